What follows belongs to an exercise in optimizing a design on an open flow for a short achievable clock period and few clock cycles; a production flow would make more cautious choices.
In this exercise RTL edits were held to simulation tests only and were not proved equivalent to the original.
Runs are listed by start time; runs that overlapped did not see each other's results, and the first one shown may already differ from the original design.
The series may have gaps, and a smaller design here may also do less where the tests do not look.
No driver is modelled on the clock port, so clocking that relies on it looks cheaper here than on a real chip.
Power and IR drop assume default switching activity.

===== flow/run.sh =====
#!/bin/bash
# synth_recipe.tcl (not shown) runs the flow's synth.tcl, then flattens the netlist and writes it again
# the make line also repeats each setting of config.mk as NAME=value (left out here)
make -C /OpenROAD-flow-scripts/flow DESIGN_CONFIG=/design/flow/config.mk WORK_HOME=/design/flow/orfs CLKGATE_MAP_FILE= SYNTH_SCRIPT=/design/flow/synth_recipe.tcl finish

===== flow/config.mk =====
export PLATFORM = sky130hd
export DESIGN_NAME = rv_core
export DESIGN_NICKNAME = rv_core
export VERILOG_FILES = /design/flow/design.v
export SDC_FILE = /design/flow/constraint.sdc
export NUM_CORES = 4
export LEC_CHECK = 0
export ABC_CLOCK_PERIOD_IN_PS = 2700
export CAP_MARGIN = 20
export CORE_MARGIN = 2
export CORE_UTILIZATION = 40
export CTS_CLUSTER_SIZE = 30
export PLACE_DENSITY = 0.5
export SETUP_SLACK_MARGIN = 5
export SLEW_MARGIN = 20
export TNS_END_PERCENT = 100

===== flow/constraint.sdc =====
create_clock -name core_clock -period 7.7 [get_ports {clk}]
set_input_delay 1.5400 -clock core_clock [delete_from_list [all_inputs] [get_ports {clk}]]
set_output_delay 1.5400 -clock core_clock [all_outputs]
set_load 0.01 [all_outputs]

===== flow/design.v =====
`timescale 1ns/1ps
package rv_pkg;
    localparam int xlen       = 32;               
    localparam int reg_addr_w = 5;                
    localparam logic [xlen-1:0] reset_pc = 32'h0000_0000;   
    localparam logic [6:0] opc_op     = 7'b0110011;
    localparam logic [6:0] opc_op_imm = 7'b0010011;
    localparam logic [6:0] opc_lui    = 7'b0110111;
    localparam logic [6:0] opc_auipc  = 7'b0010111;
    localparam logic [6:0] opc_jal    = 7'b1101111;
    localparam logic [6:0] opc_jalr   = 7'b1100111;
    localparam logic [6:0] opc_branch = 7'b1100011;
    localparam logic [6:0] opc_load   = 7'b0000011;
    localparam logic [6:0] opc_store  = 7'b0100011;
    localparam logic [6:0] opc_system = 7'b1110011;    
    localparam int btb_iw = 5;                    
    localparam int btb_tw = 8;                    
endpackage
`timescale 1ns/1ps
module reg_file (
    input  logic                          clk,
    input  logic                          arst_n,
    input  logic [rv_pkg::reg_addr_w-1:0] rs1,
    input  logic [rv_pkg::reg_addr_w-1:0] rs2,
    output logic [rv_pkg::xlen-1:0]       rs1_data,
    output logic [rv_pkg::xlen-1:0]       rs2_data,
    output logic [rv_pkg::xlen-1:0]       x1_data,     
    input  logic                          we,          
    input  logic [rv_pkg::reg_addr_w-1:0] rd,
    input  logic [rv_pkg::xlen-1:0]       wd
);
    logic [rv_pkg::xlen-1:0] regs [0:31];
    logic [31:0]             vld;
    assign regs[0] = '0;
    assign vld[0]  = 1'b0;
    genvar i;
    generate
        for (i = 1; i < 32; i++) begin : g_reg
            always_ff @(posedge clk) begin
                if (we && (rd == i)) regs[i] <= wd;
            end
            always_ff @(posedge clk or negedge arst_n) begin
                if (!arst_n)                 vld[i] <= 1'b0;
                else if (we && (rd == i))    vld[i] <= 1'b1;
            end
        end
    endgenerate
    assign rs1_data = vld[rs1] ? regs[rs1] : '0;
    assign rs2_data = vld[rs2] ? regs[rs2] : '0;
    assign x1_data  = vld[1]   ? regs[1]   : '0;
endmodule
`timescale 1ns/1ps
module fetch_stage (
    input  logic                    clk,
    input  logic                    arst_n,
    input  logic [rv_pkg::xlen-1:0] pc,
    input  logic [rv_pkg::xlen-1:0] x1_data,
    output logic                    pred_taken,
    output logic [rv_pkg::xlen-1:0] pred_target,
    input  logic                    upd_valid,     
    input  logic                    upd_inval,     
    input  logic [rv_pkg::xlen-1:0] upd_pc,
    input  logic                    upd_taken,
    input  logic [rv_pkg::xlen-1:0] upd_target,
    input  logic                    upd_jump,      
    input  logic                    upd_ret        
);
    localparam int n  = 1 << rv_pkg::btb_iw;
    localparam int iw = rv_pkg::btb_iw;
    localparam int tw = rv_pkg::btb_tw;
    logic [n-1:0]    v;
    logic [tw-1:0]   tag  [0:n-1];
    logic [31:1]     tgt  [0:n-1];
    logic [1:0]      ctr  [0:n-1];
    logic [n-1:0]    jmp;
    logic [n-1:0]    ret;
    logic [iw-1:0]   idx;
    logic [tw-1:0]   ptag;
    logic [n-1:0]    sel;       
    logic [n-1:0]    take;      
    logic [31:1]     t;
    logic            r;
    assign idx  = pc[iw+1:2] ^ pc[2*iw+1:iw+2];
    assign ptag = pc[iw+tw+1:iw+2];
    always_comb begin
        for (int i = 0; i < n; i++) begin
            sel[i]  = (idx == i);
            take[i] = v[i] && (tag[i] == ptag) && (jmp[i] || ctr[i][1]);
        end
    end
    always_comb begin
        t = '0;
        r = 1'b0;
        for (int i = 0; i < n; i++) begin
            t = t | ({31{sel[i]}} & tgt[i]);
            r = r | (sel[i] & ret[i]);
        end
    end
    assign pred_taken  = |(sel & take);
    assign pred_target = r ? {x1_data[31:1], 1'b0} : {t, 1'b0};
    logic [iw-1:0]   uidx;
    logic [tw-1:0]   utag;
    logic            uhit;
    logic [1:0]      uctr;
    assign uidx = upd_pc[iw+1:2] ^ upd_pc[2*iw+1:iw+2];
    assign utag = upd_pc[iw+tw+1:iw+2];
    assign uhit = v[uidx] && (tag[uidx] == utag);
    assign uctr = ctr[uidx];
    genvar i;
    generate
        for (i = 0; i < n; i++) begin : g_ent
            always_ff @(posedge clk or negedge arst_n) begin
                if (!arst_n) begin
                    v[i] <= 1'b0;
                end else if (uidx == i) begin
                    if (upd_inval)                    v[i] <= 1'b0;
                    else if (upd_valid && upd_taken)  v[i] <= 1'b1;
                end
            end
            always_ff @(posedge clk) begin
                if (uidx == i && upd_valid) begin
                    if (upd_taken) begin
                        tag[i] <= utag;
                        tgt[i] <= upd_target[31:1];
                        jmp[i] <= upd_jump;
                        ret[i] <= upd_ret;
                        ctr[i] <= !uhit ? 2'b11 : (uctr == 2'b11) ? 2'b11 : uctr + 2'b01;
                    end else if (uhit) begin
                        ctr[i] <= (uctr == 2'b00) ? 2'b00 : uctr - 2'b01;
                    end
                end
            end
        end
    endgenerate
endmodule
`timescale 1ns/1ps
module decode_stage (
    input  logic [31:0] instr,
    input  logic [31:0] pc,
    input  logic        pred_taken,
    input  logic [31:0] pred_target,
    output logic [4:0]  rs1,
    output logic [4:0]  rs2,
    output logic [4:0]  rd,
    output logic        uses_rs1,
    output logic        uses_rs2,
    output logic        rf_we,        
    output logic        is_op,
    output logic        is_load,
    output logic        is_store,
    output logic        is_branch,
    output logic        is_jal,
    output logic        is_jalr,
    output logic        is_ret,       
    output logic        is_sys,
    output logic [31:0] imm_b_op,     
    output logic        sub,
    output logic        sel_add,
    output logic        sel_slt,
    output logic        sel_sltu,
    output logic        sel_sll,
    output logic        sel_sr,
    output logic        sra,
    output logic        sel_xor,
    output logic        sel_or,
    output logic        sel_and,
    output logic        sel_dval,
    output logic [31:0] dval,         
    output logic        beq,
    output logic        bne,
    output logic        blt,
    output logic        bge,
    output logic [31:0] pc4,
    output logic [31:0] target_t,     
    output logic        pred_ok_t,    
    output logic        pred_bad      
);
    logic [6:0]  opc;
    logic [2:0]  f3;
    logic        alt;
    logic        is_opi, is_lui, is_auipc, is_alu;
    logic [31:0] imm_i, imm_s, imm_b, imm_u, imm_j;
    assign opc = instr[6:0];
    assign rd  = instr[11:7];
    assign f3  = instr[14:12];
    assign rs1 = instr[19:15];
    assign rs2 = instr[24:20];
    assign alt = instr[30];
    assign is_op     = (opc == rv_pkg::opc_op);
    assign is_opi    = (opc == rv_pkg::opc_op_imm);
    assign is_lui    = (opc == rv_pkg::opc_lui);
    assign is_auipc  = (opc == rv_pkg::opc_auipc);
    assign is_jal    = (opc == rv_pkg::opc_jal);
    assign is_jalr   = (opc == rv_pkg::opc_jalr);
    assign is_branch = (opc == rv_pkg::opc_branch);
    assign is_load   = (opc == rv_pkg::opc_load);
    assign is_store  = (opc == rv_pkg::opc_store);
    assign is_sys    = (opc == rv_pkg::opc_system);
    assign is_alu    = is_op | is_opi;
    assign is_ret    = is_jalr & (rs1 == 5'd1);
    assign rf_we    = (is_alu | is_lui | is_auipc | is_jal | is_jalr | is_load) & (rd != 5'd0);
    assign uses_rs1 = is_alu | is_jalr | is_branch | is_load | is_store;
    assign uses_rs2 = is_op | is_branch | is_store;
    assign imm_i = {{20{instr[31]}}, instr[31:20]};
    assign imm_s = {{20{instr[31]}}, instr[31:25], instr[11:7]};
    assign imm_b = {{19{instr[31]}}, instr[31], instr[7], instr[30:25], instr[11:8], 1'b0};
    assign imm_u = {instr[31:12], 12'b0};
    assign imm_j = {{11{instr[31]}}, instr[31], instr[19:12], instr[20], instr[30:21], 1'b0};
    assign imm_b_op = is_store ? imm_s : imm_i;
    assign sub      = (is_op & (f3 == 3'b000) & alt) | (is_alu & (f3 == 3'b010 || f3 == 3'b011));
    assign sel_add  = (is_alu & (f3 == 3'b000)) | is_load | is_store;
    assign sel_slt  = is_alu & (f3 == 3'b010);
    assign sel_sltu = is_alu & (f3 == 3'b011);
    assign sel_sll  = is_alu & (f3 == 3'b001);
    assign sel_sr   = is_alu & (f3 == 3'b101);
    assign sra      = alt;
    assign sel_xor  = is_alu & (f3 == 3'b100);
    assign sel_or   = is_alu & (f3 == 3'b110);
    assign sel_and  = is_alu & (f3 == 3'b111);
    assign sel_dval = is_lui | is_auipc | is_jal | is_jalr;
    assign beq = is_branch & (f3 == 3'b000);
    assign bne = is_branch & (f3 == 3'b001);
    assign blt = is_branch & (f3 == 3'b100);
    assign bge = is_branch & (f3 == 3'b101);
    logic [31:0] sum_b, sum_j, sum_u;
    logic        co_b, co_j, co_u;
    logic        ok_b, ok_j;
    rv_adder add_b_i (.a(pc), .b(imm_b), .ci(1'b0), .s(sum_b), .co(co_b));
    rv_adder add_j_i (.a(pc), .b(imm_j), .ci(1'b0), .s(sum_j), .co(co_j));
    assign sum_u = {pc[31:12] + instr[31:12], pc[11:0]};
    assign pc4   = pc + 32'd4;
    assign dval  = is_lui ? imm_u : is_auipc ? sum_u : pc4;
    assign target_t = is_jal ? sum_j : is_branch ? sum_b : pc4;
    rv_sum_eq teq_b_i (.a(pc), .b(imm_b), .k(pred_target), .eq(ok_b));
    rv_sum_eq teq_j_i (.a(pc), .b(imm_j), .k(pred_target), .eq(ok_j));
    assign pred_ok_t = pred_taken & (is_jal ? ok_j : ok_b);
    assign pred_bad  = is_jal ? ~(pred_taken & ok_j) : (~is_branch & ~is_jalr & pred_taken);
endmodule
`timescale 1ns/1ps
module rv_adder (
    input  logic [31:0] a,
    input  logic [31:0] b,
    input  logic        ci,
    output logic [31:0] s,
    output logic        co
);
    logic [6*33-1:0] g;
    logic [6*33-1:0] p;
    assign g[32:0] = {a & b, ci};
    assign p[32:0] = {a ^ b, 1'b0};
    genvar l, i;
    generate
        for (l = 0; l < 5; l++) begin : g_lvl
            for (i = 0; i < 33; i++) begin : g_bit
                if (i < (1 << l)) begin : g_pass
                    assign g[(l+1)*33 + i] = g[l*33 + i];
                    assign p[(l+1)*33 + i] = p[l*33 + i];
                end else begin : g_op
                    assign g[(l+1)*33 + i] = g[l*33 + i] | (p[l*33 + i] & g[l*33 + i - (1 << l)]);
                    assign p[(l+1)*33 + i] = p[l*33 + i] & p[l*33 + i - (1 << l)];
                end
            end
        end
    endgenerate
    assign s  = (a ^ b) ^ g[5*33 +: 32];
    assign co = g[5*33 + 32] | (p[5*33 + 32] & g[5*33]);
endmodule
module rv_sum_eq (
    input  logic [31:0] a,
    input  logic [31:0] b,
    input  logic [31:0] k,
    output logic        eq
);
    logic [31:1] c;     
    assign c[1]    = a[0] & b[0];
    assign c[31:2] = (a[30:1] & b[30:1]) | ((a[30:1] ^ b[30:1]) & ~k[30:1]);
    assign eq      = ((a[31:1] ^ b[31:1] ^ c[31:1]) == k[31:1]);
endmodule
module rv_lt (
    input  logic [31:0] a,
    input  logic [31:0] b,
    output logic        lt
);
    logic [31:0] d;
    logic        co;
    rv_adder sub_i (.a(a), .b(~b), .ci(1'b1), .s(d), .co(co));
    assign lt = (a[31] ^ b[31]) ? a[31] : ~co;
endmodule
module execute_stage (
    input  logic [31:0] e_a,         
    input  logic [31:0] e_b,         
    input  logic [31:0] e_s,         
    input  logic        e_sub,
    input  logic        e_sel_add,
    input  logic        e_sel_slt,
    input  logic        e_sel_sltu,
    input  logic        e_sel_sll,
    input  logic        e_sel_sr,
    input  logic        e_sra,
    input  logic        e_sel_xor,
    input  logic        e_sel_or,
    input  logic        e_sel_and,
    input  logic        e_sel_dval,
    input  logic [31:0] e_dval,
    input  logic [31:0] e_ptgt,
    output logic [31:0] result,
    output logic [31:0] jalr_target,
    output logic        eq,
    output logic        lt,
    output logic        jalr_ok      
);
    logic [31:0] a, b, bx, sum;
    logic        co;
    logic        slt, sltu;
    logic [31:0] sll, sr;
    assign a = e_a;
    assign b = e_b;
    assign bx = b ^ {32{e_sub}};
    rv_adder add_i (.a(a), .b(bx), .ci(e_sub), .s(sum), .co(co));
    assign slt  = (a[31] ^ b[31]) ? a[31] : sum[31];
    assign sltu = ~co;
    assign sll  = a << b[4:0];
    assign sr   = 32'($signed({e_sra & a[31], a}) >>> b[4:0]);
    always_comb begin
        result = ({32{e_sel_add}}  & sum)
               | ({32{e_sel_slt}}  & {31'b0, slt})
               | ({32{e_sel_sltu}} & {31'b0, sltu})
               | ({32{e_sel_sll}}  & sll)
               | ({32{e_sel_sr}}   & sr)
               | ({32{e_sel_xor}}  & (a ^ b))
               | ({32{e_sel_or}}   & (a | b))
               | ({32{e_sel_and}}  & (a & b))
               | ({32{e_sel_dval}} & e_dval);
    end
    assign eq = (e_a == e_s);
    rv_lt lt_i (.a(e_a), .b(e_s), .lt(lt));
    logic [31:0] jt;
    logic        jco;
    rv_adder jadd_i (.a(e_a), .b(e_b), .ci(1'b0), .s(jt), .co(jco));
    rv_sum_eq jeq_i (.a(e_a), .b(e_b), .k(e_ptgt), .eq(jalr_ok));
    assign jalr_target = {jt[31:1], 1'b0};
endmodule
`timescale 1ns/1ps
module memory_stage (
    input  logic        m_load,
    input  logic [31:0] m_res,
    input  logic [31:0] dmem_rdata,
    output logic [31:0] wb_data
);
    assign wb_data = m_load ? dmem_rdata : m_res;
endmodule
`timescale 1ns/1ps
module rv_core (
    input  logic                    clk,
    input  logic                    arst_n,
    output logic [rv_pkg::xlen-1:0] imem_addr,
    input  logic [rv_pkg::xlen-1:0] imem_rdata,
    output logic [rv_pkg::xlen-1:0] dmem_addr,
    output logic [rv_pkg::xlen-1:0] dmem_wdata,
    output logic                    dmem_we,
    input  logic [rv_pkg::xlen-1:0] dmem_rdata,
    output logic                    halt
);
    logic [31:0] pc;
    logic        pred_taken;
    logic [31:0] pred_target;
    logic        fd_valid;
    logic [31:0] fd_instr;
    logic [31:0] fd_pc;
    logic        fd_pt;
    logic [31:0] fd_ptgt;
    logic [4:0]  d_rs1, d_rs2, d_rd;
    logic        d_uses_rs1, d_uses_rs2, d_rf_we;
    logic        d_is_op, d_is_load, d_is_store, d_is_branch, d_is_jal, d_is_jalr, d_is_ret, d_is_sys;
    logic [31:0] d_imm_b_op;
    logic        d_sub, d_sel_add, d_sel_slt, d_sel_sltu, d_sel_sll, d_sel_sr, d_sra;
    logic        d_sel_xor, d_sel_or, d_sel_and, d_sel_dval;
    logic [31:0] d_dval;
    logic        d_beq, d_bne, d_blt, d_bge;
    logic [31:0] d_pc4, d_target_t;
    logic        d_pred_ok_t, d_pred_bad;
    logic [31:0] rf_rs1, rf_rs2, x1_data;
    logic [31:0] d_rs1v, d_rs2v;
    logic        d_fa, d_fb, d_fs;
    logic        stall;
    logic        e_valid;
    logic [31:0] e_a, e_b, e_s;
    logic [4:0]  e_rd;
    logic        e_rf_we, e_load, e_store, e_branch, e_jal, e_jalr, e_ret, e_sys;
    logic        e_sub, e_sel_add, e_sel_slt, e_sel_sltu, e_sel_sll, e_sel_sr, e_sra;
    logic        e_sel_xor, e_sel_or, e_sel_and, e_sel_dval;
    logic [31:0] e_dval;
    logic        e_beq, e_bne, e_blt, e_bge;
    logic [31:0] e_pc, e_pc4, e_target_t, e_ptgt;
    logic        e_pt;
    logic [31:0] x_result, x_jalr_target;
    logic        x_eq, x_lt, x_br_taken, x_jalr_ok;
    logic        d_next_valid;
    logic        e_m_eq1, e_m_eq0, e_m_lt1, e_m_lt0, e_m_oth, e_m_jalr;
    logic        e_alt_pc4, e_rt_dyn;
    logic        mispredict, sys_e, flush;
    logic [31:0] redirect_pc;
    logic [31:0] m_res;
    logic [31:0] m_store_data;
    logic        m_we;
    logic [4:0]  m_rd;
    logic        m_load;
    logic        m_store;
    logic        halt_r;
    logic [31:0] m_wd;
    logic        u_valid, u_inval, u_taken, u_jump, u_ret;
    logic [31:0] u_pc, u_target;
    assign imem_addr = pc;
    fetch_stage fetch_i (
        .clk         (clk),
        .arst_n      (arst_n),
        .pc          (pc),
        .x1_data     (x1_data),
        .pred_taken  (pred_taken),
        .pred_target (pred_target),
        .upd_valid   (u_valid),
        .upd_inval   (u_inval),
        .upd_pc      (u_pc),
        .upd_taken   (u_taken),
        .upd_target  (u_target),
        .upd_jump    (u_jump),
        .upd_ret     (u_ret)
    );
    always_ff @(posedge clk or negedge arst_n) begin
        if (!arst_n) begin
            pc <= rv_pkg::reset_pc;
        end else if (flush) begin
            pc <= redirect_pc;
        end else if (!stall) begin
            pc <= pred_taken ? pred_target : pc + 32'd4;
        end
    end
    always_ff @(posedge clk or negedge arst_n) begin
        if (!arst_n) begin
            fd_valid <= 1'b0;
        end else if (flush || halt_r) begin
            fd_valid <= 1'b0;
        end else if (!stall) begin
            fd_valid <= 1'b1;
        end
    end
    always_ff @(posedge clk) begin
        if (!stall) begin
            fd_instr <= imem_rdata;
            fd_pc    <= pc;
            fd_pt    <= pred_taken;
            fd_ptgt  <= pred_target;
        end
    end
    decode_stage decode_i (
        .instr       (fd_instr),
        .pc          (fd_pc),
        .pred_taken  (fd_pt),
        .pred_target (fd_ptgt),
        .rs1         (d_rs1),
        .rs2         (d_rs2),
        .rd          (d_rd),
        .uses_rs1    (d_uses_rs1),
        .uses_rs2    (d_uses_rs2),
        .rf_we       (d_rf_we),
        .is_op       (d_is_op),
        .is_load     (d_is_load),
        .is_store    (d_is_store),
        .is_branch   (d_is_branch),
        .is_jal      (d_is_jal),
        .is_jalr     (d_is_jalr),
        .is_ret      (d_is_ret),
        .is_sys      (d_is_sys),
        .imm_b_op    (d_imm_b_op),
        .sub         (d_sub),
        .sel_add     (d_sel_add),
        .sel_slt     (d_sel_slt),
        .sel_sltu    (d_sel_sltu),
        .sel_sll     (d_sel_sll),
        .sel_sr      (d_sel_sr),
        .sra         (d_sra),
        .sel_xor     (d_sel_xor),
        .sel_or      (d_sel_or),
        .sel_and     (d_sel_and),
        .sel_dval    (d_sel_dval),
        .dval        (d_dval),
        .beq         (d_beq),
        .bne         (d_bne),
        .blt         (d_blt),
        .bge         (d_bge),
        .pc4         (d_pc4),
        .target_t    (d_target_t),
        .pred_ok_t   (d_pred_ok_t),
        .pred_bad    (d_pred_bad)
    );
    reg_file reg_file_i (
        .clk      (clk),
        .arst_n   (arst_n),
        .rs1      (d_rs1),
        .rs2      (d_rs2),
        .rs1_data (rf_rs1),
        .rs2_data (rf_rs2),
        .x1_data  (x1_data),
        .we       (m_we),
        .rd       (m_rd),
        .wd       (m_wd)
    );
    assign d_rs1v = (m_we && (m_rd == d_rs1)) ? m_wd : rf_rs1;
    assign d_rs2v = (m_we && (m_rd == d_rs2)) ? m_wd : rf_rs2;
    assign d_fa = e_valid && e_rf_we && (e_rd == d_rs1);
    assign d_fb = d_is_op && e_valid && e_rf_we && (e_rd == d_rs2);
    assign d_fs = e_valid && e_rf_we && (e_rd == d_rs2);
    assign stall = fd_valid && e_valid && e_load && e_rf_we &&
                   ((d_uses_rs1 && (e_rd == d_rs1)) || (d_uses_rs2 && (e_rd == d_rs2)));
    assign d_next_valid = fd_valid && !stall && !flush;
    always_ff @(posedge clk or negedge arst_n) begin
        if (!arst_n) begin
            e_valid  <= 1'b0;
            e_m_eq1  <= 1'b0;
            e_m_eq0  <= 1'b0;
            e_m_lt1  <= 1'b0;
            e_m_lt0  <= 1'b0;
            e_m_oth  <= 1'b0;
            e_m_jalr <= 1'b0;
        end else begin
            e_valid  <= d_next_valid;
            e_m_eq1  <= d_next_valid && ((d_beq && !d_pred_ok_t) || (d_bne && fd_pt));
            e_m_eq0  <= d_next_valid && ((d_beq && fd_pt) || (d_bne && !d_pred_ok_t));
            e_m_lt1  <= d_next_valid && ((d_blt && !d_pred_ok_t) || (d_bge && fd_pt));
            e_m_lt0  <= d_next_valid && ((d_blt && fd_pt) || (d_bge && !d_pred_ok_t));
            e_m_oth  <= d_next_valid && (d_pred_bad ||
                                         (d_is_branch && !(d_beq || d_bne || d_blt || d_bge) && fd_pt) ||
                                         (d_is_jalr && !fd_pt));
            e_m_jalr <= d_next_valid && d_is_jalr && fd_pt;
        end
    end
    always_ff @(posedge clk) begin
        e_a         <= d_fa ? x_result : d_rs1v;
        e_b         <= d_fb ? x_result : d_is_op ? d_rs2v : d_imm_b_op;
        e_s         <= d_fs ? x_result : d_rs2v;
        e_rd        <= d_rd;
        e_rf_we     <= d_rf_we;
        e_load      <= d_is_load;
        e_store     <= d_is_store;
        e_branch    <= d_is_branch;
        e_jal       <= d_is_jal;
        e_jalr      <= d_is_jalr;
        e_ret       <= d_is_ret;
        e_sys       <= d_is_sys;
        e_sub       <= d_sub;
        e_sel_add   <= d_sel_add;
        e_sel_slt   <= d_sel_slt;
        e_sel_sltu  <= d_sel_sltu;
        e_sel_sll   <= d_sel_sll;
        e_sel_sr    <= d_sel_sr;
        e_sra       <= d_sra;
        e_sel_xor   <= d_sel_xor;
        e_sel_or    <= d_sel_or;
        e_sel_and   <= d_sel_and;
        e_sel_dval  <= d_sel_dval;
        e_dval      <= d_dval;
        e_beq       <= d_beq;
        e_bne       <= d_bne;
        e_blt       <= d_blt;
        e_bge       <= d_bge;
        e_pc        <= fd_pc;
        e_pc4       <= d_pc4;
        e_target_t  <= d_target_t;
        e_ptgt      <= fd_ptgt;
        e_pt        <= fd_pt;
        e_alt_pc4   <= d_is_branch && fd_pt && d_pred_ok_t;
        e_rt_dyn    <= d_is_branch && fd_pt && !d_pred_ok_t;
    end
    execute_stage execute_i (
        .e_a        (e_a),
        .e_b        (e_b),
        .e_s        (e_s),
        .e_sub      (e_sub),
        .e_sel_add  (e_sel_add),
        .e_sel_slt  (e_sel_slt),
        .e_sel_sltu (e_sel_sltu),
        .e_sel_sll  (e_sel_sll),
        .e_sel_sr   (e_sel_sr),
        .e_sra      (e_sra),
        .e_sel_xor  (e_sel_xor),
        .e_sel_or   (e_sel_or),
        .e_sel_and  (e_sel_and),
        .e_sel_dval (e_sel_dval),
        .e_dval     (e_dval),
        .e_ptgt      (e_ptgt),
        .result      (x_result),
        .jalr_target (x_jalr_target),
        .eq          (x_eq),
        .lt          (x_lt),
        .jalr_ok     (x_jalr_ok)
    );
    assign x_br_taken = (e_beq && x_eq) || (e_bne && !x_eq) || (e_blt && x_lt) || (e_bge && !x_lt);
    assign mispredict = e_m_oth || (x_eq ? e_m_eq1 : e_m_eq0) || (x_lt ? e_m_lt1 : e_m_lt0) ||
                        (e_m_jalr && !x_jalr_ok);
    assign sys_e       = e_valid && e_sys;
    assign flush       = mispredict || sys_e;
    assign redirect_pc = e_jalr ? x_jalr_target :
                         (e_alt_pc4 || (e_rt_dyn && !x_br_taken)) ? e_pc4 : e_target_t;
    always_ff @(posedge clk) begin
        m_res        <= x_result;
        m_store_data <= e_s;
        m_rd         <= e_rd;
        m_load       <= e_load;
    end
    always_ff @(posedge clk or negedge arst_n) begin
        if (!arst_n) begin
            m_we    <= 1'b0;
            m_store <= 1'b0;
            halt_r  <= 1'b0;
        end else begin
            m_we    <= e_valid && e_rf_we;
            m_store <= e_valid && e_store;
            halt_r  <= halt_r || sys_e;
        end
    end
    always_ff @(posedge clk or negedge arst_n) begin
        if (!arst_n) begin
            u_valid <= 1'b0;
            u_inval <= 1'b0;
        end else begin
            u_valid <= e_valid && (e_branch || e_jal || e_jalr);
            u_inval <= e_valid && e_pt && !(e_branch || e_jal || e_jalr);
        end
    end
    always_ff @(posedge clk) begin
        u_pc     <= e_pc;
        u_taken  <= e_jal || e_jalr || x_br_taken;
        u_target <= e_jalr ? x_jalr_target : e_target_t;
        u_jump   <= e_jal || e_jalr;
        u_ret    <= e_ret;
    end
    memory_stage memory_i (
        .m_load     (m_load),
        .m_res      (m_res),
        .dmem_rdata (dmem_rdata),
        .wb_data    (m_wd)
    );
    assign dmem_addr  = m_res;
    assign dmem_wdata = m_store_data;
    assign dmem_we    = m_store;
    assign halt = halt_r || (sys_e && !m_store);
endmodule

==> results of run 1 <==
[final timing paths]
check	start	to	slack, ns
max reg2reg	pc[7]$_DFFE_PN0P_	pc[31]$_DFFE_PN0P_	3.25
max in group asynchronous	arst_n	pc[8]$_DFFE_PN0P_	5.43
min in group asynchronous	arst_n	fetch_i.v[17]$_DFFE_PN0P_	0.54
min reg2reg	e_pc[11]$_DFF_P_	u_pc[11]$_DFF_P_	0.26
max	pc[7]$_DFFE_PN0P_	pc[31]$_DFFE_PN0P_	3.25
min	e_pc[11]$_DFF_P_	u_pc[11]$_DFF_P_	0.26
[through the flow]
step	cell area, sq um	utilization (%)
after floorplan	136000	-
after global placement	144000	43.4
after detailed placement	144000	43.5
after CTS	174000	52.5
after global routing	179000	54.2
final	179000	54.2
[area by class of cell]
cell class | count | area (sq um) | share of cell area, %
multi-input combinational | 6393 | 55700 | 31.1
sequential | 2955 | 84800 | 47.2
timing repair inverter | 3 | 27.5 | 0.0153
inverter | 265 | 1060 | 0.591
antenna | 29 | 72.6 | 0.0404
timing repair buffer | 1879 | 21600 | 12.0
clock inverter | 180 | 1760 | 0.983
clock buffer | 419 | 8940 | 4.98
tap | 4366 | 5460 | 3.04
[sequential cells by signal (all words and copies together) (netlist names), 64 cells and up]
signal and cells:
fetch_i.tag 256, reg_file_i.regs 992, fetch_i.ctr 64, fetch_i.tgt 992
[power by group through the flow]
stage | Sequential, mW | Clock, mW | Combinational (mW)
final | 19.3 | 16.0 | 24.9
after detailed placement | 19.8 | 0 | 14.7
after CTS | 19.3 | 16.0 | 22.1
after global placement | 19.8 | 0 | 14.6
after floorplan | 19.3 | 0 | 8.10
after global routing | 19.3 | 16.6 | 24.8
[cell usage after synthesis (31+ instances only)]
library cell,instances,area (sq um)
a21o_1,59,443
mux2_2,104,1170
a22oi_1,929,6970
and3_1,114,713
ha_1,185,2310
o22ai_1,65,407
a222oi_1,116,1160
nand3_1,346,1730
xnor2_1,299,2620
o21a_1,45,338
a21oi_1,437,2190
o2111ai_1,34,298
o211ai_1,46,345
a2111oi_0,36,315
nor4_1,111,694
xor2_1,247,2160
or3_1,31,194
mux4_2,93,2090
a221oi_1,230,2010
nor2b_1,34,213
a211oi_1,102,766
clkbuf_1,494,1850
a31oi_1,70,438
a22o_1,187,1640
dfrtp_1,108,2700
edfxtp_1,2464,74000
nor2_1,501,1880
buf_2,91,455
mux2i_1,190,1900
buf_1,78,293
nand2_1,659,2470
nor3_1,212,1060
o21ai_0,261,1310
nand4_1,169,1060
and2_1,37,231
or2_2,45,282
dfxtp_1,383,7670
inv_1,263,987
[what timing repair did]
action	CTS	global route
pin swaps	480	317
resized for setup	2414	565
setup buffers	897	291
cloned	76	23
endpoints found under the setup margin	2175	990
[placed cells by master, fill, tap and decap left out, types with 91 or more instances in the layout]
cell type	n
a22oi_1	912
nand4_1	169
nand3_1	314
nor3_1	153
nor2_4	166
edfxtp_1	2464
inv_1	227
a221oi_1	145
ha_1	91
buf_12	244
xnor2_1	260
buf_6	378
a222oi_1	116
mux4_2	93
a21oi_1	266
a22o_1	186
nor2_1	303
buf_4	1008
mux2i_1	149
xor2_1	216
dfxtp_1	257
a21oi_2	91
clkbuf_16	355
nand2_1	590
and3_1	104
o21ai_0	176
[logic make-up after synthesis]
family	after synthesis	synth area share [%]
adders and majority gates	191	1.83
xor gates and xnor gates	557	3.73
buffers and inverters	948	2.81
DFF	2955	63.4
and+or+nand+nor	2386	8.68
AOI/OAI and AO/OA	2865	15.7
muxes	387	3.88
[metal layers]
layer  up-vias  GRT usage (%)
met5         -          0.411
met2     11247           59.1
met3      2719           16.8
met4        46           22.8
li1      43802              -
met1     59262           56.6
==> summary.txt, run 1 <==
* DR iter-0 viols at around 24000
* Max cap viols at 0
* CTS Buf Count at 330
* Antenna violations before repair at 58
* Clock power share at approximately a quarter
* Vias at 117076
* Maximum vdd drop at about 350 uV
* GP Congestion at ~1
* Combinational share of power at slightly above 40%
* Sw Ratio at between 30% and 40%
* Setup TNS at 0 ns
* CP max FO at 6
* RSZ-0062 raised after global routing: true
* Register share of total power at 32.1%
* Met2 wire len at about 300000 um
* Worst hold-check path type: flop to flop
* FILL cells at ~27000
* CP max-delay cell: a222oi_1
* CP dominant cell by count: buf_12
* Minimum clock period at ~4.5 ns
* CP peak stage delay at 0.64 ns
* Final worst slack at between 3 and 4 ns
* Hold Path Depth at 0
* Internal cell power at 37.6 mW
* Switching power at about 23 mW
* Synth Warn # at 8
* Post-synthesis sequential area ratio at between 60 and 70%
* Leakage at approximately 64 nW
* Status: no timing/DRC/antenna violations
* Top_reg_cell synth: edfxtp_1
* Die ar. at around 340000 sq um
* H-tree depth at 5
* Yosys cell types at 96
* Core Rows at about 210
* Ports at roughly 160
* Final slew viol count at 0
* Metal3 WL at roughly 120000 um
* Post-synth EDFFs at roughly 2500
* Final WL at roughly 750000 um
* Total gr overflow at 0
* Floorplan core area at between 300000 and 400000 sq um
* Final #Nets at 12084
* Largest net degree at the start of global routing at 64
* TritonCTS clock tree: done
* Least-Margin Pin Slew at approximately 1.2 ns
* WL/cell at roughly 46 um
* Initial core utilization at 40.2%
* Non-Filler Instances at approximately 16000
* Power Dens Cells at roughly 340 nW/um^2
* Total global-route track usage at a little over two fifths
* Worst endpoint required time at 8.53 ns
* Count of antenna-violating nets left after detailed routing at 0
* Vias in the first global route at 107538
* WP data arrival at approximately 5.3 ns
* Gate Count Post-Synth at between 10000 and 15000
* Avg Inst Size Synth at around 13 sq um
* Worst hold slack at approximately 0.26 ns
* Via/cell ratio at between 7 and 8
* Clock transition at the registers of the reported paths at ~0.06 ns
* Synth Net Count at roughly 11000
* Startpoint class of the critical path: flop
* Sink Count at between 2000 and 3000
* Final Hold Viols at 0
* Top routing layer used: met5
* Crit path depth at 15
* Worst-Skew Late Latency at 1.00 ns
* Port bufs at roughly 160
* FMAX at 225 MHz
* Crit path kind: flop to flop
* Die Y at between 500 and 600 um
* Dpl cells at between 10000 and 15000
* Final period util at between 50% and 60%
* Die Width at around 580 um
* Hold bufs inserted after CTS at 0
* Worst-path cell chain: buf_12 > xor2_4 > buf_12 > buf_6 > buf_12 > nand3_4 > nor2_4 > buf_8 > a222oi_1 > and4_1 > nand4_1 > mux2_4 > mux2_4 > o22a_1 > o221a_2
* DRC viols at 0
* Post-DP HPWL at about 440000 um
* Root buffer cell: clkbuf_16
* P&R area growth vs syn at 34.9%
* Share of layout cells above drive strength 1 at about 33%
* First-pass GRT wire length at a little under 1000000 um
* Asr flop ratio synth at around 3.7%
* Final Setup Violations at 0
* Maximum root-to-sink buffer count at 4
* Initial DRT Pass Iterations at 14
* Pre-CTS setup slack at 2.12 ns
* CP top delay family: simple AND/OR/NAND/NOR gates
* Final Skew at 0.0969 ns
* Rel. slew slack at around a fifth
* Depth of the worst register-to-register path at 15
* Synth Register Bits at approximately 3000
* Met1 WL at roughly 270000 um
* Setup crit end kind: flop
* Total power at 60.2 mW
* Buf+Inv Stages, Crit Path at 5
* Synthesized area at 133000 sq um
Testbench counts, summed over its fixed seeds: cycles 554,098.
==> run 2, diff against run 1 <==
--- a/flow/design.v
+++ b/flow/design.v
@@ -15,4 +15,6 @@
     localparam logic [6:0] opc_system = 7'b1110011;    
-    localparam int btb_iw = 5;                    
-    localparam int btb_tw = 8;                    
+    localparam int btb_tw = 8;
+    function automatic logic [4:0] btb_index(input logic [31:0] a);
+        btb_index = a[6:2] + a[11:7];
+    endfunction
 endpackage
@@ -56,2 +58,3 @@
     input  logic [rv_pkg::xlen-1:0] pc,
+    input  logic [31:0]             sel,           
     input  logic [rv_pkg::xlen-1:0] x1_data,
@@ -59,2 +62,3 @@
     output logic [rv_pkg::xlen-1:0] pred_target,
+    output logic [31:0]             pred_sel,      
     input  logic                    upd_valid,     
@@ -62,2 +66,3 @@
     input  logic [rv_pkg::xlen-1:0] upd_pc,
+    input  logic [31:0]             upd_sel,       
     input  logic                    upd_taken,
@@ -67,4 +72,3 @@
 );
-    localparam int n  = 1 << rv_pkg::btb_iw;
-    localparam int iw = rv_pkg::btb_iw;
+    localparam int n  = 32;
     localparam int tw = rv_pkg::btb_tw;
@@ -73,2 +77,3 @@
     logic [31:1]     tgt  [0:n-1];
+    logic [4:0]      tidx [0:n-1];
     logic [1:0]      ctr  [0:n-1];
@@ -76,13 +81,11 @@
     logic [n-1:0]    ret;
-    logic [iw-1:0]   idx;
     logic [tw-1:0]   ptag;
-    logic [n-1:0]    sel;       
     logic [n-1:0]    take;      
     logic [31:1]     t;
+    logic [4:0]      ti;
     logic            r;
-    assign idx  = pc[iw+1:2] ^ pc[2*iw+1:iw+2];
-    assign ptag = pc[iw+tw+1:iw+2];
+    logic [4:0]      x1_idx;
+    assign ptag = pc[tw+6:7];
     always_comb begin
         for (int i = 0; i < n; i++) begin
-            sel[i]  = (idx == i);
             take[i] = v[i] && (tag[i] == ptag) && (jmp[i] || ctr[i][1]);
@@ -91,12 +94,15 @@
     always_comb begin
-        t = '0;
-        r = 1'b0;
+        t  = '0;
+        ti = '0;
+        r  = 1'b0;
         for (int i = 0; i < n; i++) begin
-            t = t | ({31{sel[i]}} & tgt[i]);
-            r = r | (sel[i] & ret[i]);
+            t  = t  | ({31{sel[i]}} & tgt[i]);
+            ti = ti | ({5{sel[i]}}  & tidx[i]);
+            r  = r  | (sel[i] & ret[i]);
         end
     end
+    assign x1_idx      = rv_pkg::btb_index(x1_data);
     assign pred_taken  = |(sel & take);
     assign pred_target = r ? {x1_data[31:1], 1'b0} : {t, 1'b0};
-    logic [iw-1:0]   uidx;
+    assign pred_sel    = 32'b1 << (r ? x1_idx : ti);
     logic [tw-1:0]   utag;
@@ -104,6 +110,13 @@
     logic [1:0]      uctr;
-    assign uidx = upd_pc[iw+1:2] ^ upd_pc[2*iw+1:iw+2];
-    assign utag = upd_pc[iw+tw+1:iw+2];
-    assign uhit = v[uidx] && (tag[uidx] == utag);
-    assign uctr = ctr[uidx];
+    logic [4:0]      utidx;
+    assign utag  = upd_pc[tw+6:7];
+    assign utidx = rv_pkg::btb_index(upd_target);
+    always_comb begin
+        uhit = 1'b0;
+        uctr = '0;
+        for (int i = 0; i < n; i++) begin
+            uhit = uhit | (upd_sel[i] & v[i] & (tag[i] == utag));
+            uctr = uctr | ({2{upd_sel[i]}} & ctr[i]);
+        end
+    end
     genvar i;
@@ -114,3 +127,3 @@
                     v[i] <= 1'b0;
-                end else if (uidx == i) begin
+                end else if (upd_sel[i]) begin
                     if (upd_inval)                    v[i] <= 1'b0;
@@ -120,11 +133,12 @@
             always_ff @(posedge clk) begin
-                if (uidx == i && upd_valid) begin
+                if (upd_sel[i] && upd_valid) begin
                     if (upd_taken) begin
-                        tag[i] <= utag;
-                        tgt[i] <= upd_target[31:1];
-                        jmp[i] <= upd_jump;
-                        ret[i] <= upd_ret;
-                        ctr[i] <= !uhit ? 2'b11 : (uctr == 2'b11) ? 2'b11 : uctr + 2'b01;
+                        tag[i]  <= utag;
+                        tgt[i]  <= upd_target[31:1];
+                        tidx[i] <= utidx;
+                        jmp[i]  <= upd_jump;
+                        ret[i]  <= upd_ret;
+                        ctr[i]  <= !uhit ? 2'b11 : (uctr == 2'b11) ? 2'b11 : uctr + 2'b01;
                     end else if (uhit) begin
-                        ctr[i] <= (uctr == 2'b00) ? 2'b00 : uctr - 2'b01;
+                        ctr[i]  <= (uctr == 2'b00) ? 2'b00 : uctr - 2'b01;
                     end
@@ -174,2 +188,4 @@
     output logic [31:0] target_t,     
+    output logic [4:0]  idx_t,        
+    output logic [4:0]  idx_pc4,      
     output logic        pred_ok_t,    
@@ -225,6 +241,5 @@
     logic [31:0] sum_b, sum_j, sum_u;
-    logic        co_b, co_j, co_u;
     logic        ok_b, ok_j;
-    rv_adder add_b_i (.a(pc), .b(imm_b), .ci(1'b0), .s(sum_b), .co(co_b));
-    rv_adder add_j_i (.a(pc), .b(imm_j), .ci(1'b0), .s(sum_j), .co(co_j));
+    assign sum_b = pc + imm_b;
+    assign sum_j = pc + imm_j;
     assign sum_u = {pc[31:12] + instr[31:12], pc[11:0]};
@@ -233,2 +248,9 @@
     assign target_t = is_jal ? sum_j : is_branch ? sum_b : pc4;
+    logic [11:0] lo_b, lo_j, lo_4;
+    assign lo_b    = pc[11:0] + imm_b[11:0];
+    assign lo_j    = pc[11:0] + imm_j[11:0];
+    assign lo_4    = pc[11:0] + 12'd4;
+    assign idx_pc4 = rv_pkg::btb_index({20'b0, lo_4});
+    assign idx_t   = is_jal ? rv_pkg::btb_index({20'b0, lo_j}) :
+                     is_branch ? rv_pkg::btb_index({20'b0, lo_b}) : idx_pc4;
     rv_sum_eq teq_b_i (.a(pc), .b(imm_b), .k(pred_target), .eq(ok_b));
@@ -239,30 +261,2 @@
 `timescale 1ns/1ps
-module rv_adder (
-    input  logic [31:0] a,
-    input  logic [31:0] b,
-    input  logic        ci,
-    output logic [31:0] s,
-    output logic        co
-);
-    logic [6*33-1:0] g;
-    logic [6*33-1:0] p;
-    assign g[32:0] = {a & b, ci};
-    assign p[32:0] = {a ^ b, 1'b0};
-    genvar l, i;
-    generate
-        for (l = 0; l < 5; l++) begin : g_lvl
-            for (i = 0; i < 33; i++) begin : g_bit
-                if (i < (1 << l)) begin : g_pass
-                    assign g[(l+1)*33 + i] = g[l*33 + i];
-                    assign p[(l+1)*33 + i] = p[l*33 + i];
-                end else begin : g_op
-                    assign g[(l+1)*33 + i] = g[l*33 + i] | (p[l*33 + i] & g[l*33 + i - (1 << l)]);
-                    assign p[(l+1)*33 + i] = p[l*33 + i] & p[l*33 + i - (1 << l)];
-                end
-            end
-        end
-    endgenerate
-    assign s  = (a ^ b) ^ g[5*33 +: 32];
-    assign co = g[5*33 + 32] | (p[5*33 + 32] & g[5*33]);
-endmodule
 module rv_sum_eq (
@@ -283,6 +277,3 @@
 );
-    logic [31:0] d;
-    logic        co;
-    rv_adder sub_i (.a(a), .b(~b), .ci(1'b1), .s(d), .co(co));
-    assign lt = (a[31] ^ b[31]) ? a[31] : ~co;
+    assign lt = $signed(a) < $signed(b);
 endmodule
@@ -311,12 +302,12 @@
 );
-    logic [31:0] a, b, bx, sum;
-    logic        co;
+    logic [31:0] a, b, sum, diff;
     logic        slt, sltu;
     logic [31:0] sll, sr;
+    logic [31:0] others;
     assign a = e_a;
     assign b = e_b;
-    assign bx = b ^ {32{e_sub}};
-    rv_adder add_i (.a(a), .b(bx), .ci(e_sub), .s(sum), .co(co));
-    assign slt  = (a[31] ^ b[31]) ? a[31] : sum[31];
-    assign sltu = ~co;
+    assign sum  = a + b;
+    assign diff = a - b;
+    assign slt  = $signed(a) < $signed(b);
+    assign sltu = a < b;
     assign sll  = a << b[4:0];
@@ -324,6 +315,3 @@
     always_comb begin
-        result = ({32{e_sel_add}}  & sum)
-               | ({32{e_sel_slt}}  & {31'b0, slt})
-               | ({32{e_sel_sltu}} & {31'b0, sltu})
-               | ({32{e_sel_sll}}  & sll)
+        others = ({32{e_sel_sll}}  & sll)
                | ({32{e_sel_sr}}   & sr)
@@ -334,2 +322,9 @@
     end
+    always_comb begin
+        result = ({32{e_sel_add & ~e_sub}} & sum)
+               | ({32{e_sel_add &  e_sub}} & diff)
+               | ({32{e_sel_slt}}  & {31'b0, slt})
+               | ({32{e_sel_sltu}} & {31'b0, sltu})
+               | others;
+    end
     assign eq = (e_a == e_s);
@@ -337,4 +332,3 @@
     logic [31:0] jt;
-    logic        jco;
-    rv_adder jadd_i (.a(e_a), .b(e_b), .ci(1'b0), .s(jt), .co(jco));
+    assign jt = e_a + e_b;
     rv_sum_eq jeq_i (.a(e_a), .b(e_b), .k(e_ptgt), .eq(jalr_ok));
@@ -364,4 +358,13 @@
     logic [31:0] pc;
+    logic [31:0] sel;            
     logic        pred_taken;
     logic [31:0] pred_target;
+    logic [31:0] pred_sel;
+    logic [31:0] seq_sel;
+    logic [31:0] redirect_sel;
+    logic [4:0]  d_idx_t, d_idx_pc4;
+    logic [4:0]  e_idx_pc4, e_idx_tt;
+    logic        redirect_to_pc4;
+    logic        j_pend;             
+    logic [31:0] j_tgt;              
     logic        fd_valid;
@@ -412,2 +415,3 @@
     logic [31:0] u_pc, u_target;
+    logic [31:0] u_sel;
     assign imem_addr = pc;
@@ -417,2 +421,3 @@
         .pc          (pc),
+        .sel         (sel),
         .x1_data     (x1_data),
@@ -420,2 +425,3 @@
         .pred_target (pred_target),
+        .pred_sel    (pred_sel),
         .upd_valid   (u_valid),
@@ -423,2 +429,3 @@
         .upd_pc      (u_pc),
+        .upd_sel     (u_sel),
         .upd_taken   (u_taken),
@@ -428,9 +435,16 @@
     );
+    assign seq_sel = (pc[6:2] == 5'd31) ? {sel[29:0], sel[31:30]} : {sel[30:0], sel[31]};
     always_ff @(posedge clk or negedge arst_n) begin
         if (!arst_n) begin
-            pc <= rv_pkg::reset_pc;
+            pc  <= rv_pkg::reset_pc;
+            sel <= 32'b1 << rv_pkg::btb_index(rv_pkg::reset_pc);
         end else if (flush) begin
-            pc <= redirect_pc;
+            pc  <= redirect_pc;
+            sel <= redirect_sel;
+        end else if (j_pend) begin
+            pc  <= j_tgt;
+            sel <= 32'b1 << rv_pkg::btb_index(j_tgt);
         end else if (!stall) begin
-            pc <= pred_taken ? pred_target : pc + 32'd4;
+            pc  <= pred_taken ? pred_target : pc + 32'd4;
+            sel <= pred_taken ? pred_sel : seq_sel;
         end
@@ -440,3 +454,3 @@
             fd_valid <= 1'b0;
-        end else if (flush || halt_r) begin
+        end else if (flush || j_pend || halt_r) begin
             fd_valid <= 1'b0;
@@ -492,2 +506,4 @@
         .target_t    (d_target_t),
+        .idx_t       (d_idx_t),
+        .idx_pc4     (d_idx_pc4),
         .pred_ok_t   (d_pred_ok_t),
@@ -570,2 +586,4 @@
         e_pt        <= fd_pt;
+        e_idx_pc4   <= d_idx_pc4;
+        e_idx_tt    <= d_idx_t;
         e_alt_pc4   <= d_is_branch && fd_pt && d_pred_ok_t;
@@ -601,4 +619,15 @@
     assign flush       = mispredict || sys_e;
-    assign redirect_pc = e_jalr ? x_jalr_target :
-                         (e_alt_pc4 || (e_rt_dyn && !x_br_taken)) ? e_pc4 : e_target_t;
+    assign redirect_to_pc4 = e_alt_pc4 || (e_rt_dyn && !x_br_taken);
+    assign redirect_pc     = redirect_to_pc4 ? e_pc4 : e_target_t;
+    assign redirect_sel    = 32'b1 << (redirect_to_pc4 ? e_idx_pc4 : e_idx_tt);
+    always_ff @(posedge clk or negedge arst_n) begin
+        if (!arst_n) begin
+            j_pend <= 1'b0;
+        end else begin
+            j_pend <= mispredict && e_jalr;
+        end
+    end
+    always_ff @(posedge clk) begin
+        j_tgt <= x_jalr_target;
+    end
     always_ff @(posedge clk) begin
@@ -631,2 +660,3 @@
         u_pc     <= e_pc;
+        u_sel    <= 32'b1 << rv_pkg::btb_index(e_pc);
         u_taken  <= e_jal || e_jalr || x_br_taken;
==> flow/flow/run.sh (new file) <==
#!/bin/bash
# The standard layout (standard.sh: the standard synthesis and ORFS's
# flow), with two changes to how ORFS places and sizes cells:
#  - the port buffers buffer_ports adds are sky130_fd_sc_hd__buf_4 rather than
#    the resizer's own pick (clkdlybuf4s50_1, a slow delay buffer);
#  - timing repair may resize a cell to one of another footprint
#    (MATCH_CELL_FOOTPRINT=0), so it is not held to the family synthesis chose.
# make's whole output goes to flow_make.log here; ORFS's per-step logs are
# under orfs/logs.
set -euo pipefail
cd "$(dirname "$0")/.."
bash standard.sh "BUFFER_PORTS_ARGS=-buffer_cell sky130_fd_sc_hd__buf_4" MATCH_CELL_FOOTPRINT=0 finish > flow_make.log 2>&1
==> flow/standard.sh (new file) <==
#!/bin/bash
# synth_recipe.tcl (not shown) runs the flow's synth.tcl, then flattens the netlist and writes it again
# the make line also repeats each setting of config.mk as NAME=value (left out here)
make -C /OpenROAD-flow-scripts/flow DESIGN_CONFIG=/design/flow/config.mk WORK_HOME=/design/flow/orfs CLKGATE_MAP_FILE= SYNTH_SCRIPT=/design/flow/synth_recipe.tcl "${@:-finish}"
removed: flow/run.sh
==> summary.txt, run 2 <==
* P&R area growth vs syn at 29.0%
* Asr flop ratio synth at approximately 4.4%
* Top post-synthesis cells by count: 2624 x edfxtp_1, 739 x a22oi_1, 533 x xnor2_1, 488 x clkbuf_1, 484 x nor2_1
* Synthesized area at between 100000 and 150000 sq um
* Final period util at between 50 and 60%
* Share of the synthesized area in the top cell type at 55.5%
* Status: no timing/DRC/antenna violations
* Buf+Inv Stages, Crit Path at 3
* Die ar. at between 300000 and 400000 sq um
* Power Dens Cells at a little over 400 nW/um^2
* Antenna violations before repair at ~70
* Rel. slew slack at around 16%
* Floorplan core area at ~350000 sq um
* Initial core utilization at approximately two fifths
* Initial DRT Pass Iterations at 12
* Gate Count Post-Synth at 10597
* Commonest non-fill, non-tap cells in the layout: 2624 x edfxtp_1, 877 x buf_4, 724 x a22oi_1, 479 x xnor2_1, 414 x clkbuf_16
* Hold bufs inserted after CTS at 0
* Final Hold Viols at 0
* Pre-CTS setup slack at 1.57 ns
* Non-Filler Instances at approximately 17000
* Final WL at 734000 um
* RSZ-0062 raised after global routing: true
* Total power at approximately 75 mW
* Crit path kind: flop to flop
* CP top delay family: simple AND/OR/NAND/NOR gates
* Final core occ at 51.9%
* Root buffer cell: clkbuf_16
* CP dominant cell by count: buf_12
* WP data arrival at about 4.8 ns
* Most area-consuming cells after synthesis: edfxtp_1 56%, dfxtp_1 6.4%, a22oi_1 3.9%
* Synth Register Bits at around 3200
* Vias in the first global route at 108336
* Worst endpoint required time at 8.52 ns
* Clock transition at the registers of the reported paths at roughly 0.06 ns
* Synth area leader: edfxtp_1
* Top Registers: fetch_i.tgt: 992 flops, reg_file_i.regs: 992 flops, fetch_i.tag: 256 flops
* Avg Inst Size Synth at roughly 13 sq um
* Startpoint class of the critical path: flop
* Max cap viols at 0
* Placed inst area at 151000 sq um
* Leakage at approximately 64 nW
* CP peak stage delay at 0.50 ns
* Worst hold slack at roughly 0.33 ns
* FMAX at about 250 MHz
* Synth Net Count at roughly 11000
* Vias at around 120k
* Share of layout cells above drive strength 1 at ~30%
* Maximum root-to-sink buffer count at 4
* Via/cell ratio at 6.95
* Top_reg_cell synth: edfxtp_1
* CP max-delay cell: or3_4
* WL/cell at around 44 um
* H-tree depth at 5
* Design area at around 180000 sq um
* Final Setup Violations at 0
* Final worst slack at approximately 3.7 ns
* Port bufs at 163
* Post-synthesis sequential area ratio at between 60% and 70%
* Post-synth EDFFs at ~2600
* Setup crit end kind: flop
* Die Y at ~600 um
* Maximum vdd drop at between 600 and 700 uV
* First-pass GRT wire length at roughly 960000 um
* CTS Buf Count at about 360
* Dpl cells at ~15000
* Post-DP HPWL at 427000 um
* CP max FO at 7
* Final #Nets at 12104
* Worst-path cell chain: buf_12 > clkinv_16 > ha_4 > xor2_1 > xnor2_1 > nor4_2 > nand4_1 > o41ai_4 > nand4_4 > or2_4 > or3_4 > buf_12 > o22ai_4 > a21oi_2
* Synth Warn # at 10
* Total gr overflow at 0
* Count of antenna-violating nets left after detailed routing at 0
* Total global-route track usage at between 30% and 40%
* Setup TNS at 0 ns
* TritonCTS clock tree: done
* Most common cell in the synthesized netlist: edfxtp_1
* Worst hold-check path type: flop to flop
* Worst-Skew Late Latency at 1.00 ns
* Sink Count at 3216
* Leading cell type in the layout, fill and taps excluded: edfxtp_1
* DR iter-0 viols at around 22000
* Core Rows at around 220
* Final slew viol count at 0
* Largest net degree at the start of global routing at 64
* DRC viols at 0
* GP Congestion at slightly below 1
* Die Width at ~600 um
* Ports at ~160
* Final Skew at 0.0870 ns
* Yosys cell types at 89
* Least-Margin Pin Slew at between 1 and 1.5 ns
* Minimum clock period at approximately 4.0 ns
run 2: changes by cell type after synthesis, moves of 160 or more:
| cell | previous run | this run |
|---|---|---|
| xnor2_1 | 299 | 533 |
| a22o_1 | 187 | 378 |
| a22oi_1 | 929 | 739 |
| nand4_1 | 169 | 355 |
| nand2_1 | 659 | 418 |
| a221oi_1 | 230 | 437 |
| edfxtp_1 | 2464 | 2624 |
run 2: power breakdown:
| part | total, mW | switching [mW] | internal (mW) |
|---|---|---|---|
| Clock | 17.6 | 7.42 | 10.2 |
| Combinational | 33.7 | 21.2 | 12.4 |
| Sequential | 23.6 | 1.84 | 21.7 |
| Total | 74.9 | 30.5 | 44.4 |
run 2: kinds of logic after synthesis:
logic type      after synthesis  synth area share, %
flops                      3216                 64.4
compound gates             2913                 15.3
simple gates               2113                 7.44
buf+inv                     977                 2.72
xor+xnor                    834                 5.15
mux                         316                 2.98
fa+ha+maj                   228                 2.08
run 2: timing repair:
action                                   CTS  global route
pin swaps                                350           253
setup buffers                            708           211
gates resized for setup                 1798           474
endpoints found under the setup margin  1775           722
cloned                                    64            22
run 2: final cells by class:
| class | instances | area (sq um) |
|---|---|---|
| fill | 29824 | 170000 |
| clock inverter | 184 | 2070 |
| antenna | 36 | 90.1 |
| timing repair buffer | 1532 | 16800 |
| clock buffer | 470 | 9760 |
| timing repair inverter | 4 | 37.5 |
| multi-input combinational | 6421 | 55500 |
| inverter | 279 | 1110 |
| tap | 4730 | 5920 |
| sequential | 3216 | 91800 |
run 2: routing by layer:
metal | up-vias | routed length [um] | GRT usage [%]
met5 | - | 983 | 0.856
met3 | 2352 | 109000 | 14.1
met2 | 10251 | 300000 | 55.7
li1 | 44544 | - | -
met1 | 60080 | 278000 | 53.2
met4 | 57 | 46800 | 18.7
run 2: final timing paths:
check	slack (ns)	depth (start not counted)	endpoint	start
min in group asynchronous	0.62	1	fetch_i.v[27]$_DFFE_PN0P_	arst_n
worst min register to register	0.33	0	u_pc[14]$_DFF_P_	e_pc[14]$_DFF_P_
worst max register to register	3.72	14	pc[4]$_DFFE_PN0P_	e_b[3]$_DFF_P_
worst max-delay path	3.72	14	pc[4]$_DFFE_PN0P_	e_b[3]$_DFF_P_
worst min-delay path	0.33	0	u_pc[14]$_DFF_P_	e_pc[14]$_DFF_P_
max in group asynchronous	5.70	2	reg_file_i.vld[1]$_DFFE_PN0P_	arst_n
run 2: worst register-to-register path: stages (launching register included):
cell and delay, ns:
dfxtp_4 0.37, buf_12 0.13, clkinv_16 0.06, ha_4 0.32, xor2_1 0.32, xnor2_1 0.25
nor4_2 0.33, nand4_1 0.21, o41ai_4 0.37, nand4_4 0.24, or2_4 0.33, or3_4 0.50
buf_12 0.20, o22ai_4 0.19, a21oi_2 0.06
Testbench counts for the RTL of run 2, summed over its fixed seeds: cycles 559,043.
==> run 3, diff against run 2 <==
--- a/flow/design.v
+++ b/flow/design.v
@@ -155,2 +155,9 @@
     input  logic [31:0] pred_target,
+    input  logic [31:0] sum_b,        
+    input  logic [31:0] sum_j,        
+    input  logic [31:0] sum_u,        
+    input  logic [31:0] sum_4,        
+    input  logic [4:0]  idx_b,        
+    input  logic [4:0]  idx_j,
+    input  logic [4:0]  idx_4,
     output logic [4:0]  rs1,
@@ -240,4 +247,28 @@
     assign bge = is_branch & (f3 == 3'b101);
-    logic [31:0] sum_b, sum_j, sum_u;
-    logic        ok_b, ok_j;
+    logic ok_b, ok_j;
+    assign pc4      = sum_4;
+    assign dval     = is_lui ? imm_u : is_auipc ? sum_u : sum_4;
+    assign target_t = is_jal ? sum_j : is_branch ? sum_b : sum_4;
+    assign idx_pc4  = idx_4;
+    assign idx_t    = is_jal ? idx_j : is_branch ? idx_b : idx_4;
+    assign ok_b      = (sum_b[31:1] == pred_target[31:1]);
+    assign ok_j      = (sum_j[31:1] == pred_target[31:1]);
+    assign pred_ok_t = pred_taken & (is_jal ? ok_j : ok_b);
+    assign pred_bad  = is_jal ? ~(pred_taken & ok_j) : (~is_branch & ~is_jalr & pred_taken);
+endmodule
+module fetch_sums (
+    input  logic [31:0] instr,
+    input  logic [31:0] pc,
+    output logic [31:0] sum_b,
+    output logic [31:0] sum_j,
+    output logic [31:0] sum_u,
+    output logic [31:0] sum_4,
+    output logic [4:0]  idx_b,
+    output logic [4:0]  idx_j,
+    output logic [4:0]  idx_4
+);
+    logic [31:0] imm_b, imm_j;
+    logic [11:0] lo_b, lo_j, lo_4;
+    assign imm_b = {{19{instr[31]}}, instr[31], instr[7], instr[30:25], instr[11:8], 1'b0};
+    assign imm_j = {{11{instr[31]}}, instr[31], instr[19:12], instr[20], instr[30:21], 1'b0};
     assign sum_b = pc + imm_b;
@@ -245,16 +276,9 @@
     assign sum_u = {pc[31:12] + instr[31:12], pc[11:0]};
-    assign pc4   = pc + 32'd4;
-    assign dval  = is_lui ? imm_u : is_auipc ? sum_u : pc4;
-    assign target_t = is_jal ? sum_j : is_branch ? sum_b : pc4;
-    logic [11:0] lo_b, lo_j, lo_4;
-    assign lo_b    = pc[11:0] + imm_b[11:0];
-    assign lo_j    = pc[11:0] + imm_j[11:0];
-    assign lo_4    = pc[11:0] + 12'd4;
-    assign idx_pc4 = rv_pkg::btb_index({20'b0, lo_4});
-    assign idx_t   = is_jal ? rv_pkg::btb_index({20'b0, lo_j}) :
-                     is_branch ? rv_pkg::btb_index({20'b0, lo_b}) : idx_pc4;
-    rv_sum_eq teq_b_i (.a(pc), .b(imm_b), .k(pred_target), .eq(ok_b));
-    rv_sum_eq teq_j_i (.a(pc), .b(imm_j), .k(pred_target), .eq(ok_j));
-    assign pred_ok_t = pred_taken & (is_jal ? ok_j : ok_b);
-    assign pred_bad  = is_jal ? ~(pred_taken & ok_j) : (~is_branch & ~is_jalr & pred_taken);
+    assign sum_4 = pc + 32'd4;
+    assign lo_b  = pc[11:0] + imm_b[11:0];
+    assign lo_j  = pc[11:0] + imm_j[11:0];
+    assign lo_4  = pc[11:0] + 12'd4;
+    assign idx_b = rv_pkg::btb_index({20'b0, lo_b});
+    assign idx_j = rv_pkg::btb_index({20'b0, lo_j});
+    assign idx_4 = rv_pkg::btb_index({20'b0, lo_4});
 endmodule
@@ -374,2 +398,6 @@
     logic [31:0] fd_ptgt;
+    logic [31:0] f_sum_b, f_sum_j, f_sum_u, f_sum_4;
+    logic [4:0]  f_idx_b, f_idx_j, f_idx_4;
+    logic [31:0] fd_sum_b, fd_sum_j, fd_sum_u, fd_sum_4;
+    logic [4:0]  fd_idx_b, fd_idx_j, fd_idx_4;
     logic [4:0]  d_rs1, d_rs2, d_rd;
@@ -412,2 +440,3 @@
     logic        halt_r;
+    logic        halt_q;         
     logic [31:0] m_wd;
@@ -447,3 +476,3 @@
         end else if (!stall) begin
-            pc  <= pred_taken ? pred_target : pc + 32'd4;
+            pc  <= pred_taken ? pred_target : f_sum_4;
             sel <= pred_taken ? pred_sel : seq_sel;
@@ -460,4 +489,22 @@
     end
+    fetch_sums fsums_i (
+        .instr (imem_rdata),
+        .pc    (pc),
+        .sum_b (f_sum_b),
+        .sum_j (f_sum_j),
+        .sum_u (f_sum_u),
+        .sum_4 (f_sum_4),
+        .idx_b (f_idx_b),
+        .idx_j (f_idx_j),
+        .idx_4 (f_idx_4)
+    );
     always_ff @(posedge clk) begin
         if (!stall) begin
+            fd_sum_b <= f_sum_b;
+            fd_sum_j <= f_sum_j;
+            fd_sum_u <= f_sum_u;
+            fd_sum_4 <= f_sum_4;
+            fd_idx_b <= f_idx_b;
+            fd_idx_j <= f_idx_j;
+            fd_idx_4 <= f_idx_4;
             fd_instr <= imem_rdata;
@@ -473,2 +520,9 @@
         .pred_target (fd_ptgt),
+        .sum_b       (fd_sum_b),
+        .sum_j       (fd_sum_j),
+        .sum_u       (fd_sum_u),
+        .sum_4       (fd_sum_4),
+        .idx_b       (fd_idx_b),
+        .idx_j       (fd_idx_j),
+        .idx_4       (fd_idx_4),
         .rs1         (d_rs1),
@@ -643,2 +697,3 @@
             halt_r  <= 1'b0;
+            halt_q  <= 1'b0;
         end else begin
@@ -647,2 +702,4 @@
             halt_r  <= halt_r || sys_e;
+            halt_q  <= halt_q || sys_e ||
+                       (d_next_valid && d_is_sys && !(e_valid && e_store));
         end
@@ -675,3 +732,3 @@
     assign dmem_we    = m_store;
-    assign halt = halt_r || (sys_e && !m_store);
+    assign halt = halt_q;
 endmodule
==> flow/flow/run.sh (replaced) <==
#!/bin/bash
# The standard layout (standard.sh: the standard synthesis and ORFS's
# flow), with three changes to how ORFS places and sizes cells:
#  - the port buffers buffer_ports adds are sky130_fd_sc_hd__buf_4 rather than
#    the resizer's own pick (clkdlybuf4s50_1, a slow delay buffer);
#  - timing repair may resize a cell to one of another footprint
#    (MATCH_CELL_FOOTPRINT=0), so it is not held to the family synthesis chose;
#  - after clock tree synthesis, flow/post_cts.tcl runs four more rounds of the
#    flow's own setup repair before the design is routed.
# make's whole output goes to flow_make.log here; ORFS's per-step logs are
# under orfs/logs.
set -euo pipefail
cd "$(dirname "$0")/.."
bash standard.sh "BUFFER_PORTS_ARGS=-buffer_cell sky130_fd_sc_hd__buf_4" MATCH_CELL_FOOTPRINT=0 \
    "POST_CTS_TCL=$(pwd)/flow/post_cts.tcl" finish > flow_make.log 2>&1
==> flow/flow/post_cts.tcl (new file) <==
# Sourced by ORFS's cts.tcl after its own timing repair (POST_CTS_TCL).
# Four more setup repair rounds on the clocked placement, then legalize.
# Same constraints and margins as the flow's own repair (repair_timing_helper).
log_cmd estimate_parasitics -placement
repair_timing_helper -setup
repair_timing_helper -setup
repair_timing_helper -setup
repair_timing_helper -setup
set result [catch { detailed_placement } msg]
if { $result != 0 } {
  error "Detailed placement failed after the extra repair: $msg"
}
check_placement -verbose
log_cmd estimate_parasitics -placement
report_worst_slack -max
==> summary.txt, run 3 <==
* Commonest non-fill, non-tap cells in the layout: 2734 x edfxtp_1, 877 x buf_4, 765 x a22oi_1, 468 x xnor2_1, 457 x buf_6
* Leading cell type in the layout, fill and taps excluded: edfxtp_1
* Final WL at about 750000 um
* DRC viols at 0
* Depth of the worst register-to-register path at 13
* Clock power share at 25.2%
* Largest net degree at the start of global routing at 111
* Worst endpoint required time at 8.57 ns
* Hold Path Depth at 0
* Most area-consuming cells after synthesis: edfxtp_1 57%, dfxtp_1 6.3%, a22oi_1 4.0%
* Total global-route track usage at between 30 and 40%
* Max cap viols at 0
* Most common cell in the synthesized netlist: edfxtp_1
* Die ar. at ~360000 sq um
* Initial DRT Pass Iterations at 10
* RSZ-0062 raised after global routing: true
* Post-DP HPWL at 427000 um
* Ports at approximately 160
* Die Y at between 600 and 700 um
* Antenna violations before repair at 67
* Top Registers: fetch_i.tgt: 992 flops, reg_file_i.regs: 992 flops, fetch_i.tag: 256 flops
* Worst setup path startpoint: e_b[0]$_DFF_P_
* Synth area leader: edfxtp_1
* CP max FO at 4
* Worst hold slack at between 0.3 and 0.4 ns
* WP data arrival at 4.72 ns
* WL/cell at 44.1 um
* CP max-delay cell: a2111oi_4
* Reg2reg end: e_b[14]$_DFF_P_
* Total gr overflow at 0
* Total power at just under 70 mW
* Core Rows at 220
* Minimum clock period at roughly 3.9 ns
* Sink Count at between 3000 and 4000
* Crit path kind: flop to flop
* R2R Path Start: e_b[0]$_DFF_P_
* Switching power at between 20 and 30 mW
* Power Dens Cells at roughly 370 nW/um^2
* Hold path endpoint: u_ret$_DFF_P_
* DR iter-0 viols at roughly 23000
* Status: no timing/DRC/antenna violations
* Synth Net Count at 10798
* R2R setup slack at between 3 and 4 ns
* Rel. slew slack at between 10% and 20%
* Count of antenna-violating nets left after detailed routing at 0
* Sw Ratio at between 30% and 40%
* Port bufs at 163
* Worst hold-check path type: flop to flop
* Die Width at a little over 600 um
* Final #Nets at between 10000 and 15000
* Final Hold Viols at 0
* Dpl cells at approximately 15000
* Maximum vdd drop at 491 uV
* Avg Inst Size Synth at between 10 and 15 sq um
* TritonCTS clock tree: done
* First-pass GRT wire length at between 900000 and 1000000 um
* Post-synth EDFFs at 2734
* Final Setup Violations at 0
* Final slew viol count at 0
* Top_reg_cell synth: edfxtp_1
* Setup TNS at 0 ns
* Register share of total power at a little over a third
* Final core occ at ~52%
* Post-synthesis sequential area ratio at roughly two thirds
* Setup crit end kind: flop
* Share of the synthesized area in the top cell type at about 57%
* Worst-path cell chain: ha_4 > fa_2 > a211o_1 > a211oi_4 > o31ai_4 > a2111oi_4 > nor3_2 > nor2_2 > mux2i_2 > xnor2_2 > a221o_1 > o21a_1 > a21o_1
* Synthesized area at between 100000 and 150000 sq um
* Non-Filler Instances at roughly 17000
* Leakage at ~66 nW
* Yosys cell types at between 80 and 90
* FMAX at about 260 MHz
* Synth Warn # at 10
* Combinational share of power at 39.4%
* Share of layout cells above drive strength 1 at 31.6%
* Gate Count Post-Synth at between 10000 and 15000
* P&R area growth vs syn at 30.7%
* Initial core utilization at roughly two fifths
* Asr flop ratio synth at about 4.3%
* CP peak stage delay at 0.46 ns
* Clock transition at the registers of the reported paths at approximately 0.06 ns
* Synth Register Bits at 3327
* Floorplan core area at roughly 360000 sq um
* Final period util at between 50% and 60%
* GP Congestion at approximately 1.0
* Worst-Skew Late Latency at 1.02 ns
* Vias in the first global route at roughly 110k
* Vias at between 100k and 150k
* Hold Path Origin: e_ret$_DFF_P_
* Startpoint class of the critical path: flop
* Final Skew at 0.0917 ns
* Via/cell ratio at roughly 7
* Least-Margin Pin Slew at 1.29 ns
* Top post-synthesis cells by count: 2734 x edfxtp_1, 771 x a22oi_1, 547 x nor2_1, 525 x xnor2_1, 473 x clkbuf_1
* Internal cell power at between 40 and 50 mW
run 3: changes by cell type after synthesis, moves of 32 or more:
| cell | change |
|---|---|
| a21oi_1 | -64 |
| edfxtp_1 | +110 |
| mux2_2 | -42 |
| o21ai_0 | -37 |
| a22oi_1 | +32 |
| nor2_1 | +63 |
| mux2i_1 | +57 |
| nand4_1 | -52 |
run 3: cell families (layout without fill, tap and decap cells):
logic type	Yosys count	count (layout)	synth area share, %
and+or+nand+nor	2057	2072	7.03
DFF	3327	3327	65.8
muxes	321	321	2.85
other	0	32	0
AOI/OAI and AO/OA	2810	2812	14.7
xor gates and xnor gates	836	837	5.09
buffers and inverters	931	2633	2.53
adders and majority gates	225	225	2.02
run 3: power groups by stage:
stage | registers, mW | clock network (mW) | logic [mW]
detailed placement | 25.3 | 0 | 16.5
global route | 24.6 | 18.2 | 27.8
finish | 24.6 | 17.5 | 27.4
global placement | 25.3 | 0 | 16.4
floorplan | 23.8 | 0 | 8.49
run 3: worst max path at each step:
stage                                  end  slack, ns  depth (start not counted)
finish                     e_b[14]$_DFF_P_       3.85                         13
detailed placement      sel[8]$_DFFE_PN0P_       2.41                         14
global placement           e_a[26]$_DFF_P_       2.31                         10
global route               e_b[20]$_DFF_P_       3.81                         13
floorplan           fd_sum_j[29]$_DFFE_PN_       3.50                         13
run 3: per-stage QoR:
| step | instance area (sq um) | setup slack (ns) |
|---|---|---|
| 6_report | 188000 | 3.85 |
| 5_1_grt | 188000 | 3.81 |
| 3_5_place_dp | 154000 | 2.41 |
| 3_3_place_gp | 153000 | 2.31 |
| 2_1_floorplan | 145000 | 3.50 |
run 3: per-layer routing:
metal  wire [um]  up-vias  track usage, %  part of all wire [%]
li1            -    44516               -                     -
met1      284000    60529            53.4                    38
met2      306000    10328            55.9                    41
met3      110000     2602            14.4                    15
met4       51300       69            20.5                   6.8
met5         786        -           0.489                  0.10
run 3: worst max-delay path: cells and delay by family (launching register included):
kind,cells,cell delay [ns]
xor+xnor,1,0.22
compound gates,7,2.05
mux,1,0.15
flops,1,0.38
simple gates,2,0.33
fa+ha+maj,2,0.58
run 3: layout make-up:
| class | instances | area (sq um) |
|---|---|---|
| clock buffers | 467 | 9910 |
| repair inverters | 4 | 36.3 |
| multi-input cells | 6267 | 54800 |
| repair buffers | 1700 | 19200 |
| diodes | 32 | 80.1 |
| clock inverters | 208 | 1780 |
| fillers | 29906 | 170000 |
| flip-flops and latches | 3327 | 95200 |
| well taps | 4773 | 5970 |
| inverters | 254 | 1050 |
Testbench counts for the RTL of run 3, summed over its fixed seeds: cycles 559,043.

[re-timing with driven ports]
How much do the figures lean on ideal ports? The routed layouts below were timed once more, with nothing changed but the port constraints.
Step 1, drivers: a clkbuf_16 drives clk and a buf_2 each remaining input, both assumed.
Step 2 times the ports against the registers' clock, not the clock port: input delays grow and output delays shrink by t, the midpoint of the rising clock arrivals with the driver on.
Slacks: ideal / step 1 / step 2; pairs: ideal / step 1.
run	t, ns	setup slack, ns	hold slack, ns	clock arrival spread, ns	worst data-port slew with drivers (ns)
run 1	1.065	3.248 / 3.248 / 3.248	0.261 / 0.261 / 0.261	0.112 / 0.112	0.19
run 2	1.059	3.722 / 3.722 / 3.722	0.331 / 0.331 / 0.331	0.100 / 0.100	0.09
run 3	1.100	3.848 / 3.848 / 3.091	0.325 / 0.325 / 0.325	0.119 / 0.120	0.08
After both steps setup and hold are still met in every run listed. For run 3, which loses most, drivers alone change the setup slack by 0.000 ns; drivers and shift together by -0.757 ns.
